This design comes from an exercise in tuning for small area on the open sky130 flow, not from production work. Where RTL was checked, it was by simulation tests only, not by an equivalence proof against the original. Runs are listed by start time; runs that overlapped did not see each other's results, and the first one shown may already differ from the original design. Not every run is shown, and edits may drop behaviour that the tests do not exercise. Function not checked in run 2: the RTL went through the layout flow alone. Power is estimated from default activity; no workload was simulated.

**flow/run.sh**
```bash
#!/bin/bash
# synth_recipe.tcl (not shown) runs the flow's synth.tcl, then flattens the netlist and writes it again
# the make line also repeats each setting of config.mk as NAME=value (left out here)
make -C /OpenROAD-flow-scripts/flow DESIGN_CONFIG=/design/flow/config.mk WORK_HOME=/design/flow/orfs CLKGATE_MAP_FILE= SYNTH_SCRIPT=/design/flow/synth_recipe.tcl finish
```
**flow/config.mk**
```make
export PLATFORM = sky130hd
export DESIGN_NAME = regfile_sb
export DESIGN_NICKNAME = regfile_sb
export VERILOG_FILES = /design/flow/design.v
export SDC_FILE = /design/flow/constraint.sdc
export NUM_CORES = 4
export LEC_CHECK = 0
export CAP_MARGIN = 20
export CORE_MARGIN = 2
export CORE_UTILIZATION = 40
export SLEW_MARGIN = 20
```
**flow/constraint.sdc**
```tcl
create_clock -name core_clock -period 7.0 [get_ports {clk}]
set_input_delay 1.4000 -clock core_clock [delete_from_list [all_inputs] [get_ports {clk}]]
set_output_delay 1.4000 -clock core_clock [all_outputs]
set_load 0.01 [all_outputs]
```
**flow/design.v**
```verilog
package regfile_pkg;
    localparam int DEFAULT_ADDRESS_WIDTH = 5;
    localparam int DEFAULT_DATA_WIDTH    = 32;
    typedef logic [DEFAULT_ADDRESS_WIDTH-1:0] reg_addr_t;
    typedef logic [DEFAULT_DATA_WIDTH-1:0]    reg_data_t;
    localparam int REG_ZERO = 0;
    localparam int REG_A0   = 10;
endpackage
module regfile_scoreboard
#(
    parameter int ADDRESS_WIDTH = regfile_pkg::DEFAULT_ADDRESS_WIDTH
) (
    input  logic                        clk,
    input  logic                        rst,
    input  logic                        iss_valid,
    input  logic [ADDRESS_WIDTH-1:0]    iss_rd,
    input  logic                        rel_valid,
    input  logic [ADDRESS_WIDTH-1:0]    rel_rd,
    output logic [2**ADDRESS_WIDTH-1:0] pending,
    output logic                        iss_ready
);
    localparam int DEPTH = 2**ADDRESS_WIDTH;
    logic [DEPTH-1:0] pending_q;
    logic [DEPTH-1:0] pending_d;
    logic             iss_is_zero;
    logic             claim;
    assign iss_is_zero = (iss_rd == ADDRESS_WIDTH'(regfile_pkg::REG_ZERO));
    assign iss_ready = ~pending_q[iss_rd] | iss_is_zero |
                       (rel_valid & (rel_rd == iss_rd));
    assign claim = iss_valid & iss_ready & ~iss_is_zero;
    always_comb begin
        pending_d = pending_q;
        if (rel_valid) begin
            pending_d[rel_rd] = 1'b0;
        end
        if (claim) begin
            pending_d[iss_rd] = 1'b1;
        end
        pending_d[regfile_pkg::REG_ZERO] = 1'b0;
    end
    always_ff @(posedge clk or posedge rst) begin
        if (rst) begin
            pending_q <= '0;
        end else begin
            pending_q <= pending_d;
        end
    end
    assign pending = pending_q;
endmodule
module regfile_sb
#(
    parameter int ADDRESS_WIDTH = regfile_pkg::DEFAULT_ADDRESS_WIDTH,
    parameter int DATA_WIDTH    = regfile_pkg::DEFAULT_DATA_WIDTH,
    parameter int NUM_READ      = 2,
    parameter int DBG_REG       = regfile_pkg::REG_A0
) (
    input  logic                               clk,
    input  logic                               rst,
    input  logic [NUM_READ*ADDRESS_WIDTH-1:0]  ad_rd,
    output logic [NUM_READ*DATA_WIDTH-1:0]     rd_data,
    output logic [NUM_READ-1:0]                rd_busy,
    input  logic                               we3,
    input  logic [ADDRESS_WIDTH-1:0]           ad3,
    input  logic [DATA_WIDTH-1:0]              wd3,
    input  logic                               iss_valid,
    input  logic [ADDRESS_WIDTH-1:0]           iss_rd,
    output logic                               iss_ready,
    output logic [DATA_WIDTH-1:0]              a0
);
    localparam int                     DEPTH   = 2**ADDRESS_WIDTH;
    localparam logic [ADDRESS_WIDTH-1:0] DBG_IDX = ADDRESS_WIDTH'(DBG_REG);
    logic [DATA_WIDTH-1:0] mem [DEPTH];
    logic [DEPTH-1:0]      pending;
    logic                  wr_en;
    assign wr_en = we3 & (ad3 != ADDRESS_WIDTH'(regfile_pkg::REG_ZERO));
    always_ff @(posedge clk or posedge rst) begin
        if (rst) begin
            for (int r = 0; r < DEPTH; r++) begin
                mem[r] <= '0;
            end
        end else if (wr_en) begin
            mem[ad3] <= wd3;
        end
    end
    regfile_scoreboard #(
        .ADDRESS_WIDTH (ADDRESS_WIDTH)
    ) u_scoreboard (
        .clk       (clk),
        .rst       (rst),
        .iss_valid (iss_valid),
        .iss_rd    (iss_rd),
        .rel_valid (wr_en),
        .rel_rd    (ad3),
        .pending   (pending),
        .iss_ready (iss_ready)
    );
    for (genvar i = 0; i < NUM_READ; i++) begin : g_rd
        logic [ADDRESS_WIDTH-1:0] addr;
        logic                     is_zero;
        assign addr    = ad_rd[i*ADDRESS_WIDTH +: ADDRESS_WIDTH];
        assign is_zero = (addr == ADDRESS_WIDTH'(regfile_pkg::REG_ZERO));
        assign rd_data[i*DATA_WIDTH +: DATA_WIDTH] = is_zero ? '0 : mem[addr];
        assign rd_busy[i] = ~is_zero & pending[addr];
    end
    assign a0 = mem[DBG_IDX];
endmodule
```
==> impl_metrics.yaml, run 1 <==
timing:
  rsz0062_at_grt: "false"
  slew_viol_final: 0
  finClkSkew_ps: 12.92
  setup_viol: 0
  worst_pin_slew_ps: 1187
  period_needed_ps: 6530
  hold_viol: 0
  max_freq_mhz: 153.1
  finalCritPeriodShare: 0.9329
  hold_ws_ps: 512.1
  setup_slack_ps: 469.8
  slew_headroom: 0.2090
global_route:
  grt_pass1_wl_mm: 358.6
  met2_usage: 0.5333
  gr-usage-met3: 0.1636
  grt-busiest-layer: "met2"
  first_global_vias: 44790
  grt_max_degree: 121
  grt_overflow_total: 0
  antenna_found_initial: 14
  met1_usage: 0.4917
  grtUsageTotal: 0.3852
placement:
  gp_congestion: 0.9948
  numPortBuffers: 154
  pre_cts_slack_ps: 683.5
  post-place-cells: 6215
  dp_hpwl_mm: 160.8
synth:
  netlist_top_cells_area: "dfrtp_1 49%, mux2_2 19%, a22oi_1 12%"
  synthArstFlopShare: 1.000
  yosysSeqAreaShare: 0.4920
  synth_seq_cells: 1023
  netlist_area_um2: 52030
  syn_area_per_cell_um2: 11.52
  syn_inst: 4517
  ys_types: 68
  synth_edf_count: 0
  synth_top_area_cell: "dfrtp_1"
  yosys_most_used_dff: "dfrtp_1"
  synth_top_area_share: 0.4920
  synth_fp_nets: 4583
  yosysWarnings: 3
clocking:
  cts_buffers: 113
  htree_num_levels: 3
  clock_tree.root_cell: "clkbuf_16"
  cts_setup_buffers: 0
  clk_pin_slew_worst_paths_ps: 70
  hold_buffers: 0
  clockBufferDepth: 3
  insertion_delay_ps: 750
  clock_sinks: 1023
  cts.repair.resized: 0
  cts_tree: "built"
layout:
  drive_gt1_frac: 0.3204
  fillCellCount: 11820
  area_growth_pct: 16.37
  num-nets-final: 4657
  fin_cells: 6437
routing:
  drt-vias-per-instance: 7.228
  vias: 46530
  drc: 0
  ant_nets: 0
  drt_pass1_iterations: 10
  wl_per_cell_um: 40.44
  drt_iter0_markers: 8868
  drt-total-wl_mm: 260.3
setup_path:
  ff2ff_setup_slack_ps: 4780
  crit_required_ps: 5600
  r2r_end: "u_scoreboard.pending_q[19]"
  start_kind: "input pin"
  r2r-start: "u_scoreboard.pending_q[18]"
  slowest_delay_ps: 620
  slowest_stage: "clkdlybuf4s50_1"
  arrival_ps: 5130
  critical_path_class: "in -> out"
  crit_fanout: 27
  crit_path_frequent_cell: "buf_4"
  ff2ff_path_depth: 6
  critical_path.cell_chain: "buf_2 -> nand3_1 -> nor2_4 -> buf_4 -> buf_4 -> a22oi_1 -> o21ai_0 -> nor4_1 -> a21oi_1 -> clkdlybuf4s50_1"
  endpoint_kind: "output pin"
floorplanning:
  core-area_um2: 129300
  rows: 132
  fp.dieArea_um2: 133000
  io_pins: 155
  start_util: 0.4023
  dieWidth_um: 364.7
  die_h_um: 364.7
power:
  vdd_drop_max_mv: 0.2218
  leakagePower_uw: 0.02633
  total_power_uw: 17230
  powerDensity_nw_per_um2: 284.6
hold_path:
  hp-start: "mem[3][31]"
  min_to: "mem[3][31]"
  hold_path_depth: 1
  hold_class: "reg -> reg"
run:
  maxCapViolCount: 0
status:
  outcome: "complete, no violations"
[logic make-up after synthesis]
kind of cell / count (synthesis) / synth area share
xor gates and xnor gates: 13 / 0.002188
buffers and inverters: 461 / 0.03742
adders and majority gates: 10 / 0.002405
AOI/OAI and AO/OA: 1186 / 0.1650
and+or+nand+nor: 787 / 0.07123
muxes: 1037 / 0.2298
DFF: 1023 / 0.4920
[placed cells by master, fill, tap and decap left out, drive strengths merged, types with 8 or more instances in the layout]
master,Yosys,final
a21oi,126,126
a222oi,43,43
a22o,11,11
a22oi,809,809
a31oi,22,22
and2,8,8
and3,14,14
buf,194,271
bufinv,0,9
clkbuf,248,156
clkdlybuf4s50,0,130
clkinv,0,29
dfrtp,1023,1023
diode,0,13
ha,10,10
inv,19,24
mux2,999,999
mux2i,13,13
mux4,25,25
nand2,296,296
nand2b,9,9
nand3,70,70
nand4,91,91
nor2,143,143
nor2b,17,17
nor3,82,82
nor4,31,31
o21ai,117,117
[worst max-delay path by stage]
stage | endpoint | start | slack [ps] | cells after the start
floorplan | mem[10][0] | rst | -8500 | 1
global placement | rd_data[50] | ad_rd[6] | 680 | 10
detailed placement | rd_data[62] | ad_rd[5] | 680 | 10
CTS | rd_data[62] | ad_rd[5] | 680 | 10
global route | rd_data[50] | ad_rd[9] | 500 | 10
finish | rd_data[50] | ad_rd[6] | 470 | 10
[cells in the mapped netlist (4+ instances only)]
cell type	instances
dfrtp_1	1023
mux2_2	892
a22oi_1	809
nand2_1	295
clkbuf_1	248
nor2_1	141
a21oi_1	126
buf_2	125
mux2_1	107
nand4_1	91
nor3_1	81
o21ai_0	81
nand3_1	70
buf_1	58
a222oi_1	43
nor4_1	30
o21ai_2	29
a31oi_1	22
mux4_2	22
inv_1	17
nor2b_1	17
and3_1	14
mux2i_1	13
a22o_1	11
ha_1	10
nand2b_1	9
a41oi_1	7
and2_1	7
nand3b_1	7
o211ai_1	7
o21ai_1	7
xor2_1	7
a32oi_1	6
buf_4	6
xnor2_1	6
a221oi_1	5
buf_6	5
or3b_1	5
a2111oi_0	4
nand4b_1	4
o22ai_1	4
[per-stage QoR]
step | cell area [um^2] | TNS (ps) | utilization
4_1_cts | 60540 | 0 | 0.4681
3_5_place_dp | 56800 | 0 | 0.4392
3_3_place_gp | 56790 | 0 | 0.4392
6_report | 60550 | 0 | 0.4682
5_1_grt | 60520 | 0 | 0.4680
2_1_floorplan | 52030 | -8695450 | -
[flip-flops by register name (all words and copies together), names as in the netlist]
signal	cells
mem	992
u_scoreboard.pending_q	31
[power breakdown]
group	total [uW]	internal (uW)	switching, uW
clock network	6160	3480	2680
registers	8340	7100	1240
logic	2740	1400	1340
total	17200	12000	5250
[routing by layer]
layer,up-vias,part of all wire
met3,1414,0.16
met4,10,0.082
met2,4403,0.40
met5,-,0.00024
li1,17400,-
met1,23300,0.36
[worst max-delay path: cells and delay by family]
| family | cells | cell delay (ps) |
|---|---|---|
| buf+inv | 4 | 2070 |
| simple gates | 3 | 840 |
| compound gates | 3 | 760 |
[final cells by class]
type | count | area (um^2) | share of cell area
clock buffer | 156 | 3149 | 0.05201
multi-input combinational | 3033 | 25080 | 0.4142
timing repair buffer | 401 | 3849 | 0.06356
clock inverter | 50 | 588.1 | 0.009712
sequential | 1023 | 25600 | 0.4228
tap | 1742 | 2180 | 0.03600
antenna | 13 | 32.53 | 0.0005373
inverter | 19 | 75.07 | 0.001240
==> run 2: changes to the inputs <==
--- a/flow/design.v
+++ b/flow/design.v
@@ -22,4 +22,3 @@
     localparam int DEPTH = 2**ADDRESS_WIDTH;
-    logic [DEPTH-1:0] pending_q;
-    logic [DEPTH-1:0] pending_d;
+    logic [DEPTH-1:1] pending_q;
     logic             iss_is_zero;
@@ -27,23 +26,17 @@
     assign iss_is_zero = (iss_rd == ADDRESS_WIDTH'(regfile_pkg::REG_ZERO));
-    assign iss_ready = ~pending_q[iss_rd] | iss_is_zero |
+    assign iss_ready = ~pending[iss_rd] | iss_is_zero |
                        (rel_valid & (rel_rd == iss_rd));
     assign claim = iss_valid & iss_ready & ~iss_is_zero;
-    always_comb begin
-        pending_d = pending_q;
-        if (rel_valid) begin
-            pending_d[rel_rd] = 1'b0;
-        end
-        if (claim) begin
-            pending_d[iss_rd] = 1'b1;
-        end
-        pending_d[regfile_pkg::REG_ZERO] = 1'b0;
-    end
-    always_ff @(posedge clk or posedge rst) begin
-        if (rst) begin
-            pending_q <= '0;
-        end else begin
-            pending_q <= pending_d;
+    for (genvar r = 1; r < DEPTH; r++) begin : g_pend
+        always_ff @(posedge clk or posedge rst) begin
+            if (rst) begin
+                pending_q[r] <= 1'b0;
+            end else if (claim & (iss_rd == ADDRESS_WIDTH'(r))) begin
+                pending_q[r] <= 1'b1;
+            end else if (rel_valid & (rel_rd == ADDRESS_WIDTH'(r))) begin
+                pending_q[r] <= 1'b0;
+            end
         end
     end
-    assign pending = pending_q;
+    assign pending = {pending_q, 1'b0};
 endmodule
@@ -69,5 +62,5 @@
 );
-    localparam int                     DEPTH   = 2**ADDRESS_WIDTH;
-    localparam logic [ADDRESS_WIDTH-1:0] DBG_IDX = ADDRESS_WIDTH'(DBG_REG);
-    logic [DATA_WIDTH-1:0] mem [DEPTH];
+    localparam int DEPTH = 2**ADDRESS_WIDTH;
+    logic [DATA_WIDTH-1:0] mem [1:DEPTH-1];
+    logic [DEPTH-1:1]      written;
     logic [DEPTH-1:0]      pending;
@@ -75,9 +68,16 @@
     assign wr_en = we3 & (ad3 != ADDRESS_WIDTH'(regfile_pkg::REG_ZERO));
-    always_ff @(posedge clk or posedge rst) begin
-        if (rst) begin
-            for (int r = 0; r < DEPTH; r++) begin
-                mem[r] <= '0;
+    for (genvar r = 1; r < DEPTH; r++) begin : g_reg
+        logic we;
+        assign we = wr_en & (ad3 == ADDRESS_WIDTH'(r));
+        always_ff @(posedge clk) begin
+            if (we) begin
+                mem[r] <= wd3;
             end
-        end else if (wr_en) begin
-            mem[ad3] <= wd3;
+        end
+        always_ff @(posedge clk or posedge rst) begin
+            if (rst) begin
+                written[r] <= 1'b0;
+            end else if (we) begin
+                written[r] <= 1'b1;
+            end
         end
@@ -98,9 +98,49 @@
         logic [ADDRESS_WIDTH-1:0] addr;
-        logic                     is_zero;
-        assign addr    = ad_rd[i*ADDRESS_WIDTH +: ADDRESS_WIDTH];
-        assign is_zero = (addr == ADDRESS_WIDTH'(regfile_pkg::REG_ZERO));
-        assign rd_data[i*DATA_WIDTH +: DATA_WIDTH] = is_zero ? '0 : mem[addr];
-        assign rd_busy[i] = ~is_zero & pending[addr];
+        logic [DEPTH-1:1]         sel;
+        assign addr = ad_rd[i*ADDRESS_WIDTH +: ADDRESS_WIDTH];
+        regfile_rdsel #(
+            .ADDRESS_WIDTH (ADDRESS_WIDTH)
+        ) u_sel (
+            .addr    (addr),
+            .written (written),
+            .sel     (sel)
+        );
+        for (genvar b = 0; b < DATA_WIDTH; b++) begin : g_bit
+            logic [DEPTH-1:1] col;
+            for (genvar r = 1; r < DEPTH; r++) begin : g_col
+                assign col[r] = mem[r][b];
+            end
+            regfile_aor #(
+                .N (DEPTH-1)
+            ) u_aor (
+                .sel (sel),
+                .d   (col),
+                .y   (rd_data[i*DATA_WIDTH+b])
+            );
+        end
+        assign rd_busy[i] = pending[addr];
     end
-    assign a0 = mem[DBG_IDX];
+    assign a0 = {DATA_WIDTH{written[DBG_REG]}} & mem[DBG_REG];
 endmodule
+module regfile_rdsel
+#(
+    parameter int ADDRESS_WIDTH = regfile_pkg::DEFAULT_ADDRESS_WIDTH
+) (
+    input  logic [ADDRESS_WIDTH-1:0]    addr,
+    input  logic [2**ADDRESS_WIDTH-1:1] written,
+    output logic [2**ADDRESS_WIDTH-1:1] sel
+);
+    for (genvar r = 1; r < 2**ADDRESS_WIDTH; r++) begin : g_sel
+        assign sel[r] = (addr == ADDRESS_WIDTH'(r)) & written[r];
+    end
+endmodule
+module regfile_aor
+#(
+    parameter int N = 31
+) (
+    input  logic [N:1] sel,
+    input  logic [N:1] d,
+    output logic       y
+);
+    assign y = |(sel & d);
+endmodule
--- a/flow/config.mk
+++ b/flow/config.mk
@@ -9,3 +9,5 @@
 export CORE_MARGIN = 2
-export CORE_UTILIZATION = 40
+export CORE_UTILIZATION = 70
+export PLACE_DENSITY = 0.8
 export SLEW_MARGIN = 20
+export SYNTH_HIERARCHICAL = 1
==> run 2 against run 1 <==
Still clean; critical path depth decreased by 2; sequential share of layout area increased by 19 points; clock power decreased by 8.3%; synthesized area decreased by 15%; critical path type unchanged; critical endpoint is now rd_data[44]; largest cell class unchanged.
==> impl_metrics.yaml, run 2 <==
status:
  outcome: "complete, no violations"
clocking:
  cts_tree: "built"
  hold_buffers: 0
  clockBufferDepth: 3
  cts_buffers: 101
  clock_sinks: 1054
  clk_pin_slew_worst_paths_ps: 60
  cts_setup_buffers: 0
  clock_tree.root_cell: "clkbuf_16"
  insertion_delay_ps: 670
  cts.repair.resized: 0
  htree_num_levels: 3
synth:
  synth.most_common_cell: "edfxtp_1"
  syn_area_per_cell_um2: 15.90
  netlist_area_um2: 44180
  netlist_top_cells_area: "edfxtp_1 67%, a22oi_1 13%, dfrtp_1 3.5%"
  yosys_most_used_dff: "edfxtp_1"
  synthTopCellsByCount: "992 x edfxtp_1, 776 x a22oi_1, 145 x nand3_1, 130 x nand4_1"
  ys_types: 55
  yosysWarnings: 9
  synth_top_area_share: 0.6743
  synth_seq_cells: 1054
  synth_fp_nets: 2834
  synthArstFlopShare: 0.05882
  yosysSeqAreaShare: 0.7094
  syn_inst: 2778
  synth_edf_count: 992
  synth_top_area_cell: "edfxtp_1"
timing:
  max_freq_mhz: 156.6
  finalCritPeriodShare: 0.9125
  slew_viol_final: 0
  worst_pin_slew_ps: 1382
  finalSetupTns_ps: 0
  hold_viol: 0
  finClkSkew_ps: 14.96
  slew_headroom: 0.07897
  rsz0062_at_grt: "false"
  period_needed_ps: 6387
  setup_viol: 0
run:
  maxCapViolCount: 0
power:
  switching_share: 0.2304
  power_frac_seq: 0.515
  powerDensity_nw_per_um2: 273.0
  vdd_drop_max_mv: 0.2368
  leakagePower_uw: 0.01656
  clkPwrFrac: 0.405
  power_frac_comb: 0.080
  p_sw_uw: 3217
  intPower_uw: 10750
floorplanning:
  start_util: 0.7042
  core-area_um2: 62740
  rows: 92
  die_h_um: 255.2
  dieWidth_um: 255.2
  io_pins: 155
  fp.dieArea_um2: 65140
layout:
  largestRegisters: "mem x992, u_scoreboard.pending_q x31, written x31"
  num-nets-final: 3162
  top_register: "mem"
  largest_reg_flops: 992
  area_growth_pct: 15.79
  fillCellCount: 3229
  final_common_cell: "edfxtp_1"
  final_util: 0.8154
  drive_gt1_frac: 0.1447
  mostFrequentLayoutCells: "992 x edfxtp_1, 776 x a22oi_1, 145 x nand3_1, 145 x clkdlybuf4s50_1, 130 x nand4_1"
routing:
  drt-total-wl_mm: 170.7
  vias: 35450
  drt_iter0_markers: 7984
  ant_nets: 0
  drt_pass1_iterations: 15
  drc: 0
  wl_per_cell_um: 42.23
  drt-vias-per-instance: 8.770
setup_path:
  critical_path_class: "in -> out"
  r2r_end: "u_scoreboard.pending_q[10]"
  ff2ff_path_depth: 6
  crit_fanout: 18
  arrival_ps: 4990
  ff2ff_setup_slack_ps: 4920
  endpoint_kind: "output pin"
  r2r-start: "u_scoreboard.pending_q[29]"
  start_kind: "input pin"
  crit_required_ps: 5600
hold_path:
  hold_path_depth: 1
  min_to: "written[29]"
  hold_class: "reg -> reg"
  hp-start: "written[29]"
placement:
  numPortBuffers: 154
  gp_congestion: 0.9749
  dp_hpwl_mm: 95.96
global_route:
  first_global_vias: 35210
  grt_max_degree: 34
  antenna_found_initial: 12
  grt_pass1_wl_mm: 237.9
  grtUsageTotal: 0.5257
  grt_overflow_total: 0
run 2: changes by cell type in the layout (fill, tap and decap cells not counted), moves of 85 or more:
cell and change:
a21oi_1 -116, buf_4 -122, dfrtp_1 -961, edfxtp_1 +992, mux2_1 -107, mux2_2 -892
nand2_1 -254, nand3_1 +85
run 2: power by group through the flow:
stage	clock network, uW	logic [uW]	registers, uW
after CTS	5610	1070	7180
after global placement	0	1040	7290
final	5650	1120	7190
after detailed placement	0	1070	7310
after global routing	5850	1150	7200
after floorplan	0	498	7260
run 2: kinds of logic (layout without fill, tap and decap cells):
family | count (synthesis) | count (layout) | synth area share
mux | 47 | 47 | 0.01187
xor+xnor | 5 | 5 | 0.0009912
other cells | 1 | 5 | 0.00008488
simple gates | 596 | 596 | 0.08037
flops | 1054 | 1054 | 0.7094
buf+inv | 25 | 439 | 0.004248
compound gates | 1050 | 1050 | 0.1931
run 2: how the worst max path moves through the flow:
stage / to / from / slack (ps)
floorplan: rd_data[0] / ad_rd[2] / 2220
global placement: rd_data[29] / ad_rd[1] / 830
detailed placement: rd_data[57] / ad_rd[5] / 740
CTS: rd_data[57] / ad_rd[5] / 730
global route: rd_data[8] / ad_rd[1] / 610
finish: rd_data[44] / ad_rd[8] / 610
run 2: cell type report:
cell class	count	area, um^2	area share
clock buffer	126	2725	0.05327
sequential	1054	31340	0.6126
inverter	4	15.01	0.0002935
multi-input combinational	1699	12980	0.2538
tap	846	1059	0.02069
clock inverter	63	670.6	0.01311
timing repair buffer	246	2352	0.04598
antenna	4	10.01	0.0001957
run 2: critical path: stages:
cell and delay, ps:
clkdlybuf4s50_1 740, nor3b_2 390, and3_2 710, buf_4 520
a22oi_1 170, nand4_1 160, or4_1 290, clkdlybuf4s50_1 600
run 2: routing by layer:
layer / track usage / vias up / share of wire
li1: - / 13080 / -
met1: 0.6417 / 16600 / 0.29
met2: 0.7016 / 4522 / 0.40
met3: 0.2847 / 1222 / 0.21
met4: 0.3883 / 33 / 0.091
met5: 0.03534 / - / 0.0031
run 2: metrics by stage:
step | total power (uW) | hold WS [ps] | setup slack (ps) | cells | area, um^2
floorplan | 7754 | 439.3 | 2221 | 2778 | 44180
global placement | 8331 | 464.9 | 833.7 | 3847 | 47720
detailed placement | 8371 | 467.0 | 736.5 | 3847 | 47720
CTS | 13860 | 487.0 | 726.0 | 4036 | 51110
global route | 14200 | 507.1 | 611.3 | 4038 | 51150
finish | 13960 | 489.3 | 612.7 | 4042 | 51160
==> run 3: changes to the inputs <==
==> flow/design.v (replaced) <==
package regfile_pkg;
    localparam int DEFAULT_ADDRESS_WIDTH = 5;
    localparam int DEFAULT_DATA_WIDTH    = 32;
    typedef logic [DEFAULT_ADDRESS_WIDTH-1:0] reg_addr_t;
    typedef logic [DEFAULT_DATA_WIDTH-1:0]    reg_data_t;
    localparam int REG_ZERO = 0;
    localparam int REG_A0   = 10;
endpackage
module regfile_scoreboard
#(
    parameter int ADDRESS_WIDTH = regfile_pkg::DEFAULT_ADDRESS_WIDTH
) (
    input  logic                        clk,
    input  logic                        rst,
    input  logic                        iss_valid,
    input  logic [ADDRESS_WIDTH-1:0]    iss_rd,
    input  logic [2**ADDRESS_WIDTH-1:1] rel_n,
    input  logic                        rel_hit,
    output logic [2**ADDRESS_WIDTH-1:1] pending,
    output logic                        iss_ready
);
    localparam int DEPTH = 2**ADDRESS_WIDTH;
    logic [DEPTH-1:1] pending_q;
    logic [DEPTH-1:1] iss_dec;
    logic             hit;
    logic             claim;
    regfile_dec1 #(
        .ADDRESS_WIDTH (ADDRESS_WIDTH)
    ) u_idec (
        .addr (iss_rd),
        .dec  (iss_dec)
    );
    regfile_aor31 u_hit (
        .s (iss_dec),
        .d (pending_q),
        .y (hit)
    );
    assign iss_ready = ~hit | rel_hit;
    assign claim = iss_valid & iss_ready;
    for (genvar r = 1; r < DEPTH; r++) begin : g_pend
        logic nxt;
        regfile_a22o u_nxt (
            .a1 (claim),
            .a2 (iss_dec[r]),
            .b1 (pending_q[r]),
            .b2 (rel_n[r]),
            .y  (nxt)
        );
        always_ff @(posedge clk or posedge rst) begin
            if (rst) begin
                pending_q[r] <= 1'b0;
            end else begin
                pending_q[r] <= nxt;
            end
        end
    end
    assign pending = pending_q;
endmodule
module regfile_sb
#(
    parameter int ADDRESS_WIDTH = regfile_pkg::DEFAULT_ADDRESS_WIDTH,
    parameter int DATA_WIDTH    = regfile_pkg::DEFAULT_DATA_WIDTH,
    parameter int NUM_READ      = 2,
    parameter int DBG_REG       = regfile_pkg::REG_A0
) (
    input  logic                               clk,
    input  logic                               rst,
    input  logic [NUM_READ*ADDRESS_WIDTH-1:0]  ad_rd,
    output logic [NUM_READ*DATA_WIDTH-1:0]     rd_data,
    output logic [NUM_READ-1:0]                rd_busy,
    input  logic                               we3,
    input  logic [ADDRESS_WIDTH-1:0]           ad3,
    input  logic [DATA_WIDTH-1:0]              wd3,
    input  logic                               iss_valid,
    input  logic [ADDRESS_WIDTH-1:0]           iss_rd,
    output logic                               iss_ready,
    output logic [DATA_WIDTH-1:0]              a0
);
    localparam int DEPTH = 2**ADDRESS_WIDTH;
    logic [DATA_WIDTH-1:0] mem [1:DEPTH-1];
    logic [DEPTH-1:1]      written;
    logic [DEPTH-1:1]      pending;
    logic [DEPTH-1:1]      we;
    logic [DEPTH-1:1]      we_n;
    logic                  rel_hit;
    regfile_dec #(
        .ADDRESS_WIDTH (ADDRESS_WIDTH)
    ) u_wdec (
        .en    (we3),
        .addr  (ad3),
        .dec   (we),
        .dec_n (we_n)
    );
    for (genvar r = 1; r < DEPTH; r++) begin : g_reg
        logic [DATA_WIDTH-1:0] nxt;
        logic                  written_nxt;
        for (genvar b = 0; b < DATA_WIDTH; b++) begin : g_bit
            regfile_a22o u_hold (
                .a1 (mem[r][b]),
                .a2 (we_n[r]),
                .b1 (wd3[b]),
                .b2 (we[r]),
                .y  (nxt[b])
            );
        end
        always_ff @(posedge clk) begin
            mem[r] <= nxt;
        end
        regfile_or2 u_wr (
            .a (written[r]),
            .b (we[r]),
            .y (written_nxt)
        );
        always_ff @(posedge clk or posedge rst) begin
            if (rst) begin
                written[r] <= 1'b0;
            end else begin
                written[r] <= written_nxt;
            end
        end
    end
    assign rel_hit = we3 & (ad3 == iss_rd);
    regfile_scoreboard #(
        .ADDRESS_WIDTH (ADDRESS_WIDTH)
    ) u_scoreboard (
        .clk       (clk),
        .rst       (rst),
        .iss_valid (iss_valid),
        .iss_rd    (iss_rd),
        .rel_n     (we_n),
        .rel_hit   (rel_hit),
        .pending   (pending),
        .iss_ready (iss_ready)
    );
    for (genvar i = 0; i < NUM_READ; i++) begin : g_rd
        logic [DEPTH-1:1] sel;
        regfile_rdsel #(
            .ADDRESS_WIDTH (ADDRESS_WIDTH)
        ) u_sel (
            .addr    (ad_rd[i*ADDRESS_WIDTH +: ADDRESS_WIDTH]),
            .written (written),
            .pending (pending),
            .sel     (sel),
            .busy    (rd_busy[i])
        );
        for (genvar b = 0; b < DATA_WIDTH; b++) begin : g_bit
            logic [DEPTH-1:1] col;
            for (genvar r = 1; r < DEPTH; r++) begin : g_col
                assign col[r] = mem[r][b];
            end
            regfile_aor31 u_aor (
                .s (sel),
                .d (col),
                .y (rd_data[i*DATA_WIDTH+b])
            );
        end
    end
    assign a0 = {DATA_WIDTH{written[DBG_REG]}} & mem[DBG_REG];
endmodule
module regfile_dec
#(
    parameter int ADDRESS_WIDTH = regfile_pkg::DEFAULT_ADDRESS_WIDTH
) (
    input  logic                        en,
    input  logic [ADDRESS_WIDTH-1:0]    addr,
    output logic [2**ADDRESS_WIDTH-1:1] dec,
    output logic [2**ADDRESS_WIDTH-1:1] dec_n
);
    for (genvar r = 1; r < 2**ADDRESS_WIDTH; r++) begin : g_dec
        assign dec[r] = en & (addr == ADDRESS_WIDTH'(r));
    end
    assign dec_n = ~dec;
endmodule
module regfile_dec1
#(
    parameter int ADDRESS_WIDTH = regfile_pkg::DEFAULT_ADDRESS_WIDTH
) (
    input  logic [ADDRESS_WIDTH-1:0]    addr,
    output logic [2**ADDRESS_WIDTH-1:1] dec
);
    for (genvar r = 1; r < 2**ADDRESS_WIDTH; r++) begin : g_dec
        assign dec[r] = (addr == ADDRESS_WIDTH'(r));
    end
endmodule
module regfile_rdsel
#(
    parameter int ADDRESS_WIDTH = regfile_pkg::DEFAULT_ADDRESS_WIDTH
) (
    input  logic [ADDRESS_WIDTH-1:0]    addr,
    input  logic [2**ADDRESS_WIDTH-1:1] written,
    input  logic [2**ADDRESS_WIDTH-1:1] pending,
    output logic [2**ADDRESS_WIDTH-1:1] sel,
    output logic                        busy
);
    logic [2**ADDRESS_WIDTH-1:1] dec;
    regfile_dec1 #(
        .ADDRESS_WIDTH (ADDRESS_WIDTH)
    ) u_dec (
        .addr (addr),
        .dec  (dec)
    );
    for (genvar r = 1; r < 2**ADDRESS_WIDTH; r++) begin : g_sel
        regfile_and2 u_sel (
            .a (dec[r]),
            .b (written[r]),
            .y (sel[r])
        );
    end
    regfile_aor31 u_busy (
        .s (dec),
        .d (pending),
        .y (busy)
    );
endmodule
module regfile_aor31 (
    input  logic [31:1] s,
    input  logic [31:1] d,
    output logic        y
);
    logic [10:0] n;
    logic [2:0]  o;
    for (genvar g = 0; g < 10; g++) begin : g_aoi
        regfile_aoi222 u_aoi (
            .a1 (s[3*g+1]), .b1 (d[3*g+1]),
            .a2 (s[3*g+2]), .b2 (d[3*g+2]),
            .a3 (s[3*g+3]), .b3 (d[3*g+3]),
            .y  (n[g])
        );
    end
    regfile_nand2 u_n31  (.a (s[31]), .b (d[31]), .y (n[10]));
    regfile_nand4 u_o0   (.a (n[0]), .b (n[1]), .c (n[2]), .d (n[3]), .y (o[0]));
    regfile_nand4 u_o1   (.a (n[4]), .b (n[5]), .c (n[6]), .d (n[7]), .y (o[1]));
    regfile_nand3 u_o2   (.a (n[8]), .b (n[9]), .c (n[10]), .y (o[2]));
    regfile_or3   u_y    (.a (o[0]), .b (o[1]), .c (o[2]), .y (y));
endmodule
module regfile_aoi222 (
    input  logic a1, b1, a2, b2, a3, b3,
    output logic y
);
    assign y = ~((a1 & b1) | (a2 & b2) | (a3 & b3));
endmodule
module regfile_nand2 (
    input  logic a, b,
    output logic y
);
    assign y = ~(a & b);
endmodule
module regfile_nand3 (
    input  logic a, b, c,
    output logic y
);
    assign y = ~(a & b & c);
endmodule
module regfile_nand4 (
    input  logic a, b, c, d,
    output logic y
);
    assign y = ~(a & b & c & d);
endmodule
module regfile_or3 (
    input  logic a, b, c,
    output logic y
);
    assign y = a | b | c;
endmodule
module regfile_a22o (
    input  logic a1, a2, b1, b2,
    output logic y
);
    assign y = (a1 & a2) | (b1 & b2);
endmodule
module regfile_or2 (
    input  logic a, b,
    output logic y
);
    assign y = a | b;
endmodule
module regfile_and2 (
    input  logic a, b,
    output logic y
);
    assign y = a & b;
endmodule
==> flow/flow/run.sh (new file) <==
#!/bin/bash
# The standard layout (standard.sh) with two changes: the port buffers
# are the smallest buffer cell, and clock tree synthesis inserts no dummy
# balancing loads. The tool output goes to standard.log in this folder
# (ORFS also keeps its per-step logs under orfs/logs).
set -e
export BUFFER_PORTS_ARGS="-buffer_cell sky130_fd_sc_hd__buf_1"
export CTS_ARGS="-sink_clustering_enable -repair_clock_nets -sink_clustering_size 25 -sink_clustering_max_diameter 80 -dont_use_dummy_load"
bash standard.sh > standard.log 2>&1
==> flow/standard.sh (new file) <==
#!/bin/bash
# synth_recipe.tcl (not shown) runs the flow's synth.tcl, then flattens the netlist and writes it again
# the make line also repeats each setting of config.mk as NAME=value (left out here)
make -C /OpenROAD-flow-scripts/flow DESIGN_CONFIG=/design/flow/config.mk WORK_HOME=/design/flow/orfs CLKGATE_MAP_FILE= SYNTH_SCRIPT=/design/flow/synth_recipe.tcl "${@:-finish}"
--- a/flow/config.mk
+++ b/flow/config.mk
@@ -9,4 +9,4 @@
 export CORE_MARGIN = 2
-export CORE_UTILIZATION = 70
-export PLACE_DENSITY = 0.8
+export CORE_UTILIZATION = 55
+export PLACE_DENSITY = 0.65
 export SLEW_MARGIN = 20
removed: flow/run.sh
==> run 3 against run 2 <==
Routed wire length grew 11%; non-clock buffer count grew 69; die area grew 18%; worst hold slack lost 22 ps; final cell count grew 18%; largest cell class unchanged; synthesized cell count grew 24%.
==> impl_metrics.yaml, run 3 <==
layout:
  largest_reg_flops: 992
  fillCellCount: 5981
  area_growth_pct: 11.44
  area.sequential_um2: 21410
  num-nets-final: 3856
  top_register: "mem"
  final_area_um2: 45630
  drive_gt1_frac: 0.06898
  final_common_cell: "a22o_1"
  multi_input_area_um2: 19640
  mostFrequentLayoutCells: "1023 x a22o_1, 992 x dfxtp_1, 670 x a222oi_1"
  largestRegisters: "mem x992, u_scoreboard.pending_q x31, written x31"
setup_path:
  slowest_stage: "and2_1"
  critical_path_class: "in -> out"
  crit_fanout: 16
  ff2ff_path_depth: 6
  endpoint_kind: "output pin"
  arrival_ps: 4300
  slowest_delay_ps: 660
  crit_required_ps: 5600
  r2r_end: "u_scoreboard.pending_q[6]"
  start_kind: "input pin"
  ff2ff_setup_slack_ps: 4570
  r2r-start: "u_scoreboard.pending_q[4]"
  crit_path_frequent_cell: "buf_1"
  critical_path.cell_chain: "buf_1 -> or3b_4 -> nor2_1 -> and2_1 -> buf_4 -> a222oi_1 -> nand4_1 -> or3_1 -> buf_1"
clocking:
  cts_buffers: 50
  cts_setup_buffers: 0
  clockBufferDepth: 3
  insertion_delay_ps: 640
  hold_buffers: 0
  cts.repair.resized: 0
  clk_pin_slew_worst_paths_ps: 50
  clock_sinks: 1054
  htree_num_levels: 2
  clock_tree.root_cell: "clkbuf_16"
  cts_tree: "built"
hold_path:
  hp-start: "written[7]"
  hold_path_depth: 1
  min_to: "written[7]"
  hold_class: "reg -> reg"
global_route:
  grt_pass1_wl_mm: 268.1
  grtUsageTotal: 0.4651
  first_global_vias: 40260
  antenna_found_initial: 7
  grt_overflow_total: 0
  grt_max_degree: 34
timing:
  slew_viol_final: 0
  slew_headroom: 0.1710
  finalCritPeriodShare: 0.8140
  period_needed_ps: 5698
  finClkSkew_ps: 46.65
  hold_viol: 0
  max_freq_mhz: 175.5
  worst_pin_slew_ps: 1241
  rsz0062_at_grt: "false"
  setup_viol: 0
  finalSetupTns_ps: 0
routing:
  ant_nets: 0
  wl_per_cell_um: 39.64
  drt-total-wl_mm: 189.1
  drc: 0
  drt_pass1_iterations: 12
  vias: 41650
  drt_iter0_markers: 9681
  drt-vias-per-instance: 8.731
power:
  powerDensity_nw_per_um2: 298.1
  leakagePower_uw: 0.01706
  vdd_drop_max_mv: 0.2326
synth:
  synth_seq_cells: 1054
  ys_types: 32
  synth_top_area_share: 0.4850
  synthArstFlopShare: 0.05882
  synth_top_area_cell: "dfxtp_1"
  netlist_area_um2: 40950
  synthTopCellsByCount: "1023 x a22o_1, 992 x dfxtp_1, 670 x a222oi_1, 135 x nand4_1, 125 x nor2_1"
  syn_area_per_cell_um2: 11.85
  synth.most_common_cell: "a22o_1"
  syn_inst: 3455
  yosys_most_used_dff: "dfxtp_1"
  synth_fp_nets: 3511
  yosysWarnings: 10
  yosysSeqAreaShare: 0.5229
  netlist_top_cells_area: "dfxtp_1 49%, a22o_1 22%, a222oi_1 16%"
  synth_edf_count: 0
status:
  outcome: "complete, no violations"
floorplanning:
  start_util: 0.5528
  core-area_um2: 74070
  rows: 100
  fp.dieArea_um2: 76650
  io_pins: 155
  die_h_um: 276.9
  dieWidth_um: 276.9
placement:
  place_area_um2: 44330
  gp_congestion: 1.010
  dp_hpwl_mm: 109.9
  numPortBuffers: 154
run:
  maxCapViolCount: 0
==> run 3: cell types whose count changed after synthesis, moves of 64 or more <==
| cell | previous run | this run |
|---|---|---|
| nand3_1 | 145 | 70 |
| a221oi_2 | 64 | 0 |
| a22oi_1 | 776 | 0 |
| a22o_1 | 64 | 1023 |
| nand2_1 | 23 | 102 |
| or4_1 | 64 | 0 |
| a222oi_1 | 64 | 670 |
| nor2_1 | 44 | 125 |
| dfxtp_1 | 0 | 992 |
| or3_1 | 1 | 70 |
| edfxtp_1 | 992 | 0 |
==> run 3: area by class of cell <==
cell class,count,share of cell area
inverters,2,0.0001645
multi-input cells,2377,0.4305
repair buffers,315,0.04590
diodes,4,0.0002194
flip-flops and latches,1054,0.4692
well taps,969,0.02657
clock buffers,50,0.02742
==> run 3: kinds of logic (layout without fill, tap and decap cells) <==
logic type / after synthesis / in the layout / synth area share
XOR/XNOR: 5 / 5 / 0.001069
AND/OR/NAND/NOR: 679 / 679 / 0.09109
AO/OA/AOI/OAI: 1693 / 1693 / 0.3826
flip-flops: 1054 / 1054 / 0.5229
other: 0 / 4 / 0
buffers and inverters: 24 / 367 / 0.002322
==> run 3: per-stage QoR <==
step	utilization	cells	hold WS (ps)	power, uW	worst slack (ps)
2_1_floorplan	-	3455	437.0	9493	2502
3_3_place_gp	0.5932	4701	451.1	10190	1554
3_5_place_dp	0.5984	4715	454.2	10400	1498
4_1_cts	0.6153	4765	471.6	13460	1495
5_1_grt	0.6159	4767	499.0	14000	1328
6_report	0.6160	4771	467.0	13600	1302
==> run 3: where the power goes <==
part	internal (uW)	switching, uW	leakage, uW
sequential	7220	1010	0.00900
clock	1280	1930	0.000616
combinational	1200	967	0.00745
total	9700	3910	0.0171
==> run 3: Yosys stat by module (local to each module, per instance), excerpt <==
module	cells	flip-flops and latches	times used	area [um^2]
regfile_sb	1066	1023	1	20910
regfile_or2	1	0	31	6.256
regfile_aoi222	1	0	670	10.01
regfile_nand2	1	0	67	3.754
regfile_nand3	1	0	67	5.005
regfile_and2	1	0	62	6.256
regfile_a22o	1	0	1023	8.758
regfile_or3	1	0	67	6.256
regfile_nand4	1	0	134	6.256
==> run 3: worst max-delay path, delay by kind of cell <==
family | cells | cell delay, ps
buffers and inverters | 3 | 840
AO/OA/AOI/OAI | 1 | 180
AND/OR/NAND/NOR | 5 | 1870
==> run 3: worst max-delay path by stage <==
stage	slack, ps	startpoint	to
finish	1300	ad_rd[0]	rd_data[8]
global route	1330	ad_rd[4]	rd_data[6]
CTS	1500	ad_rd[2]	rd_data[8]
detailed placement	1500	ad_rd[2]	rd_data[8]
global placement	1550	ad_rd[8]	rd_data[43]
floorplan	2500	ad_rd[3]	rd_data[0]
==> run 3: routing by layer <==
layer / part of all wire / global-route usage / wire, um / vias up
met2: 0.41 / 0.6718 / 77760 / 4234
met5: 0.000069 / 0.001876 / 13 / -
met1: 0.34 / 0.5859 / 65100 / 20040
met4: 0.087 / 0.3268 / 16430 / 2
li1: - / - / - / 16340
met3: 0.16 / 0.1535 / 29820 / 1039
==> run 4: changes to the inputs <==
--- a/flow/design.v
+++ b/flow/design.v
@@ -194,13 +194,19 @@
 );
-    logic [2**ADDRESS_WIDTH-1:1] dec;
-    regfile_dec1 #(
+    localparam int NLO = 4;
+    localparam int NHI = 2**ADDRESS_WIDTH / NLO;
+    logic [NLO-1:0] lo;
+    logic [NHI-1:0] hi;
+    logic [NHI-1:0] grp;
+    regfile_predec #(
         .ADDRESS_WIDTH (ADDRESS_WIDTH)
-    ) u_dec (
+    ) u_pre (
         .addr (addr),
-        .dec  (dec)
+        .lo   (lo),
+        .hi   (hi)
     );
     for (genvar r = 1; r < 2**ADDRESS_WIDTH; r++) begin : g_sel
-        regfile_and2 u_sel (
-            .a (dec[r]),
-            .b (written[r]),
+        regfile_and3 u_sel (
+            .a (lo[r%NLO]),
+            .b (hi[r/NLO]),
+            .c (written[r]),
             .y (sel[r])
@@ -208,5 +214,20 @@
     end
-    regfile_aor31 u_busy (
-        .s (dec),
-        .d (pending),
+    regfile_aor3 u_g0 (
+        .s1 (lo[1]), .d1 (pending[1]),
+        .s2 (lo[2]), .d2 (pending[2]),
+        .s3 (lo[3]), .d3 (pending[3]),
+        .y  (grp[0])
+    );
+    for (genvar h = 1; h < NHI; h++) begin : g_grp
+        regfile_aor4 u_g (
+            .s1 (lo[0]), .d1 (pending[NLO*h+0]),
+            .s2 (lo[1]), .d2 (pending[NLO*h+1]),
+            .s3 (lo[2]), .d3 (pending[NLO*h+2]),
+            .s4 (lo[3]), .d4 (pending[NLO*h+3]),
+            .y  (grp[h])
+        );
+    end
+    regfile_aor8 u_busy (
+        .s (hi),
+        .d (grp),
         .y (busy)
@@ -214,2 +235,46 @@
 endmodule
+module regfile_predec
+#(
+    parameter int ADDRESS_WIDTH = regfile_pkg::DEFAULT_ADDRESS_WIDTH
+) (
+    input  logic [ADDRESS_WIDTH-1:0]        addr,
+    output logic [3:0]                      lo,
+    output logic [2**(ADDRESS_WIDTH-2)-1:0] hi
+);
+    for (genvar j = 0; j < 4; j++) begin : g_lo
+        assign lo[j] = (addr[1:0] == 2'(j));
+    end
+    for (genvar h = 0; h < 2**(ADDRESS_WIDTH-2); h++) begin : g_hi
+        assign hi[h] = (addr[ADDRESS_WIDTH-1:2] == (ADDRESS_WIDTH-2)'(h));
+    end
+endmodule
+module regfile_aor3 (
+    input  logic s1, d1, s2, d2, s3, d3,
+    output logic y
+);
+    logic n;
+    regfile_aoi222 u_a (.a1 (s1), .b1 (d1), .a2 (s2), .b2 (d2), .a3 (s3), .b3 (d3), .y (n));
+    regfile_inv    u_y (.a (n), .y (y));
+endmodule
+module regfile_aor4 (
+    input  logic s1, d1, s2, d2, s3, d3, s4, d4,
+    output logic y
+);
+    logic [1:0] n;
+    regfile_aoi222 u_a0 (.a1 (s1), .b1 (d1), .a2 (s2), .b2 (d2), .a3 (s3), .b3 (d3), .y (n[0]));
+    regfile_nand2  u_a1 (.a (s4), .b (d4), .y (n[1]));
+    regfile_nand2  u_y  (.a (n[0]), .b (n[1]), .y (y));
+endmodule
+module regfile_aor8 (
+    input  logic [7:0] s,
+    input  logic [7:0] d,
+    output logic       y
+);
+    logic [3:0] n;
+    regfile_aoi222 u_a0 (.a1 (s[0]), .b1 (d[0]), .a2 (s[1]), .b2 (d[1]), .a3 (s[2]), .b3 (d[2]), .y (n[0]));
+    regfile_aoi222 u_a1 (.a1 (s[3]), .b1 (d[3]), .a2 (s[4]), .b2 (d[4]), .a3 (s[5]), .b3 (d[5]), .y (n[1]));
+    regfile_nand2  u_a2 (.a (s[6]), .b (d[6]), .y (n[2]));
+    regfile_nand2  u_a3 (.a (s[7]), .b (d[7]), .y (n[3]));
+    regfile_nand4  u_y  (.a (n[0]), .b (n[1]), .c (n[2]), .d (n[3]), .y (y));
+endmodule
 module regfile_aor31 (
@@ -283 +348,13 @@
 endmodule
+module regfile_and3 (
+    input  logic a, b, c,
+    output logic y
+);
+    assign y = a & b & c;
+endmodule
+module regfile_inv (
+    input  logic a,
+    output logic y
+);
+    assign y = ~a;
+endmodule
--- a/flow/config.mk
+++ b/flow/config.mk
@@ -8,5 +8,7 @@
 export CAP_MARGIN = 20
+export CELL_PAD_IN_SITES_DETAIL_PLACEMENT = 1
+export CELL_PAD_IN_SITES_GLOBAL_PLACEMENT = 1
 export CORE_MARGIN = 2
-export CORE_UTILIZATION = 55
-export PLACE_DENSITY = 0.65
+export CORE_UTILIZATION = 50
+export PLACE_DENSITY = 0.7
 export SLEW_MARGIN = 20
==> run 4 against run 3 <==
Non-clock buffer count fell by 30; clock-buffer cell count rose by 2; die area rose by 9.4%; synthesized cell count fell by 1.2%; critical path depth fell by 1; combinational power barely moved; sequential cell count did not move; synthesized area fell by 0.43%; register-to-register slack improved by 150 ps; power rose by 1.8%; fmax fell by 9.6%; sequential power rose by 1%; largest power group unchanged.
==> impl_metrics.yaml, run 4 <==
synth:
  syn_inst: 3413
  netlist_area_um2: 40770
  syn_area_per_cell_um2: 11.95
  yosys_most_used_dff: "dfxtp_1"
  synth_top_area_cell: "dfxtp_1"
  ys_types: 36
  yosysWarnings: 10
  synthTopCellsByCount: "1023 x a22o_1, 992 x dfxtp_1, 670 x a222oi_1, 133 x nand4_1, 130 x nand2_1"
  synth_seq_cells: 1054
  synth_top_area_share: 0.4871
  synth_fp_nets: 3469
  synth.most_common_cell: "a22o_1"
  synthArstFlopShare: 0.05882
  yosysSeqAreaShare: 0.5251
  synth_edf_count: 0
  netlist_top_cells_area: "dfxtp_1 49%, a22o_1 22%, a222oi_1 16%"
global_route:
  grt_overflow_total: 0
  grt_pass1_wl_mm: 295.8
  grtUsageTotal: 0.4833
  antenna_found_initial: 11
  grt_max_degree: 36
  first_global_vias: 42150
timing:
  period_needed_ps: 6305
  finalCritPeriodShare: 0.9007
  rsz0062_at_grt: "false"
  hold_viol: 0
  worst_pin_slew_ps: 1339
  slew_viol_final: 0
  finalSetupTns_ps: 0
  setup_viol: 0
  slew_headroom: 0.1074
  max_freq_mhz: 158.6
  finClkSkew_ps: 8.201
floorplanning:
  die_h_um: 289.6
  io_pins: 155
  fp.dieArea_um2: 83840
  start_util: 0.5054
  core-area_um2: 80680
  rows: 104
  dieWidth_um: 289.6
setup_path:
  arrival_ps: 4910
  ff2ff_setup_slack_ps: 4720
  critical_path_class: "in -> out"
  start_kind: "input pin"
  crit_required_ps: 5600
  critPathLaunch: "ad_rd[2]"
  r2r-start: "u_scoreboard.pending_q[19]"
  crit_fanout: 21
  endpoint_kind: "output pin"
layout:
  num-nets-final: 3792
  mostFrequentLayoutCells: "1023 x a22o_1, 992 x dfxtp_1, 670 x a222oi_1"
  drive_gt1_frac: 0.07900
  top_register: "mem"
  final_common_cell: "a22o_1"
  final_area_um2: 45460
  area_growth_pct: 11.49
  largestRegisters: "mem x992, u_scoreboard.pending_q x31, written x31"
  largest_reg_flops: 992
routing:
  drt-vias-per-instance: 8.819
  drc: 0
  drt_iter0_markers: 9640
  ant_nets: 0
  wl_per_cell_um: 44.27
  drt_pass1_iterations: 15
  drt-total-wl_mm: 212.5
  vias: 42330
status:
  outcome: "complete, no violations"
clocking:
  clock_tree.root_cell: "clkbuf_16"
  cts_tree: "built"
  cts_setup_buffers: 0
  clockBufferDepth: 3
  cts_buffers: 52
  clock_sinks: 1054
  clk_pin_slew_worst_paths_ps: 80
  htree_num_levels: 2
  insertion_delay_ps: 670
  cts.repair.resized: 0
  hold_buffers: 0
placement:
  numPortBuffers: 154
  place_area_um2: 44030
  gp_congestion: 0.9209
  dp_hpwl_mm: 120.8
hold_path:
  hp-start: "written[19]"
  hold_class: "reg -> reg"
power:
  leakagePower_uw: 0.01716
  powerDensity_nw_per_um2: 304.7
  vdd_drop_max_mv: 0.2261
run:
  maxCapViolCount: 0
-- run 4: Yosys stat by module, one instance, submodules excluded, a selection --
module          flops+latches  copies in the design  cell area, um^2  cells
regfile_sb               1023                     1            20910   1066
regfile_aoi222              0                   670            10.01      1
regfile_a22o                0                  1023            8.758      1
regfile_and3                0                    62            6.256      1
regfile_nand4               0                   132            6.256      1
regfile_or2                 0                    31            6.256      1
regfile_or3                 0                    65            6.256      1
regfile_nand3               0                    65            5.005      1
regfile_inv                 0                     2            3.754      1
regfile_nand2               0                    97            3.754      1
-- run 4: logic make-up after synthesis --
group	synth area share
flops	0.5251
compound gates	0.3843
buf+inv	0.001964
simple gates	0.08756
xor+xnor	0.001074
-- run 4: worst max-delay path: stages --
cell and delay, ps:
buf_1 240, nor3b_1 810, and3_1 780, buf_4 510
a222oi_1 230, nand4_1 520, or3_1 220, buf_1 150
-- run 4: layer usage --
metal	global-route usage	routed length (um)	vias up
met3	0.1488	32690	1048
met1	0.6011	73470	20990
met4	0.3705	18770	10
li1	-	-	16220
met2	0.6989	87380	4065
met5	0.01307	191	-
-- run 4: through the flow --
step	worst slack, ps	utilization	instances	power (uW)	hold slack (ps)
3_3_place_gp	1237	0.5435	4731	10260	453.5
6_report	695.0	0.5634	4800	13850	487.3
5_1_grt	772.6	0.5633	4795	14240	509.1
4_1_cts	1148	0.5619	4790	13700	486.1
3_5_place_dp	1158	0.5457	4738	10510	462.9
2_1_floorplan	2477	-	3413	9513	439.4
-- run 4: power by group --
part | total (uW) | switching (uW) | internal (uW)
registers | 8330 | 1110 | 7220
clock network | 3320 | 2000 | 1330
logic | 2200 | 991 | 1210
total | 13800 | 4100 | 9750
-- run 4: area by class of cell --
type / count / area (um^2)
fillers: 8313 / 35220
flip-flops and latches: 1054 / 21410
multi-input cells: 2339 / 19610
repair buffers: 285 / 1779
well taps: 1060 / 1326
clock buffers: 52 / 1301
inverters: 4 / 15.01
diodes: 6 / 15.01
-- run 4: worst paths after layout --
kind | depth (start not counted) | endpoint
worst max-delay path | 8 | rd_data[14]
worst min-delay path | 1 | written[19]
worst max register to register | 6 | u_scoreboard.pending_q[18]
worst min register to register | 1 | written[19]
max in group asynchronous | 3 | u_scoreboard.pending_q[18]
min in group asynchronous | 3 | written[2]
==> run 5: changes to the inputs <==
==> flow/flow/run.sh (replaced) <==
#!/bin/bash
# The standard layout (standard.sh) with three changes: the port buffers
# are the smallest buffer cell, clock tree synthesis inserts no dummy
# balancing loads, and after global routing the non-critical gates are
# downsized (ORFS's RECOVER_POWER step). The tool output goes to
# standard.log in this folder (ORFS also keeps its per-step logs under
# orfs/logs).
set -e
export BUFFER_PORTS_ARGS="-buffer_cell sky130_fd_sc_hd__buf_1"
export CTS_ARGS="-sink_clustering_enable -repair_clock_nets -sink_clustering_size 25 -sink_clustering_max_diameter 80 -dont_use_dummy_load"
export RECOVER_POWER=100
bash standard.sh > standard.log 2>&1
==> run 5 against run 4 <==
Now fails the layout checks on max-capacitance violations, max-slew violations; synthesized cell count unchanged; design area shrank 0.94%; first-iteration DRC count shrank 2.6%.
==> impl_metrics.yaml, run 5 <==
synth:
  synth_top_area_cell: "dfxtp_1"
  yosysWarnings: 10
  yosysSeqAreaShare: 0.5251
  syn_inst: 3413
  synthArstFlopShare: 0.05882
  yosys_most_used_dff: "dfxtp_1"
  synth_fp_nets: 3469
  netlist_area_um2: 40770
  ys_types: 36
  syn_area_per_cell_um2: 11.95
  synth_top_area_share: 0.4871
  synth.most_common_cell: "a22o_1"
  synth_edf_count: 0
  netlist_top_cells_area: "dfxtp_1 49%, a22o_1 22%, a222oi_1 16%"
  synthTopCellsByCount: "1023 x a22o_1, 992 x dfxtp_1, 670 x a222oi_1, 133 x nand4_1, 130 x nand2_1"
  synth_seq_cells: 1054
timing:
  worst_pin_slew_ps: 3411
  setup_viol: 0
  hold_ws_ps: 485.1
  finalCritPeriodShare: 0.9516
  slew_viol_final: 1240
  period_needed_ps: 6661
  max_freq_mhz: 150.1
  rsz0062_at_grt: "false"
  slew_headroom: -1.274
  setup_slack_ps: 339.0
  finalSetupTns_ps: 0
  hold_viol: 0
  finClkSkew_ps: 2.244
routing:
  ant_nets: 0
  drc: 0
  vias: 42260
  drt-total-wl_mm: 212.2
  drt_pass1_iterations: 13
  drt_iter0_markers: 9387
  wl_per_cell_um: 44.21
  drt-vias-per-instance: 8.802
layout:
  final_common_cell: "a22o_1"
  fillCellCount: 8356
  largest_reg_flops: 992
  multi_input_area_um2: 19440
  mostFrequentLayoutCells: "1023 x a22o_1, 992 x dfxtp_1, 670 x a222oi_1"
  drive_gt1_frac: 0.06213
  top_register: "mem"
  largestRegisters: "mem x992, u_scoreboard.pending_q x31, written x31"
  num-nets-final: 3792
  area_growth_pct: 10.44
  area.sequential_um2: 21410
clocking:
  clock_sinks: 1054
  clockBufferDepth: 3
  insertion_delay_ps: 660
  cts_setup_buffers: 0
  cts.repair.resized: 0
  htree_num_levels: 2
  cts_buffers: 52
  clk_pin_slew_worst_paths_ps: 80
  hold_buffers: 0
  clock_tree.root_cell: "clkbuf_16"
  cts_tree: "built"
setup_path:
  endpoint: "rd_data[14]"
  r2r-start: "u_scoreboard.pending_q[19]"
  crit_required_ps: 5600
  r2r_end: "u_scoreboard.pending_q[18]"
  ff2ff_setup_slack_ps: 3680
  critPathLaunch: "ad_rd[2]"
  critical_path_class: "in -> out"
  ff2ff_path_depth: 6
  arrival_ps: 5260
  endpoint_kind: "output pin"
  start_kind: "input pin"
  crit_fanout: 21
global_route:
  grtUsageTotal: 0.4833
  antenna_found_initial: 11
  grt_pass1_wl_mm: 295.8
  grt_overflow_total: 0
  first_global_vias: 42150
  grt_max_degree: 36
floorplanning:
  core-area_um2: 80680
  start_util: 0.5054
  fp.dieArea_um2: 83840
  dieWidth_um: 289.6
  rows: 104
  io_pins: 155
  die_h_um: 289.6
placement:
  dp_hpwl_mm: 120.8
  numPortBuffers: 154
  gp_congestion: 0.9209
  pre_cts_slack_ps: 1158
power:
  vdd_drop_max_mv: 0.2283
  leakagePower_uw: 0.01694
  powerDensity_nw_per_um2: 307.0
hold_path:
  hold_path_depth: 1
  hold_class: "reg -> reg"
run:
  maxCapViolCount: 47
status:
  outcome: "finished with violations"
  so_faults: "max-capacitance violations, max-slew violations"
## run 5: cell counts after synthesis
No cell type changed its count.
## run 5: layout make-up
class / count / share of cell area
multi-input combinational: 2339 / 0.4317
antenna: 7 / 0.0003890
timing repair buffer: 285 / 0.03371
tap: 1060 / 0.02945
inverter: 4 / 0.0003334
clock buffer: 52 / 0.02890
sequential: 1054 / 0.4755
## run 5: worst min-delay path by stage
stage                           start           to
final                     written[19]  written[19]
after floorplan           written[11]  written[11]
after CTS                 written[19]  written[19]
after detailed placement  written[19]  written[19]
after global routing       written[8]   written[8]
after global placement    written[31]  written[31]
## run 5: worst max-delay path, stage by stage
cell and delay [ps]:
clkbuf_1 270, nor3b_1 820, and3_1 740, clkbuf_2 780, a222oi_1 300, nand4_1 560
or3_1 220, buf_1 150
## run 5: cells by family after synthesis
logic type             count (synthesis)  synth area share
AO/OA/AOI/OAI                       1693            0.3843
XOR/XNOR                               5          0.001074
buffers and inverters                 20          0.001964
flip-flops                          1054            0.5251
AND/OR/NAND/NOR                      641           0.08756
## run 5: metal layers
metal  track usage  vias up  wire length [um]
met5       0.01307        -               168
met3        0.1488     1053             31920
met4        0.3705       10             18820
met1        0.6011    20990             74270
met2        0.6989     3977             87070
li1              -    16230                 -
## run 5: modules after synthesis (local to each module, per instance), a selection
| module | flip-flops and latches | cell area (um^2) | cells | times used |
|---|---|---|---|---|
| regfile_sb | 1023 | 20910 | 1066 | 1 |
| regfile_aoi222 | 0 | 10.01 | 1 | 670 |
| regfile_a22o | 0 | 8.758 | 1 | 1023 |
| regfile_and3 | 0 | 6.256 | 1 | 62 |
| regfile_nand4 | 0 | 6.256 | 1 | 132 |
| regfile_or2 | 0 | 6.256 | 1 | 31 |
| regfile_or3 | 0 | 6.256 | 1 | 65 |
| regfile_nand3 | 0 | 5.005 | 1 | 65 |
| regfile_inv | 0 | 3.754 | 1 | 2 |
| regfile_nand2 | 0 | 3.754 | 1 | 97 |
## run 5: metrics by stage
step                cell area [um^2]  total power [uW]  cells  utilization
finish                         45030             13830   4801       0.5581
detailed placement             44030             10510   4738       0.5457
global route                   45010             14230   4795       0.5579
CTS                            45330             13700   4790       0.5619
global placement               43850             10260   4731       0.5435
floorplan                      40770              9513   3413            -
## run 5: power by group
part           switching (uW)  internal, uW  total [uW]  leakage (uW)
Combinational             985          1200        2190       0.00730
Clock                    1990          1330        3310      0.000641
Sequential               1110          7220        8330       0.00900
Total                    4080          9750       13800        0.0169
==> run 6: changes to the inputs <==
--- a/flow/design.v
+++ b/flow/design.v
@@ -168,6 +168,41 @@
 );
+    localparam int NLO = 4;
+    logic [3:0]                      lo;
+    logic [2**(ADDRESS_WIDTH-2)-1:0] hi;
+    regfile_predec_en #(
+        .ADDRESS_WIDTH (ADDRESS_WIDTH)
+    ) u_pre (
+        .en   (en),
+        .addr (addr),
+        .lo   (lo),
+        .hi   (hi)
+    );
     for (genvar r = 1; r < 2**ADDRESS_WIDTH; r++) begin : g_dec
-        assign dec[r] = en & (addr == ADDRESS_WIDTH'(r));
+        regfile_and2 u_p (
+            .a (lo[r%NLO]),
+            .b (hi[r/NLO]),
+            .y (dec[r])
+        );
+        regfile_nand2 u_n (
+            .a (lo[r%NLO]),
+            .b (hi[r/NLO]),
+            .y (dec_n[r])
+        );
+    end
+endmodule
+module regfile_predec_en
+#(
+    parameter int ADDRESS_WIDTH = regfile_pkg::DEFAULT_ADDRESS_WIDTH
+) (
+    input  logic                            en,
+    input  logic [ADDRESS_WIDTH-1:0]        addr,
+    output logic [3:0]                      lo,
+    output logic [2**(ADDRESS_WIDTH-2)-1:0] hi
+);
+    for (genvar j = 0; j < 4; j++) begin : g_lo
+        assign lo[j] = en & (addr[1:0] == 2'(j));
+    end
+    for (genvar h = 0; h < 2**(ADDRESS_WIDTH-2); h++) begin : g_hi
+        assign hi[h] = (addr[ADDRESS_WIDTH-1:2] == (ADDRESS_WIDTH-2)'(h));
     end
-    assign dec_n = ~dec;
 endmodule
==> flow/flow/run.sh (replaced) <==
#!/bin/bash
# The standard layout (standard.sh) with two changes: the port buffers
# are the smallest buffer cell, and clock tree synthesis inserts no dummy
# balancing loads. The tool output goes to standard.log in this folder
# (ORFS also keeps its per-step logs under orfs/logs).
set -e
export BUFFER_PORTS_ARGS="-buffer_cell sky130_fd_sc_hd__buf_1"
export CTS_ARGS="-sink_clustering_enable -repair_clock_nets -sink_clustering_size 25 -sink_clustering_max_diameter 80 -dont_use_dummy_load"
bash standard.sh > standard.log 2>&1
==> run 6 against run 5 <==
The run now finishes clean; die area shrank 0.21%; synthesized area fell by 0.21%; global-route usage fell by 0.49 points; clock-buffer cell count shrank 1; routed wire length down 1.2%; sequential share of layout area rose by 0.085 points; via count down 0.41%; design area shrank 0.17%; clock power about the same; sequential cell count did not move; utilization barely moved; critical path depth stayed put; critical path type unchanged.
==> impl_metrics.yaml, run 6 <==
setup_path:
  ff2ff_setup_slack_ps: 4250
  slowest_stage: "and3_1"
  crit_path_frequent_cell: "buf_1"
  arrival_ps: 4830
  start_kind: "input pin"
  endpoint_kind: "output pin"
  crit_fanout: 22
  critical_path_class: "in -> out"
  r2r-start: "u_scoreboard.pending_q[22]"
  critical_path.cell_chain: "buf_1 -> nor3b_1 -> and3_1 -> buf_4 -> a222oi_1 -> nand4_1 -> or3_1 -> buf_1"
  slowest_delay_ps: 1120
  ff2ff_path_depth: 6
  crit_required_ps: 5600
  r2r_end: "u_scoreboard.pending_q[24]"
routing:
  drc: 0
  drt_iter0_markers: 9243
  drt-total-wl_mm: 209.7
  ant_nets: 0
  vias: 42090
  drt-vias-per-instance: 8.829
  wl_per_cell_um: 43.98
  drt_pass1_iterations: 13
synth:
  synthTopCellsByCount: "1023 x a22o_1, 992 x dfxtp_1, 670 x a222oi_1, 132 x nand4_1, 129 x nand2_1"
  synth_edf_count: 0
  synth_seq_cells: 1054
  synth_fp_nets: 3447
  synth_top_area_share: 0.4881
  syn_inst: 3391
  yosysSeqAreaShare: 0.5262
  synth_top_area_cell: "dfxtp_1"
  yosys_most_used_dff: "dfxtp_1"
  ys_types: 29
  netlist_top_cells_area: "dfxtp_1 49%, a22o_1 22%, a222oi_1 16%"
  yosysWarnings: 10
  synth.most_common_cell: "a22o_1"
  syn_area_per_cell_um2: 12.00
  netlist_area_um2: 40690
  synthArstFlopShare: 0.05882
clocking:
  hold_buffers: 0
  cts_buffers: 51
  insertion_delay_ps: 680
  cts_setup_buffers: 0
  cts.repair.resized: 0
  cts_tree: "built"
  clock_tree.root_cell: "clkbuf_16"
  clockBufferDepth: 3
  clock_sinks: 1054
  clk_pin_slew_worst_paths_ps: 50
  htree_num_levels: 2
hold_path:
  hold_class: "reg -> reg"
  min_to: "written[21]"
  hold_path_depth: 1
  hp-start: "written[21]"
floorplanning:
  dieWidth_um: 289.3
  rows: 104
  die_h_um: 289.3
  start_util: 0.5051
  io_pins: 155
  fp.dieArea_um2: 83670
  core-area_um2: 80550
layout:
  largest_reg_flops: 992
  final_util: 0.5581
  num-nets-final: 3759
  largestRegisters: "mem x992, u_scoreboard.pending_q x31, written x31"
  final_common_cell: "a22o_1"
  drive_gt1_frac: 0.07268
  fillCellCount: 8244
  top_register: "mem"
  area_growth_pct: 10.48
  mostFrequentLayoutCells: "1023 x a22o_1, 992 x dfxtp_1, 670 x a222oi_1"
global_route:
  grt_max_degree: 36
  grt_overflow_total: 0
  grt_pass1_wl_mm: 292.3
  first_global_vias: 41110
  antenna_found_initial: 11
  grtUsageTotal: 0.4784
power:
  leakagePower_uw: 0.01713
  vdd_drop_max_mv: 0.2316
  powerDensity_nw_per_um2: 306.8
  total_power_uw: 13790
placement:
  dp_hpwl_mm: 122.4
  gp_congestion: 0.9923
  numPortBuffers: 154
timing:
  finalCritPeriodShare: 0.8899
  worst_pin_slew_ps: 1327
  rsz0062_at_grt: "false"
  max_freq_mhz: 160.5
  hold_viol: 0
  finClkSkew_ps: 47.71
  slew_headroom: 0.1156
  hold_ws_ps: 482.0
  slew_viol_final: 0
  period_needed_ps: 6229
  setup_viol: 0
  finalSetupTns_ps: 0
run:
  maxCapViolCount: 0
status:
  outcome: "complete, no violations"
run 6: changes by cell type in the layout (fill, tap and decap cells not counted), sizes merged, moves of 4 or more:
cell    previous run  this run
clkbuf           106        61
nor2              65        33
and2              36        66
buf              231       255
and3b              6        11
nor3b              6        10
run 6: power by group:
part	leakage [uW]	internal [uW]	switching [uW]
sequential	0.00900	7220	1070
clock	0.000629	1300	1990
combinational	0.00750	1210	1000
run 6: final cells by class:
| type | instances | area, um^2 | area share |
|---|---|---|---|
| Timing Repair Buffer | 265 | 1494 | 0.03323 |
| Tap cell | 1060 | 1326 | 0.02951 |
| Clock buffer | 51 | 1276 | 0.02839 |
| Multi-Input combinational cell | 2327 | 19410 | 0.4319 |
| Antenna cell | 6 | 15.01 | 0.0003340 |
| Sequential cell | 1054 | 21410 | 0.4763 |
| Inverter | 4 | 15.01 | 0.0003340 |
run 6: metal layers:
layer / vias up / share of wire / global-route usage
li1: 16100 / - / -
met1: 20990 / 0.35 / 0.5989
met2: 3970 / 0.42 / 0.6961
met3: 1012 / 0.14 / 0.1489
met4: 12 / 0.084 / 0.3419
met5: - / 0.00097 / 0.01648
run 6: worst max-delay path by stage:
stage,start,to,slack (ps),depth (start not counted)
6_report,ad_rd[2],rd_data[12],770,8
5_1_grt,ad_rd[2],rd_data[12],860,8
4_1_cts,ad_rd[2],rd_data[12],1040,8
3_5_place_dp,ad_rd[2],rd_data[12],1060,8
3_3_place_gp,ad_rd[7],rd_data[37],1280,8
2_1_floorplan,ad_rd[1],rd_data[0],2480,5
run 6: cell families (layout without fill, tap and decap cells):
group | count (synthesis) | count (layout) | share of synthesized area
AND/OR/NAND/NOR | 629 | 629 | 0.08669
flip-flops | 1054 | 1054 | 0.5262
XOR/XNOR | 5 | 5 | 0.001076
AO/OA/AOI/OAI | 1693 | 1693 | 0.3851
buffers and inverters | 10 | 320 | 0.0009224
other | 0 | 6 | 0
run 6: worst max-delay path, delay by kind of cell:
| kind | cells | cell delay, ps |
|---|---|---|
| AND/OR/NAND/NOR | 4 | 2500 |
| buffers and inverters | 3 | 780 |
| AO/OA/AOI/OAI | 1 | 130 |
run 6: per-module statistics from Yosys (local to each module, per instance), excerpt:
module         cells  flops+latches  area, um^2
regfile_nand4      1              0       6.256
regfile_sb      1066           1023       20910
regfile_or3        1              0       6.256
regfile_nand2      1              0       3.754
regfile_and3       1              0       6.256
regfile_and2       1              0       6.256
run 6: stage by stage:
| stage | cell area (um^2) | worst slack [ps] | cells |
|---|---|---|---|
| detailed placement | 43560 | 1058 | 4707 |
| global placement | 43540 | 1279 | 4707 |
| floorplan | 40690 | 2477 | 3391 |
| global route | 44940 | 864.0 | 4762 |
| finish | 44950 | 770.8 | 4767 |
| CTS | 44840 | 1039 | 4758 |
==> run 7: changes to the inputs <==
--- a/flow/config.mk
+++ b/flow/config.mk
@@ -12,2 +12,3 @@
 export CORE_UTILIZATION = 50
+export GPL_ROUTABILITY_DRIVEN = 0
 export PLACE_DENSITY = 0.7
==> run 7 against run 6 <==
Still clean on timing, DRC and antenna; utilization is 0.20 points higher; critical path depth stayed put; fmax is 2.1% higher; largest power group unchanged.
==> impl_metrics.yaml, run 7 <==
placement:
  dp_hpwl_mm: 122.9
  place_area_um2: 43730
  numPortBuffers: 154
  post-place-cells: 4731
clocking:
  clock_tree.root_cell: "clkbuf_16"
  cts_buffers: 50
  clockBufferDepth: 3
  hold_buffers: 0
  cts.repair.resized: 0
  insertion_delay_ps: 640
  clk_pin_slew_worst_paths_ps: 70
  clock_sinks: 1054
  cts_setup_buffers: 0
  cts_tree: "built"
  htree_num_levels: 2
timing:
  finalSetupTns_ps: 0
  max_freq_mhz: 163.9
  hold_viol: 0
  slew_viol_final: 0
  rsz0062_at_grt: "false"
  finalCritPeriodShare: 0.8718
  period_needed_ps: 6103
  setup_viol: 0
  slew_headroom: 0.1213
  worst_pin_slew_ps: 1318
  finClkSkew_ps: 25.45
layout:
  largest_reg_flops: 992
  multi_input_area_um2: 19420
  final_area_um2: 45110
  final_common_cell: "a22o_1"
  area_growth_pct: 10.88
  area.sequential_um2: 21410
  mostFrequentLayoutCells: "1023 x a22o_1, 992 x dfxtp_1, 670 x a222oi_1"
  num-nets-final: 3783
  largestRegisters: "mem x992, u_scoreboard.pending_q x31, written x31"
  drive_gt1_frac: 0.07893
  fillCellCount: 8286
  fin_cells: 4792
  top_register: "mem"
setup_path:
  endpoint_kind: "output pin"
  crit_fanout: 14
  arrival_ps: 4700
  r2r_end: "u_scoreboard.pending_q[21]"
  ff2ff_setup_slack_ps: 4570
  critical_path_class: "in -> out"
  critPathLaunch: "ad_rd[9]"
  start_kind: "input pin"
  r2r-start: "u_scoreboard.pending_q[19]"
  crit_required_ps: 5600
  endpoint: "rd_data[60]"
  ff2ff_path_depth: 6
floorplanning:
  fp.dieArea_um2: 83670
  start_util: 0.5051
  dieWidth_um: 289.3
  io_pins: 155
  core-area_um2: 80550
  rows: 104
  die_h_um: 289.3
synth:
  syn_inst: 3391
  syn_area_per_cell_um2: 12.00
  synth_top_area_cell: "dfxtp_1"
  ys_types: 29
  synth.most_common_cell: "a22o_1"
  synthArstFlopShare: 0.05882
  synthTopCellsByCount: "1023 x a22o_1, 992 x dfxtp_1, 670 x a222oi_1, 132 x nand4_1, 129 x nand2_1"
  yosysWarnings: 10
  synth_top_area_share: 0.4881
  netlist_area_um2: 40690
  synth_edf_count: 0
  synth_seq_cells: 1054
  yosysSeqAreaShare: 0.5262
  yosys_most_used_dff: "dfxtp_1"
  netlist_top_cells_area: "dfxtp_1 49%, a22o_1 22%, a222oi_1 16%"
  synth_fp_nets: 3447
routing:
  drt-total-wl_mm: 211.4
  ant_nets: 0
  wl_per_cell_um: 44.12
  drt_pass1_iterations: 14
  vias: 42380
  drt_iter0_markers: 9445
  drc: 0
  drt-vias-per-instance: 8.844
global_route:
  grt_pass1_wl_mm: 295.3
  first_global_vias: 42070
  grt_max_degree: 36
  grt_overflow_total: 0
  antenna_found_initial: 14
  grtUsageTotal: 0.4829
run:
  maxCapViolCount: 0
power:
  vdd_drop_max_mv: 0.2650
  total_power_uw: 13780
  leakagePower_uw: 0.01721
  powerDensity_nw_per_um2: 305.4
hold_path:
  hold_class: "reg -> reg"
status:
  outcome: "complete, no violations"
## run 7: cell count changes in the layout (fill, tap and decap cells not counted), sizes merged
| cell | before | now |
|---|---|---|
| buf | 255 | 280 |
| diode | 6 | 7 |
| clkbuf | 61 | 60 |
## run 7: worst max-delay path, cell delays in order
cell and delay, ps:
buf_1 160, nor3_1 730, and3_1 1080, buf_4 380, a222oi_1 170, nand4_1 320, or3_1 260, buf_1 180
## run 7: worst min path at each step
stage                      startpoint     endpoint  slack [ps]  depth (start not counted)
final                     written[20]  written[20]         480                          1
after global routing      written[20]  written[20]         500                          1
after CTS                 written[20]  written[20]         480                          1
after detailed placement   written[9]   written[9]         460                          1
after global placement    written[12]  written[12]         450                          1
after floorplan           written[11]  written[11]         440                          1
## run 7: cell type report
| type | instances | share of cell area |
|---|---|---|
| antenna | 7 | 0.0003883 |
| clock buffer | 50 | 0.02774 |
| inverter | 4 | 0.0003328 |
| multi-input combinational | 2327 | 0.4304 |
| sequential | 1054 | 0.4746 |
| tap | 1060 | 0.02940 |
| timing repair buffer | 290 | 0.03708 |
## run 7: modules after synthesis, one instance, submodules excluded, excerpt
module          area (um^2)  flip-flops and latches  times used  cells
regfile_a22o          8.758                       0        1023      1
regfile_and2          6.256                       0          31      1
regfile_and3          6.256                       0          62      1
regfile_aoi222        10.01                       0         670      1
regfile_inv           3.754                       0           2      1
regfile_nand2         3.754                       0         128      1
regfile_nand3         5.005                       0          65      1
regfile_nand4         6.256                       0         132      1
regfile_or2           6.256                       0          31      1
regfile_or3           6.256                       0          65      1
regfile_sb            20910                    1023           1   1066
## run 7: cell families (layout without fill, tap and decap cells)
kind of cell | count (synthesis) | in the layout | share of synthesized area
flops | 1054 | 1054 | 0.5262
buf+inv | 10 | 344 | 0.0009224
xor+xnor | 5 | 5 | 0.001076
other cells | 0 | 7 | 0
compound gates | 1693 | 1693 | 0.3851
simple gates | 629 | 629 | 0.08669
## run 7: where the power goes
group / internal, uW / total (uW) / switching (uW) / leakage (uW)
logic: 1210 / 2210 / 999 / 0.00760
registers: 7220 / 8310 / 1090 / 0.00900
clock network: 1280 / 3260 / 1980 / 0.000616
total: 9710 / 13800 / 4070 / 0.0172
## run 7: per-stage QoR
stage	util	setup slack, ps	hold WS [ps]
global placement	0.5426	1229	454.0
global route	0.5599	964.0	498.9
CTS	0.5585	1160	483.2
detailed placement	0.5429	1141	461.1
finish	0.5601	897.1	484.4
floorplan	-	2477	439.4
## run 7: layer usage
metal	track usage	part of all wire
met4	0.3714	0.091
met5	0.003977	0.00034
met1	0.5951	0.35
met3	0.1580	0.15
met2	0.6973	0.41

separate check: timing with driven ports:
The flow's constraints put no driver on any port. The routed layouts listed below were extracted and timed again, unchanged, in two steps.
Step 1 sets driving cells, clkbuf_16 on the clock port and buf_2 on the other inputs (assumed; they add their load-dependent delay and slew).
Step 2, shift: input delay + t, output delay - t, t = (earliest + latest rising clock arrival at the registers) / 2. This alone moves slack from input paths to output paths.
Three values: ideal, step 1, step 2; two values: the first two.
run	t (ns)	setup slack, ns	latest minus earliest clock arrival (ns)	worst register clock-pin slew, ns	pins driven straight from the clock port
run 1	0.835	0.470 / 0.422 / 0.422	0.078 / 0.079	0.07 / 0.07	1
run 2	0.732	0.613 / 0.571 / 0.571	0.034 / 0.033	0.07 / 0.07	1
run 3	0.698	1.302 / 1.279 / 1.279	0.067 / 0.067	0.10 / 0.10	1
run 4	0.734	0.695 / 0.668 / 0.668	0.037 / 0.037	0.11 / 0.11	1
run 5	0.733	0.339 / 0.312 / 0.312	0.046 / 0.046	0.11 / 0.11	1
run 6	0.734	0.771 / 0.749 / 0.749	0.055 / 0.055	0.11 / 0.11	1
run 7	0.720	0.897 / 0.875 / 0.875	0.070 / 0.070	0.11 / 0.11	1
For run 1, which loses most, drivers alone change the setup slack by -0.048 ns; drivers and shift together by -0.048 ns.
